This design comes from an exercise in tuning for small area on the open sky130 flow, not from production work. Where RTL was checked, it was by simulation tests only, not by an equivalence proof against the original. Runs are listed by start time; runs that overlapped did not see each other's results, and the first one shown may already differ from the original design. Some runs may be left out. An edit can pass the tests and still lose a function that they never use. The RTL of runs 4 and 5 was laid out without a check of its function.

### flow/run.sh
#!/bin/bash
# synth_recipe.tcl (not shown) runs the flow's synth.tcl, then flattens the netlist and writes it again
# the make line also repeats each setting of config.mk as NAME=value (left out here)
make -C /OpenROAD-flow-scripts/flow DESIGN_CONFIG=/design/flow/config.mk WORK_HOME=/design/flow/orfs CLKGATE_MAP_FILE= SYNTH_SCRIPT=/design/flow/synth_recipe.tcl finish
### flow/config.mk
export PLATFORM = sky130hd
export DESIGN_NAME = pio_sm
export DESIGN_NICKNAME = pio_sm
export VERILOG_FILES = /design/flow/design.v
export SDC_FILE = /design/flow/constraint.sdc
export NUM_CORES = 4
export LEC_CHECK = 0
export CAP_MARGIN = 20
export CORE_MARGIN = 2
export CORE_UTILIZATION = 40
export SLEW_MARGIN = 20
### flow/constraint.sdc
create_clock -name core_clock -period 10.0 [get_ports {clk}]
set_input_delay 2.0000 -clock core_clock [delete_from_list [all_inputs] [get_ports {clk}]]
set_output_delay 2.0000 -clock core_clock [all_outputs]
set_load 0.01 [all_outputs]
### flow/design.v
`default_nettype none
package sm_pkg;
    typedef logic [31:0] word_t;
    typedef logic [4:0]  pc_t;
    typedef logic [5:0]  count_t;
    typedef enum logic [2:0] {
        JMP       = 3'd0,
        WAIT      = 3'd1,
        IN        = 3'd2,
        OUT       = 3'd3,
        PUSH_PULL = 3'd4,
        MOV       = 3'd5,
        IRQ       = 3'd6,
        SET       = 3'd7
    } opcode_t;
    typedef enum logic [2:0] {
        ALWAYS        = 3'd0,
        X_ZERO        = 3'd1,
        X_NZ_DEC      = 3'd2,
        Y_ZERO        = 3'd3,
        Y_NZ_DEC      = 3'd4,
        X_NE_Y        = 3'd5,
        PIN           = 3'd6,
        OSR_NOT_EMPTY = 3'd7
    } jmp_cond_t;
    typedef enum logic [2:0] {
        PINS = 3'd0,
        X    = 3'd1,
        Y    = 3'd2,
        NULL = 3'd3,
        EXEC = 3'd4,
        PC   = 3'd5,
        ISR  = 3'd6,
        OSR  = 3'd7
    } mov_operand_t;
    typedef struct packed {
        opcode_t      opcode;
        logic [4:0]   rsvd;
        jmp_cond_t    cond;
        pc_t          target;
    } instr_jmp_t;
    typedef struct packed {
        opcode_t      opcode;
        logic [4:0]   rsvd;
        mov_operand_t dest;
        logic [4:0]   data;
    } instr_opnd_t;
    typedef struct packed {
        opcode_t      opcode;
        logic [4:0]   rsvd;
        logic         pull;
        logic         if_empty;
        logic         block;
        logic [4:0]   rsvd_low;
    } instr_fifo_t;
    typedef union packed {
        instr_jmp_t  jmp;
        instr_opnd_t opnd;
        instr_fifo_t fifo;
    } instr_t;
    typedef struct packed {
        logic       full;
        logic       empty;
        logic [2:0] count;
    } fifo_status_t;
    typedef struct packed {
        logic   load;
        word_t  load_data;
        logic   shift_en;
        count_t shift_count;
    } osr_ctrl_t;
    typedef struct packed {
        logic       out_shiftdir;   
        logic [4:0] pull_thresh;    
    } sm_config_t;
endpackage
`default_nettype wire
`timescale 1ns/1ps
`default_nettype none
module sync_fifo #(
    parameter int FIFO_DEPTH = 4
) (
    input  logic                 clk,
    input  logic                 rst,
    input  logic                 push,
    input  sm_pkg::word_t        wdata,
    input  logic                 pop,
    output sm_pkg::word_t        rdata,
    output sm_pkg::fifo_status_t status
);
    localparam int PTR_W = $clog2(FIFO_DEPTH);
    localparam int CNT_W = PTR_W + 1;
    logic [31:0]      mem [0:FIFO_DEPTH-1];
    logic [PTR_W-1:0] wr_ptr;
    logic [PTR_W-1:0] rd_ptr;
    logic [CNT_W-1:0] count;
    logic             do_push;
    logic             do_pop;
    assign do_push = push && !status.full;
    assign do_pop  = pop && !status.empty;
    assign status.full  = (count == CNT_W'(FIFO_DEPTH));
    assign status.empty = (count == '0);
    assign status.count = 3'(count);
    assign rdata        = mem[rd_ptr];
    always_ff @(posedge clk) begin
        if (do_push) begin
            mem[wr_ptr] <= wdata;
        end
    end
    always_ff @(posedge clk or posedge rst) begin
        if (rst) begin
            wr_ptr <= '0;
            rd_ptr <= '0;
            count  <= '0;
        end else begin
            if (do_push) begin
                wr_ptr <= wr_ptr + PTR_W'(1);
            end
            if (do_pop) begin
                rd_ptr <= rd_ptr + PTR_W'(1);
            end
            case ({do_push, do_pop})
                2'b10:   count <= count + CNT_W'(1);
                2'b01:   count <= count - CNT_W'(1);
                default: count <= count;
            endcase
        end
    end
endmodule
`default_nettype wire
`timescale 1ns/1ps
`default_nettype none
module fetch_unit (
    input  logic           clk,
    input  logic           rst,
    input  logic           imem_we,
    input  sm_pkg::pc_t    imem_addr,
    input  sm_pkg::instr_t imem_wdata,
    input  logic           pc_advance,
    input  logic           jump_taken,
    input  sm_pkg::pc_t    jump_target,
    output sm_pkg::instr_t instr,
    output sm_pkg::pc_t    pc
);
    logic [15:0] imem [0:31];
    always_ff @(posedge clk) begin
        if (imem_we) begin
            imem[imem_addr] <= imem_wdata;
        end
    end
    assign instr = imem[pc];
    always_ff @(posedge clk or posedge rst) begin
        if (rst) begin
            pc <= '0;
        end else if (jump_taken) begin
            pc <= jump_target;
        end else if (pc_advance) begin
            pc <= pc + 5'd1;
        end
    end
endmodule
`default_nettype wire
`timescale 1ns/1ps
`default_nettype none
module osr_unit (
    input  logic               clk,
    input  logic               rst,
    input  sm_pkg::osr_ctrl_t  ctrl,
    input  sm_pkg::sm_config_t cfg,
    output sm_pkg::word_t      osr_data,
    output sm_pkg::word_t      shift_out,
    output logic               osr_empty
);
    sm_pkg::word_t  osr;
    sm_pkg::count_t shift_cnt;
    sm_pkg::count_t thresh;
    logic [6:0]     cnt_sum;
    assign osr_data = osr;
    assign thresh    = (cfg.pull_thresh == 5'd0) ? 6'd32 : {1'b0, cfg.pull_thresh};
    assign osr_empty = (shift_cnt >= thresh);
    always_comb begin
        if (cfg.out_shiftdir) begin
            shift_out = osr & ~({32{1'b1}} << ctrl.shift_count);
        end else begin
            shift_out = osr >> (6'd32 - ctrl.shift_count);
        end
    end
    assign cnt_sum = {1'b0, shift_cnt} + {1'b0, ctrl.shift_count};
    always_ff @(posedge clk or posedge rst) begin
        if (rst) begin
            osr       <= '0;
            shift_cnt <= '0;
        end else if (ctrl.load) begin
            osr       <= ctrl.load_data;
            shift_cnt <= '0;
        end else if (ctrl.shift_en) begin
            if (cfg.out_shiftdir) begin
                osr <= osr >> ctrl.shift_count;
            end else begin
                osr <= osr << ctrl.shift_count;
            end
            shift_cnt <= (cnt_sum > 7'd32) ? 6'd32 : cnt_sum[5:0];
        end
    end
endmodule
`default_nettype wire
`timescale 1ns/1ps
`default_nettype none
module sm_exec (
    input  logic                 clk,
    input  logic                 rst,
    input  logic                 run,
    input  sm_pkg::instr_t       instr,
    input  sm_pkg::fifo_status_t tx_status,
    input  sm_pkg::word_t        tx_rdata,
    input  sm_pkg::fifo_status_t rx_status,
    input  sm_pkg::word_t        osr_data,
    input  sm_pkg::word_t        shift_out,
    input  logic                 osr_empty,
    output logic                 pc_advance,
    output logic                 jump_taken,
    output sm_pkg::pc_t          jump_target,
    output sm_pkg::osr_ctrl_t    osr_ctrl,
    output logic                 tx_pop,
    output logic                 rx_push,
    output sm_pkg::word_t        rx_wdata
);
    sm_pkg::word_t        x;
    sm_pkg::word_t        y;
    sm_pkg::word_t        isr;
    sm_pkg::opcode_t      op;
    sm_pkg::mov_operand_t dest;
    sm_pkg::mov_operand_t mov_src;
    sm_pkg::word_t        src_value;
    logic                 cond_true;
    logic                 is_pull;
    logic                 is_push;
    logic                 pull_skip;
    logic                 stall;
    logic                 pull_exec;
    assign op      = instr.jmp.opcode;
    assign dest    = instr.opnd.dest;
    assign mov_src = sm_pkg::mov_operand_t'(instr.opnd.data[2:0]);
    always_comb begin
        case (instr.jmp.cond)
            sm_pkg::ALWAYS:        cond_true = 1'b1;
            sm_pkg::X_ZERO:        cond_true = (x == '0);
            sm_pkg::X_NZ_DEC:      cond_true = (x != '0);
            sm_pkg::Y_ZERO:        cond_true = (y == '0);
            sm_pkg::Y_NZ_DEC:      cond_true = (y != '0);
            sm_pkg::X_NE_Y:        cond_true = (x != y);
            sm_pkg::OSR_NOT_EMPTY: cond_true = !osr_empty;
            default:               cond_true = 1'b0;   
        endcase
    end
    always_comb begin
        case (mov_src)
            sm_pkg::X:   src_value = x;
            sm_pkg::Y:   src_value = y;
            sm_pkg::ISR: src_value = isr;
            sm_pkg::OSR: src_value = osr_data;
            default:     src_value = '0;
        endcase
    end
    assign is_pull   = (op == sm_pkg::PUSH_PULL) && instr.fifo.pull;
    assign is_push   = (op == sm_pkg::PUSH_PULL) && !instr.fifo.pull;
    assign pull_skip = is_pull && instr.fifo.if_empty && !osr_empty;
    assign stall = (is_pull && !pull_skip && instr.fifo.block && tx_status.empty)
                || (is_push && instr.fifo.block && rx_status.full);
    assign pull_exec   = run && is_pull && !pull_skip && !stall;
    assign pc_advance  = run && !stall;
    assign jump_taken  = run && (op == sm_pkg::JMP) && cond_true;
    assign jump_target = instr.jmp.target;
    assign tx_pop   = pull_exec && !tx_status.empty;
    assign rx_push  = run && is_push && !rx_status.full;
    assign rx_wdata = isr;
    always_comb begin
        osr_ctrl = '0;
        osr_ctrl.shift_count = (instr.opnd.data == 5'd0) ? 6'd32 : {1'b0, instr.opnd.data};
        if (pull_exec) begin
            osr_ctrl.load      = 1'b1;
            osr_ctrl.load_data = tx_status.empty ? x : tx_rdata;
        end else if (run && (op == sm_pkg::MOV) && (dest == sm_pkg::OSR)) begin
            osr_ctrl.load      = 1'b1;
            osr_ctrl.load_data = src_value;
        end
        osr_ctrl.shift_en = run && (op == sm_pkg::OUT);
    end
    always_ff @(posedge clk or posedge rst) begin
        if (rst) begin
            x   <= '0;
            y   <= '0;
            isr <= '0;
        end else if (run && !stall) begin
            case (op)
                sm_pkg::JMP: begin
                    if (instr.jmp.cond == sm_pkg::X_NZ_DEC) begin
                        x <= x - 32'd1;
                    end
                    if (instr.jmp.cond == sm_pkg::Y_NZ_DEC) begin
                        y <= y - 32'd1;
                    end
                end
                sm_pkg::SET: begin
                    if (dest == sm_pkg::X) x <= {27'd0, instr.opnd.data};
                    if (dest == sm_pkg::Y) y <= {27'd0, instr.opnd.data};
                end
                sm_pkg::OUT: begin
                    if (dest == sm_pkg::X) x <= shift_out;
                    if (dest == sm_pkg::Y) y <= shift_out;
                end
                sm_pkg::MOV: begin
                    if (dest == sm_pkg::X)   x   <= src_value;
                    if (dest == sm_pkg::Y)   y   <= src_value;
                    if (dest == sm_pkg::ISR) isr <= src_value;
                end
                sm_pkg::PUSH_PULL: begin
                    if (!instr.fifo.pull) isr <= '0;
                end
                default: begin
                end
            endcase
        end
    end
endmodule
`default_nettype wire
`timescale 1ns/1ps
`default_nettype none
module pio_sm #(
    parameter int FIFO_DEPTH = 4
) (
    input  logic        clk,
    input  logic        rst,
    input  logic        imem_we,
    input  logic [4:0]  imem_addr,
    input  logic [15:0] imem_wdata,
    input  logic        run,
    input  logic [5:0]  cfg,
    input  logic        tx_push,
    input  logic [31:0] tx_wdata,
    output logic        tx_full,
    input  logic        rx_pop,
    output logic [31:0] rx_rdata,
    output logic        rx_empty,
    output logic [4:0]  pc
);
    sm_pkg::instr_t       instr;
    logic                 pc_advance;
    logic                 jump_taken;
    sm_pkg::pc_t          jump_target;
    sm_pkg::osr_ctrl_t    osr_ctrl;
    sm_pkg::word_t        osr_data;
    sm_pkg::word_t        shift_out;
    logic                 osr_empty;
    logic                 tx_pop;
    sm_pkg::word_t        tx_rdata;
    sm_pkg::fifo_status_t tx_status;
    logic                 rx_push;
    sm_pkg::word_t        rx_wdata;
    sm_pkg::fifo_status_t rx_status;
    assign tx_full  = tx_status.full;
    assign rx_empty = rx_status.empty;
    fetch_unit u_fetch (
        .clk(clk), .rst(rst),
        .imem_we(imem_we), .imem_addr(imem_addr), .imem_wdata(sm_pkg::instr_t'(imem_wdata)),
        .pc_advance(pc_advance), .jump_taken(jump_taken), .jump_target(jump_target),
        .instr(instr), .pc(pc)
    );
    sm_exec u_exec (
        .clk(clk), .rst(rst), .run(run), .instr(instr),
        .tx_status(tx_status), .tx_rdata(tx_rdata), .rx_status(rx_status),
        .osr_data(osr_data), .shift_out(shift_out), .osr_empty(osr_empty),
        .pc_advance(pc_advance), .jump_taken(jump_taken), .jump_target(jump_target),
        .osr_ctrl(osr_ctrl), .tx_pop(tx_pop), .rx_push(rx_push), .rx_wdata(rx_wdata)
    );
    osr_unit u_osr (
        .clk(clk), .rst(rst), .ctrl(osr_ctrl), .cfg(sm_pkg::sm_config_t'(cfg)),
        .osr_data(osr_data), .shift_out(shift_out), .osr_empty(osr_empty)
    );
    sync_fifo #(.FIFO_DEPTH(FIFO_DEPTH)) tx_fifo (
        .clk(clk), .rst(rst), .push(tx_push), .wdata(tx_wdata),
        .pop(tx_pop), .rdata(tx_rdata), .status(tx_status)
    );
    sync_fifo #(.FIFO_DEPTH(FIFO_DEPTH)) rx_fifo (
        .clk(clk), .rst(rst), .push(rx_push), .wdata(rx_wdata),
        .pop(rx_pop), .rdata(rx_rdata), .status(rx_status)
    );
endmodule
`default_nettype wire
==> impl_metrics.env, run 1 <==
export IMPL_holdWs_ns=0.505
export IMPL_ctsHoldBuffers=0
export IMPL_post_cts_resized=0
export IMPL_path_cells="buf_4 -> mux4_2 -> a22o_1 -> a211o_1 -> nand2_2 -> ha_1 -> clkinv_1 -> nor3_4 -> a31o_4 -> inv_12 -> mux2i_1 -> a2bb2oi_1 -> o22ai_1 -> o31ai_1 -> a21oi_1 -> a21o_1"
export IMPL_wl_per_cell_um=31.8
export IMPL_grtUsageMet3=0.0541
export IMPL_synth_compound_area_frac=0.129
export IMPL_grt_start_max_net_pins=71
export IMPL_vias_per_cell=6.42
export IMPL_cp_arrival_ns=8.68
export IMPL_hp_class="reg2reg"
export IMPL_place_congestion=0.997
export IMPL_clkLatencyLatePin_ns=0.69
export IMPL_rows=115
export IMPL_hold_violations=0
export IMPL_async_flop_share=0.201
export IMPL_overflow=0
export IMPL_vias=28427
export IMPL_finalSetupViolCount=0
export IMPL_ys_seq_area_frac=0.560
export IMPL_initial_core_util=0.402
export IMPL_clock_path_buffers=3
export IMPL_cp_num_buf_inv=3
export IMPL_setup_tns_ns=0
export IMPL_gr_usage_met1=0.381
export IMPL_synth_edf_count=608
export IMPL_reg2reg_from="u_fetch.pc[0]"
export IMPL_synth_area_mux_share=0.170
export IMPL_min_to="rx_fifo.count[2]"
export IMPL_slew_headroom=0.209
export IMPL_dr_pass1_iters=5
export IMPL_min_delay_start="rx_fifo.count[2]"
export IMPL_grtUsageMet2=0.419
export IMPL_busiest_layer="met2"
export IMPL_slew_violations=0
export IMPL_synth_xor_area_frac=0.0115
export IMPL_htree_levels=3
export IMPL_fin_nets=3173
export IMPL_hpwl_um=96800
export IMPL_numCtsBuffers=82
export IMPL_drc=0
export IMPL_io_pin_count=104
export IMPL_syn_num_nets=3150
export IMPL_core_area_sq_mm=0.0981
export IMPL_synth_simple_area_share=0.0824
export IMPL_post_cts_buffers=0
export IMPL_worst_pin_slew_ns=1.17
export IMPL_crit_path_end_kind="flip-flop"
export IMPL_synthFlopType="edfxtp_1"
export IMPL_worst_path_max_delay_cell="dfrtp_4"
export IMPL_synth_seq_cells=761
export IMPL_ys_types=101
export IMPL_synthTopCellsByArea="edfxtp_1 (46%), mux4_2 (11%), dfrtp_1 (9.7%)"
export IMPL_layout_common_cells="edfxtp_1 (608), mux2i_1 (224), nand2_1 (211), o21ai_0 (211), nor2_1 (193)"
export IMPL_cp_required_ns=10.55
export IMPL_tritoncts="done"
export IMPL_rr_endpoint="u_exec.y[2]"
export IMPL_clock_sinks=761
export IMPL_wl_um=141000
export IMPL_grt_usage=0.274
export IMPL_fp_dieH_um=318
export IMPL_mostFrequentLayoutCell="edfxtp_1"
export IMPL_min_period_ns=8.14
export IMPL_critical_path_top_delay_family="compound AO/OA/AOI/OAI gates"
export IMPL_layout_drive_gt1_share=0.168
export IMPL_die_area_sq_mm=0.101
export IMPL_worst_path_max_fanout=70
export IMPL_synth_comb_area_leader="multiplexers"
export IMPL_fmax_mhz=123
export IMPL_drtIter0Drc=3658
export IMPL_regToRegSetupSlack_ns=1.86
export IMPL_antenna_found_initial=3
export IMPL_cts_clk_slew_worst_paths_ns=0.06
export IMPL_rsz0062_at_grt="no"
export IMPL_maxCapViolations=0
export IMPL_fin_skew_ns=0.0425
export IMPL_min_period_over_period=0.814
export IMPL_hold_depth=1
export IMPL_yosys_warnings=4
export IMPL_slowest_delay_ns=0.88
export IMPL_port_buffers=98
export IMPL_crit_type="reg2reg"
export IMPL_netlist_area_leader_share=0.463
export IMPL_synth_cells=3050
export IMPL_syn2layout_area_growth_pct=13.2
export IMPL_avgSynthCellArea_sq_um=12.9
export IMPL_ant_nets=0
export IMPL_synthesis_area_sq_mm=0.0395
export IMPL_grt_pass1_wl_um=203000
export IMPL_cts_root_buf="clkbuf_16"
export IMPL_startpoint_type="flip-flop"
export IMPL_status="complete, no violations"
export IMPL_fp_dieW_um=318
export IMPL_r2r_cells=16
export IMPL_grt_pass1_vias=27874
export IMPL_yosys_area_share_adder=0.0117
export IMPL_yosysTopAreaCell="edfxtp_1"
[synth_stat cells, types with 22 or more instances]
cell type    n
ha_1        32
o21ai_0    212
xnor2_1     42
a31oi_1     30
a21oi_1    127
nor2_1     209
a22o_1      27
dfrtp_1    153
mux4_2     187
clkbuf_1   178
nand2_1    212
a221o_1     23
buf_2       38
edfxtp_1   608
nor3_1      60
a221oi_1    27
buf_1       22
o221ai_1    29
mux2i_1    224
o31ai_1     42
o22ai_1     48
nand3_1     59
inv_1       46
and3_1      23
[metal layers]
layer | wire length [um] | share of wire
met3 | 12600 | 0.090
met5 | 28 | 0.00020
met1 | 58100 | 0.41
met4 | 6750 | 0.048
met2 | 63300 | 0.45
[logic make-up after synthesis]
group,count (synthesis)
simple gates,698
xor+xnor,52
fa+ha+maj,35
compound gates,756
buf+inv,315
mux,433
flops,761
[worst max path at each step]
stage | start | to | cells after the start
finish | u_fetch.pc[0] | u_exec.y[2] | 16
global route | u_fetch.pc[0] | u_exec.y[2] | 16
CTS | u_fetch.pc[0] | u_exec.y[2] | 16
detailed placement | u_fetch.pc[0] | u_exec.y[2] | 16
global placement | u_fetch.pc[0] | u_exec.y[2] | 16
floorplan | u_fetch.pc[0] | u_osr.shift_cnt[2] | 33
[flip-flops by register name (all words and copies together) (netlist names)]
signal           flops
u_exec.y            32
u_osr.shift_cnt      6
tx_fifo.wr_ptr       2
u_exec.x            32
rx_fifo.wr_ptr       2
u_osr.osr           32
rx_fifo.rd_ptr       2
tx_fifo.count        3
u_fetch.pc           5
rx_fifo.mem        128
tx_fifo.mem        128
tx_fifo.rd_ptr       2
u_fetch.imem       352
u_exec.isr          32
rx_fifo.count        3
[worst register-to-register path: cells and delay by family, from the launching register on]
kind                     cells  cell delay, ns
AO/OA/AOI/OAI                8            3.27
buffers and inverters        3            1.23
adder cells (fa/ha/maj)      1            0.57
multiplexers                 2            1.13
flip-flops                   1            0.88
AND/OR/NAND/NOR              2            0.91
[layout make-up]
class                   count  area, sq um
repair buffers            201         1710
flip-flops and latches    761        22100
diodes                      1         2.50
clock buffers              93         2140
multi-input cells        1974        16100
well taps                1287         1610
clock inverters            59          812
inverters                  53          216
fillers                  8703        53500
[through the flow]
| stage | setup WS, ns | cell area, sq um | util | instances |
|---|---|---|---|---|
| 2_1_floorplan | 3.74 | 39500 | - | 3050 |
| 3_3_place_gp | 2.23 | 41700 | 0.425 | 4273 |
| 3_5_place_dp | 2.09 | 41700 | 0.425 | 4275 |
| 4_1_cts | 2.08 | 44700 | 0.455 | 4427 |
| 5_1_grt | 1.66 | 44700 | 0.455 | 4428 |
| 6_report | 1.86 | 44700 | 0.455 | 4429 |
Power of run 1 is left out: the tool's default activity adds up to more than one toggle a clock period on the data nets, which glitch-free logic cannot reach.
==> inputs of run 2 (changes only) <==
==> flow/design.v (replaced) <==
`timescale 1ns/1ps
`default_nettype none
module sync_fifo (
    input  logic        clk,
    input  logic        rst,
    input  logic        push,
    input  logic [31:0] wdata,
    input  logic        pop,
    output logic [31:0] rdata,
    output logic        full,
    output logic        empty
);
    logic [31:0] mem [0:3];
    logic [2:0]  wr_ptr;
    logic [2:0]  rd_ptr;
    logic        do_push;
    logic        do_pop;
    assign empty   = (wr_ptr == rd_ptr);
    assign full    = (wr_ptr[1:0] == rd_ptr[1:0]) && (wr_ptr[2] != rd_ptr[2]);
    assign do_push = push && !full;
    assign do_pop  = pop && !empty;
    assign rdata   = mem[rd_ptr[1:0]];
    always_ff @(posedge clk) begin
        if (do_push) begin
            mem[wr_ptr[1:0]] <= wdata;
        end
    end
    always_ff @(posedge clk or posedge rst) begin
        if (rst) begin
            wr_ptr <= '0;
            rd_ptr <= '0;
        end else begin
            if (do_push) wr_ptr <= wr_ptr + 3'd1;
            if (do_pop)  rd_ptr <= rd_ptr + 3'd1;
        end
    end
endmodule
`default_nettype wire
`timescale 1ns/1ps
`default_nettype none
module pio_sm #(
    parameter int FIFO_DEPTH = 4
) (
    input  logic        clk,
    input  logic        rst,
    input  logic        imem_we,
    input  logic [4:0]  imem_addr,
    input  logic [15:0] imem_wdata,
    input  logic        run,
    input  logic [5:0]  cfg,
    input  logic        tx_push,
    input  logic [31:0] tx_wdata,
    output logic        tx_full,
    input  logic        rx_pop,
    output logic [31:0] rx_rdata,
    output logic        rx_empty,
    output logic [4:0]  pc
);
    logic [2:0] w_op;
    logic [2:0] w_f;
    logic [4:0] w_d;
    logic [2:0] w_s;
    logic [8:0] w_enc;
    assign w_op = imem_wdata[15:13];
    assign w_f  = imem_wdata[7:5];
    assign w_d  = imem_wdata[4:0];
    assign w_s  = imem_wdata[2:0];
    always_comb begin
        w_enc = {1'b0, 3'd6, 5'd0};   
        case (w_op)
            3'd0: w_enc = {1'b0, w_f, w_d};
            3'd3: begin
                if (w_f == 3'd1)      w_enc = {1'b1, 3'b010, w_d};
                else if (w_f == 3'd2) w_enc = {1'b1, 3'b011, w_d};
                else                  w_enc = {1'b1, 3'b100, w_d};
            end
            3'd4: w_enc = {1'b1, 3'b110, 2'b00, w_f};
            3'd5: begin
                case (w_f)
                    3'd1: w_enc = {1'b1, 3'b101, 2'b00, w_s};
                    3'd2: w_enc = {1'b1, 3'b101, 2'b01, w_s};
                    3'd6: w_enc = {1'b1, 3'b101, 2'b10, w_s};
                    3'd7: w_enc = {1'b1, 3'b101, 2'b11, w_s};
                    default: ;
                endcase
            end
            3'd7: begin
                if (w_f == 3'd1)      w_enc = {1'b1, 3'b000, w_d};
                else if (w_f == 3'd2) w_enc = {1'b1, 3'b001, w_d};
            end
            default: ;
        endcase
    end
    logic [8:0] imem [0:31];
    logic [8:0] e;
    always_ff @(posedge clk) begin
        if (imem_we) begin
            imem[imem_addr] <= w_enc;
        end
    end
    assign e = imem[pc];
    logic [31:0] x, y, isr, osr;
    logic [5:0]  shift_cnt;
    logic        tx_pop, tx_empty;
    logic [31:0] tx_head;
    logic        rx_push, rx_full;
    sync_fifo tx_fifo (
        .clk(clk), .rst(rst), .push(tx_push), .wdata(tx_wdata),
        .pop(tx_pop), .rdata(tx_head), .full(tx_full), .empty(tx_empty)
    );
    sync_fifo rx_fifo (
        .clk(clk), .rst(rst), .push(rx_push), .wdata(isr),
        .pop(rx_pop), .rdata(rx_rdata), .full(rx_full), .empty(rx_empty)
    );
    logic [2:0] sub, cond;
    logic [4:0] d;
    logic       is_jmp, is_set, is_out, is_mov, is_pp, is_pull, is_push;
    logic       fl_ifempty, fl_block;
    assign sub    = e[7:5];
    assign cond   = e[7:5];
    assign d      = e[4:0];
    assign is_jmp = !e[8];
    assign is_set = e[8] && (sub[2:1] == 2'b00);
    assign is_out = e[8] && ((sub == 3'b010) || (sub == 3'b011) || (sub == 3'b100));
    assign is_mov = e[8] && (sub == 3'b101);
    assign is_pp  = e[8] && (sub == 3'b110);
    assign is_pull    = is_pp && d[2];
    assign is_push    = is_pp && !d[2];
    assign fl_ifempty = d[1];
    assign fl_block   = d[0];
    logic [1:0] mov_dst;
    logic [2:0] mov_src;
    assign mov_dst = d[4:3];
    assign mov_src = d[2:0];
    logic [5:0] thresh;
    logic       osr_empty;
    assign thresh    = (cfg[4:0] == 5'd0) ? 6'd32 : {1'b0, cfg[4:0]};
    assign osr_empty = (shift_cnt >= thresh);
    logic pull_skip, stall, exec, pull_exec;
    assign pull_skip = is_pull && fl_ifempty && !osr_empty;
    assign stall     = is_pp && fl_block && (is_pull ? (!pull_skip && tx_empty) : rx_full);
    assign exec      = run && !stall;
    assign pull_exec = exec && is_pull && !pull_skip;
    assign tx_pop    = pull_exec;
    assign rx_push   = exec && is_push;
    logic sel_x, sel_y, sel_isr, sel_osr, sel_tx, sel_d;
    logic [31:0] v;
    assign sel_x   = (is_mov && mov_src == 3'd1)
                  || (is_jmp && (cond == 3'd1 || cond == 3'd2))
                  || (is_pull && tx_empty);
    assign sel_y   = (is_mov && mov_src == 3'd2)
                  || (is_jmp && (cond == 3'd3 || cond == 3'd4));
    assign sel_isr = is_mov && mov_src == 3'd6;
    assign sel_osr = is_mov && mov_src == 3'd7;
    assign sel_tx  = is_pull && !tx_empty;
    assign sel_d   = is_set;
    assign v = ({32{sel_x}}   & x)
             | ({32{sel_y}}   & y)
             | ({32{sel_isr}} & isr)
             | ({32{sel_osr}} & osr)
             | ({32{sel_tx}}  & tx_head)
             | ({27'd0, {5{sel_d}} & d});
    logic v_zero, cond_true;
    assign v_zero = (v == 32'd0);
    always_comb begin
        case (cond)
            3'd0:    cond_true = 1'b1;
            3'd1:    cond_true = v_zero;
            3'd2:    cond_true = !v_zero;
            3'd3:    cond_true = v_zero;
            3'd4:    cond_true = !v_zero;
            3'd5:    cond_true = (x != y);
            3'd7:    cond_true = !osr_empty;
            default: cond_true = 1'b0;
        endcase
    end
    logic jump;
    assign jump = run && is_jmp && cond_true;
    always_ff @(posedge clk or posedge rst) begin
        if (rst) begin
            pc <= '0;
        end else if (jump) begin
            pc <= d;
        end else if (exec) begin
            pc <= pc + 5'd1;
        end
    end
    logic        dir_r;
    logic [4:0]  amt;
    logic [31:0] rot, mask_lo, mask_hi, mask, shifted, shift_out;
    assign dir_r = cfg[5];
    assign amt   = dir_r ? (5'd0 - d) : d;
    logic [31:0] r0, r1, r2, r3;
    assign r0  = amt[0] ? {osr[30:0], osr[31]}  : osr;
    assign r1  = amt[1] ? {r0[29:0], r0[31:30]} : r0;
    assign r2  = amt[2] ? {r1[27:0], r1[31:28]} : r1;
    assign r3  = amt[3] ? {r2[23:0], r2[31:24]} : r2;
    assign rot = amt[4] ? {r3[15:0], r3[31:16]} : r3;
    for (genvar i = 0; i < 32; i++) begin : g_mask
        assign mask_lo[i]      = (d == 5'd0) || (5'(i) < d);
        assign mask_hi[31 - i] = mask_lo[i];
    end
    assign mask      = dir_r ? mask_hi : mask_lo;
    assign shifted   = rot & ~mask;
    assign shift_out = (dir_r ? osr : rot) & mask_lo;
    logic [6:0] cnt_sum;
    assign cnt_sum = {1'b0, shift_cnt} + {1'b0, (d == 5'd0), d};
    logic        wr_x, wr_y, wr_isr, ld_osr, sh_osr;
    logic [31:0] wdat;
    assign wr_x   = exec && ((is_jmp && cond == 3'd2)
                          || (e[8] && sub[2] == 1'b0 && sub[0] == 1'b0)    
                          || (is_mov && mov_dst == 2'b00));
    assign wr_y   = exec && ((is_jmp && cond == 3'd4)
                          || (e[8] && sub[2] == 1'b0 && sub[0] == 1'b1)    
                          || (is_mov && mov_dst == 2'b01));
    assign wr_isr = exec && ((is_mov && mov_dst == 2'b10) || is_push);
    assign ld_osr = pull_exec || (exec && is_mov && mov_dst == 2'b11);
    assign sh_osr = exec && is_out;
    assign wdat = is_out ? shift_out : (is_jmp ? v - 32'd1 : v);
    always_ff @(posedge clk or posedge rst) begin
        if (rst) begin
            x         <= '0;
            y         <= '0;
            isr       <= '0;
            osr       <= '0;
            shift_cnt <= '0;
        end else begin
            if (wr_x)   x   <= wdat;
            if (wr_y)   y   <= wdat;
            if (wr_isr) isr <= v;
            if (ld_osr) begin
                osr       <= v;
                shift_cnt <= '0;
            end else if (sh_osr) begin
                osr       <= shifted;
                shift_cnt <= (cnt_sum > 7'd32) ? 6'd32 : cnt_sum[5:0];
            end
        end
    end
endmodule
`default_nettype wire
==> impl_metrics.env, run 2 <==
export IMPL_port_buffers=98
export IMPL_ant_nets=0
export IMPL_numCtsBuffers=73
export IMPL_path_cells="buf_4 -> mux4_2 -> mux4_2 -> mux2_2 -> ha_1 -> buf_4 -> a41oi_2 -> o22ai_2 -> buf_4 -> a221oi_1 -> nand3_1 -> or4_1 -> xor2_1 -> o31ai_1 -> mux2_2"
export IMPL_fmax_mhz=136
export IMPL_synth_most_common_cell="edfxtp_1"
export IMPL_cts_clk_slew_worst_paths_ns=0.06
export IMPL_slowest_delay_ns=0.92
export IMPL_setup_worst_path_start="pc[0]"
export IMPL_syn_num_nets=2315
export IMPL_synthFlopType="edfxtp_1"
export IMPL_initial_core_util=0.404
export IMPL_fp_dieW_um=292
export IMPL_fin_area_sq_mm=0.0376
export IMPL_grt_pass1_wl_um=130000
export IMPL_largest_reg_flops=288
export IMPL_reg2reg_from="pc[0]"
export IMPL_yosys_warnings=2
export IMPL_hp_class="reg2reg"
export IMPL_ctsHoldBuffers=0
export IMPL_worst_pin_slew_ns=1.14
export IMPL_core_area_sq_mm=0.0821
export IMPL_cp_required_ns=10.51
export IMPL_dr_pass1_iters=7
export IMPL_syn2layout_area_growth_pct=13.5
export IMPL_ys_types=96
export IMPL_hpwl_um=59200
export IMPL_multi_input_area_sq_mm=0.0122
export IMPL_seqCellArea_sq_mm=0.0201
export IMPL_rows=105
export IMPL_netlist_area_leader_share=0.493
export IMPL_crit_path_frequent_cell="buf_4"
export IMPL_vias=20281
export IMPL_hold_depth=1
export IMPL_post_cts_resized=0
export IMPL_tritoncts="done"
export IMPL_fin_nets=2409
export IMPL_drtIter0Drc=1855
export IMPL_finalSetupViolCount=0
export IMPL_async_flop_share=0.217
export IMPL_maxCapViolations=0
export IMPL_dpl_cell_area_sq_mm=0.0351
export IMPL_fin_util=0.458
export IMPL_post_cts_buffers=0
export IMPL_fin_skew_ns=0.0339
export IMPL_die_area_sq_mm=0.0852
export IMPL_overflow=0
export IMPL_synth_edf_count=544
export IMPL_antenna_found_initial=7
export IMPL_slew_headroom=0.239
export IMPL_wl_um=87400
export IMPL_grt_pass1_vias=20042
export IMPL_synth_cells=2218
export IMPL_grt_start_max_net_pins=78
export IMPL_vias_per_cell=5.90
export IMPL_min_delay_start="rx_fifo.wr_ptr[2]"
export IMPL_synthesis_area_sq_mm=0.0332
export IMPL_drc=0
export IMPL_clock_path_buffers=3
export IMPL_layout_common_cells="edfxtp_1 (544), nand2_1 (195), mux2i_1 (194)"
export IMPL_crit_path_end_kind="flip-flop"
export IMPL_rsz0062_at_grt="no"
export IMPL_setup_tns_ns=0
export IMPL_clkLatencyLatePin_ns=0.65
export IMPL_cp_arrival_ns=7.87
export IMPL_synth_seq_cells=695
export IMPL_wl_per_cell_um=25.4
export IMPL_grt_usage=0.204
export IMPL_worst_path_max_delay_cell="a221oi_1"
export IMPL_regMostFlops="imem"
export IMPL_io_pin_count=104
export IMPL_status="complete, no violations"
export IMPL_mostFrequentLayoutCell="edfxtp_1"
export IMPL_min_period_ns=7.35
export IMPL_htree_levels=3
export IMPL_worst_path_max_fanout=36
export IMPL_yosysTopAreaCell="edfxtp_1"
export IMPL_r2r_cells=15
export IMPL_hold_violations=0
export IMPL_crit_type="reg2reg"
export IMPL_avgSynthCellArea_sq_um=15.0
export IMPL_fill_cells=7075
export IMPL_ys_seq_area_frac=0.607
export IMPL_layout_drive_gt1_share=0.196
export IMPL_place_congestion=0.919
export IMPL_synthTopCellsByArea="edfxtp_1 (49%), dfrtp_1 (11%), mux4_2 (8.2%)"
export IMPL_min_period_over_period=0.735
export IMPL_fp_dieH_um=292
export IMPL_synthTopCellsByCount="edfxtp_1 (544), mux2i_1 (197), nand2_1 (195)"
export IMPL_slew_violations=0
export IMPL_cts_root_buf="clkbuf_16"
export IMPL_clock_sinks=695
export IMPL_startpoint_type="flip-flop"
## run 2: worst paths after layout
check	endpoint	slack [ns]
worst min-delay path	rx_fifo.wr_ptr[2]	0.49
min in group asynchronous	rx_fifo.rd_ptr[0]	1.86
max in group asynchronous	tx_fifo.rd_ptr[0]	6.90
worst min register to register	rx_fifo.wr_ptr[2]	0.49
worst max-delay path	x[11]	2.65
worst max register to register	x[11]	2.65
## run 2: area by class of cell
cell class,count,share of cell area
Tap cell,1070,0.0356
Sequential cell,695,0.535
Antenna cell,1,0.0000665
Clock inverter,43,0.0159
Multi-Input combinational cell,1364,0.324
Timing Repair Buffer,149,0.0365
Clock buffer,88,0.0506
Inverter,29,0.00303
## run 2: cell families after synthesis
kind of cell	count (synthesis)	share of synthesized area
muxes	431	0.183
DFF	695	0.607
and+or+nand+nor	489	0.0726
AOI/OAI and AO/OA	329	0.0743
adders and majority gates	32	0.0123
xor gates and xnor gates	83	0.0219
buffers and inverters	159	0.0292
## run 2: through the flow
stage                     hold slack, ns  worst slack, ns  cells
after floorplan                    0.460             3.82   2218
final                              0.486             2.65   3439
after CTS                          0.488             2.70   3438
after detailed placement           0.476             2.72   3307
after global routing               0.501             2.32   3438
after global placement             0.474             2.80   3304
## run 2: worst max-delay path, delay by kind of cell, from the launching register on
kind                       cells  cell delay, ns
and+or+nand+nor                2            1.50
DFF                            1            0.87
AOI/OAI and AO/OA              4            1.35
adders and majority gates      1            0.22
muxes                          4            1.90
buffers and inverters          3            1.14
xor gates and xnor gates       1            0.15
## run 2: metal layers
| metal | GRT usage | part of all wire | vias to the layer above |
|---|---|---|---|
| li1 | - | - | 8913 |
| met1 | 0.300 | 0.45 | 10438 |
| met2 | 0.313 | 0.45 | 799 |
| met3 | 0.0381 | 0.076 | 121 |
| met4 | 0.0488 | 0.019 | 10 |
| met5 | 0 | 0.00072 | - |
Power of run 2 is not shown: the default activity estimate is doubtful for this run.
==> inputs of run 3 (changes only) <==
--- a/flow/config.mk
+++ b/flow/config.mk
@@ -8,4 +8,5 @@
 export CAP_MARGIN = 20
 export CORE_MARGIN = 2
-export CORE_UTILIZATION = 40
+export CORE_UTILIZATION = 60
+export CTS_BUF_LIST = sky130_fd_sc_hd__clkbuf_4 sky130_fd_sc_hd__clkbuf_8
 export SLEW_MARGIN = 20
==> impl_metrics.env, run 3 <==
export IMPL_ys_seq_area_frac=0.607
export IMPL_syn_num_nets=2315
export IMPL_wl_um=86600
export IMPL_ctsHoldBuffers=0
export IMPL_rows=86
export IMPL_syn2layout_area_growth_pct=10.8
export IMPL_core_area_sq_mm=0.0549
export IMPL_min_period_ns=7.63
export IMPL_drc=0
export IMPL_grt_start_max_net_pins=82
export IMPL_rr_endpoint="x[11]"
export IMPL_fin_util=0.670
export IMPL_reg2reg_from="pc[0]"
export IMPL_layout_common_cells="edfxtp_1 (544), mux2i_1 (195), nand2_1 (195)"
export IMPL_synthFlopType="edfxtp_1"
export IMPL_clock_sinks=695
export IMPL_overflow=0
export IMPL_wl_per_cell_um=27.6
export IMPL_min_delay_start="tx_fifo.wr_ptr[2]"
export IMPL_cts_clk_slew_worst_paths_ns=0.06
export IMPL_dp_cells=2935
export IMPL_fp_dieW_um=239
export IMPL_fmax_mhz=131
export IMPL_netlist_area_leader_share=0.493
export IMPL_cp_required_ns=10.59
export IMPL_layout_drive_gt1_share=0.212
export IMPL_grt_pass1_vias=20346
export IMPL_setup_tns_ns=0
export IMPL_io_pin_count=104
export IMPL_fin_skew_ns=0.0276
export IMPL_synth_edf_count=544
export IMPL_fill_cells=3867
export IMPL_synthTopCellsByArea="edfxtp_1 (49%), dfrtp_1 (11%), mux4_2 (8.2%)"
export IMPL_status="complete, no violations"
export IMPL_mostFrequentLayoutCell="edfxtp_1"
export IMPL_cts_root_buf="clkbuf_8"
export IMPL_htree_levels=3
export IMPL_avgSynthCellArea_sq_um=15.0
export IMPL_grt_pass1_wl_um=129000
export IMPL_synth_most_common_cell="edfxtp_1"
export IMPL_min_period_over_period=0.763
export IMPL_clock_path_buffers=3
export IMPL_port_buffers=98
export IMPL_synth_seq_cells=695
export IMPL_clkLatencyLatePin_ns=0.72
export IMPL_post_cts_resized=0
export IMPL_startpoint_type="flip-flop"
export IMPL_synthTopCellsByCount="edfxtp_1 (544), mux2i_1 (197), nand2_1 (195)"
export IMPL_fin_nets=2439
export IMPL_worst_path_max_fanout=39
export IMPL_finalSetupViolCount=0
export IMPL_hp_class="reg2reg"
export IMPL_hold_depth=1
export IMPL_async_flop_share=0.217
export IMPL_slew_headroom=0.231
export IMPL_ys_types=96
export IMPL_numCtsBuffers=108
export IMPL_r2r_cells=17
export IMPL_post_cts_buffers=0
export IMPL_grt_usage=0.308
export IMPL_crit_path_end_kind="flip-flop"
export IMPL_min_to="tx_fifo.wr_ptr[2]"
export IMPL_rsz0062_at_grt="no"
export IMPL_drtIter0Drc=2399
export IMPL_die_area_sq_mm=0.0572
export IMPL_regMostFlops="imem"
export IMPL_antenna_found_initial=1
export IMPL_initial_core_util=0.604
export IMPL_final_cell_count_no_fill=3135
export IMPL_dr_pass1_iters=6
export IMPL_seqCellArea_sq_mm=0.0201
export IMPL_maxCapViolations=0
export IMPL_hpwl_um=58800
export IMPL_crit_type="reg2reg"
export IMPL_synthesis_area_sq_mm=0.0332
export IMPL_hold_violations=0
export IMPL_slew_violations=0
export IMPL_place_congestion=0.957
export IMPL_yosys_warnings=2
export IMPL_cp_arrival_ns=8.21
export IMPL_vias_per_cell=6.57
export IMPL_fp_dieH_um=239
export IMPL_largest_reg_flops=288
export IMPL_synth_cells=2218
export IMPL_ant_nets=0
export IMPL_yosysTopAreaCell="edfxtp_1"
export IMPL_regToRegSetupSlack_ns=2.37
export IMPL_multi_input_area_sq_mm=0.0122
export IMPL_tritoncts="done"
export IMPL_worst_pin_slew_ns=1.14
export IMPL_vias=20588
==> run 3: layout make-up <==
class / count / share of cell area
antenna: 2 / 0.000136
tap: 704 / 0.0240
inverter: 29 / 0.00310
clock inverter: 55 / 0.00895
timing repair buffer: 144 / 0.0363
multi-input combinational: 1364 / 0.332
clock buffer: 142 / 0.0484
sequential: 695 / 0.548
==> run 3: logic make-up (layout without fill, tap and decap cells) <==
kind of cell	count (synthesis)	count (layout)	synth area share
AOI/OAI and AO/OA	329	329	0.0743
DFF	695	695	0.607
other	0	2	0
xor gates and xnor gates	83	83	0.0219
adders and majority gates	32	32	0.0123
and+or+nand+nor	489	489	0.0726
buffers and inverters	159	370	0.0292
muxes	431	431	0.183
==> run 3: worst max-delay path by stage <==
stage,cells after the start,startpoint,endpoint
3_5_place_dp,17,pc[0],x[11]
6_report,17,pc[0],x[11]
2_1_floorplan,26,pc[0],y[26]
3_3_place_gp,17,pc[0],x[11]
5_1_grt,17,pc[0],x[11]
4_1_cts,17,pc[0],x[11]
==> run 3: metrics by stage <==
stage	setup WS [ns]	area [sq um]	hold WS [ns]
finish	2.37	36800	0.486
global route	2.05	36800	0.506
CTS	2.44	36700	0.489
detailed placement	2.43	34600	0.478
global placement	2.52	34600	0.474
floorplan	3.82	33200	0.460
==> run 3: per-layer routing <==
| metal | global-route usage | routed length [um] |
|---|---|---|
| met5 | 0 | 0 |
| met4 | 0.0875 | 1800 |
| met3 | 0.0587 | 8230 |
| met2 | 0.444 | 38200 |
| met1 | 0.482 | 38400 |
==> run 3: critical path, cell delays in order (launching register included) <==
cell	delay, ns
dfrtp_4	0.91
buf_4	0.46
buf_4	0.48
mux4_1	0.64
a22o_1	0.22
a2111oi_2	0.33
nor2_1	0.30
and4_1	0.31
buf_4	0.23
and2_1	0.45
a32o_1	0.35
a221oi_2	0.53
and4_1	0.35
nand3_1	0.58
or4_1	0.74
xor2_1	0.16
o31ai_1	0.12
mux2_2	0.32
Power of run 3 is not shown: the default activity estimate is doubtful for this run.
==> inputs of run 4 (changes only) <==
--- a/flow/design.v
+++ b/flow/design.v
@@ -188,5 +188,5 @@
     logic        dir_r;
     logic [4:0]  amt;
-    logic [31:0] rot, mask_lo, mask_hi, mask, shifted, shift_out;
+    logic [31:0] rot, shifted, shift_out;
     assign dir_r = cfg[5];
     assign amt   = dir_r ? (5'd0 - d) : d;
@@ -197,11 +197,12 @@
     assign r3  = amt[3] ? {r2[23:0], r2[31:24]} : r2;
     assign rot = amt[4] ? {r3[15:0], r3[31:16]} : r3;
+    logic [31:0] t;
+    logic        full;
+    assign full = (d == 5'd0);
     for (genvar i = 0; i < 32; i++) begin : g_mask
-        assign mask_lo[i]      = (d == 5'd0) || (5'(i) < d);
-        assign mask_hi[31 - i] = mask_lo[i];
-    end
-    assign mask      = dir_r ? mask_hi : mask_lo;
-    assign shifted   = rot & ~mask;
-    assign shift_out = (dir_r ? osr : rot) & mask_lo;
+        assign t[i]         = (5'(i) < amt);
+        assign shifted[i]   = rot[i] & (dir_r ? t[i] : !(t[i] || full));
+        assign shift_out[i] = dir_r ? (osr[i] & !t[31 - i]) : (rot[i] & (t[i] || full));
+    end
     logic [6:0] cnt_sum;
     assign cnt_sum = {1'b0, shift_cnt} + {1'b0, (d == 5'd0), d};
--- a/flow/config.mk
+++ b/flow/config.mk
@@ -9,4 +9,6 @@
 export CORE_MARGIN = 2
 export CORE_UTILIZATION = 60
-export CTS_BUF_LIST = sky130_fd_sc_hd__clkbuf_4 sky130_fd_sc_hd__clkbuf_8
+export CTS_BUF_LIST = sky130_fd_sc_hd__clkbuf_16
+export CTS_CLUSTER_DIAMETER = 60
+export CTS_CLUSTER_SIZE = 20
 export SLEW_MARGIN = 20
==> impl_metrics.env, run 4 <==
export IMPL_avgSynthCellArea_sq_um=14.7
export IMPL_clkLatencyLatePin_ns=0.63
export IMPL_tritoncts="done"
export IMPL_clock_path_buffers=3
export IMPL_wl_um=90100
export IMPL_async_flop_share=0.217
export IMPL_synth_most_common_cell="edfxtp_1"
export IMPL_worst_pin_slew_ns=1.14
export IMPL_seqCellArea_sq_mm=0.0201
export IMPL_htree_levels=2
export IMPL_synth_area_mux_share=0.173
export IMPL_vias=20696
export IMPL_grt_pass1_wl_um=133000
export IMPL_post_cts_resized=0
export IMPL_hold_violations=0
export IMPL_reg2reg_from="pc[0]"
export IMPL_synth_edf_count=544
export IMPL_crit_path_end_kind="flip-flop"
export IMPL_setup_tns_ns=0
export IMPL_ys_seq_area_frac=0.613
export IMPL_cts_clk_slew_worst_paths_ns=0.08
export IMPL_synthesis_area_sq_mm=0.0328
export IMPL_setup_worst_path_start="pc[0]"
export IMPL_synth_seq_cells=695
export IMPL_die_area_sq_mm=0.0565
export IMPL_ys_types=96
export IMPL_dr_pass1_iters=8
export IMPL_min_to="tx_fifo.rd_ptr[2]"
export IMPL_netlist_area_leader_share=0.498
export IMPL_yosys_area_share_adder=0.0121
export IMPL_overflow=0
export IMPL_wl_per_cell_um=29.8
export IMPL_cp_num_buf_inv=3
export IMPL_grt_start_max_net_pins=87
export IMPL_cp_required_ns=10.55
export IMPL_status="complete, no violations"
export IMPL_grt_usage=0.323
export IMPL_regToRegSetupSlack_ns=2.16
export IMPL_antenna_found_initial=0
export IMPL_rr_endpoint="osr[0]"
export IMPL_synth_comb_area_leader="multiplexers"
export IMPL_synth_compound_area_frac=0.0809
export IMPL_worst_path_max_delay_cell="dfrtp_4"
export IMPL_hold_depth=1
export IMPL_grt_pass1_vias=20073
export IMPL_numCtsBuffers=47
export IMPL_regMostFlops="imem"
export IMPL_vias_per_cell=6.84
export IMPL_synth_xor_area_frac=0.0219
export IMPL_slew_violations=0
export IMPL_hpwl_um=61600
export IMPL_yosysTopAreaCell="edfxtp_1"
export IMPL_core_area_sq_mm=0.0539
export IMPL_min_period_ns=7.84
export IMPL_min_delay_start="tx_fifo.rd_ptr[2]"
export IMPL_synthTopCellsByArea="edfxtp_1 (50%), dfrtp_1 (12%), mux4_2 (8.7%)"
export IMPL_drc=0
export IMPL_post_cts_buffers=0
export IMPL_layout_drive_gt1_share=0.166
export IMPL_maxCapViolations=0
export IMPL_cp_arrival_ns=8.39
export IMPL_fin_nets=2387
export IMPL_syn_num_nets=2327
export IMPL_rows=85
export IMPL_syn2layout_area_growth_pct=9.80
export IMPL_worst_path_max_fanout=43
export IMPL_critical_path_top_delay_family="simple AND/OR/NAND/NOR gates"
export IMPL_mostFrequentLayoutCell="edfxtp_1"
export IMPL_synthTopCellsByCount="edfxtp_1 (544), mux2i_1 (170), nand2_1 (153)"
export IMPL_synth_simple_area_share=0.0707
export IMPL_io_pin_count=104
export IMPL_fp_dieW_um=238
export IMPL_synthFlopType="edfxtp_1"
export IMPL_fill_cells=3712
export IMPL_finalSetupViolCount=0
export IMPL_hp_class="reg2reg"
export IMPL_crit_type="reg2reg"
export IMPL_slowest_delay_ns=0.93
export IMPL_clock_sinks=695
export IMPL_largest_reg_flops=288
export IMPL_path_cells="buf_12 -> mux4_2 -> mux4_2 -> mux2_2 -> inv_1 -> ha_1 -> and3_1 -> ha_1 -> nor2_1 -> a21oi_4 -> buf_4 -> nor2_1 -> a21oi_1 -> or3_1 -> a2111oi_0 -> a221o_1"
export IMPL_startpoint_type="flip-flop"
export IMPL_holdWs_ns=0.500
export IMPL_rsz0062_at_grt="no"
export IMPL_place_congestion=1.00
export IMPL_ant_nets=0
export IMPL_slew_headroom=0.238
export IMPL_r2r_cells=16
export IMPL_port_buffers=98
export IMPL_initial_core_util=0.608
export IMPL_fp_dieH_um=238
export IMPL_min_period_over_period=0.784
export IMPL_synth_cells=2231
export IMPL_fin_util=0.668
export IMPL_layout_common_cells="edfxtp_1 (544), mux2i_1 (169), nand2_1 (153)"
export IMPL_cts_root_buf="clkbuf_16"
export IMPL_yosys_warnings=2
export IMPL_drtIter0Drc=2616
export IMPL_fmax_mhz=127
export IMPL_multi_input_area_sq_mm=0.0119
export IMPL_ctsHoldBuffers=0
export IMPL_fin_skew_ns=0.0408
-- run 4: logic make-up after synthesis --
family / Yosys count
AND/OR/NAND/NOR: 471
flip-flops: 695
buffers and inverters: 192
adder cells (fa/ha/maj): 31
AO/OA/AOI/OAI: 378
multiplexers: 382
XOR/XNOR: 82
-- run 4: area by class of cell --
type,count,area share
Timing Repair Buffer,144,0.0370
Clock inverter,38,0.0101
Clock buffer,48,0.0334
Tap cell,696,0.0242
Antenna cell,1,0.0000695
Inverter,59,0.00636
Multi-Input combinational cell,1344,0.330
Sequential cell,695,0.559
-- run 4: layer usage --
metal / GRT usage / wire length (um)
met5: 0 / 0
met4: 0.0820 / 2230
met3: 0.0549 / 8060
met2: 0.475 / 40000
met1: 0.506 / 39800
-- run 4: worst max-delay path by stage --
stage                  end  slack [ns]  cells after the start
finish              osr[0]        2.16                     16
global route         y[21]        2.00                     17
CTS                  y[21]        2.28                     17
detailed placement   y[21]        2.30                     17
global placement     y[21]        2.43                     17
floorplan           isr[0]        3.94                      1
-- run 4: worst register-to-register path, stage by stage (launching register included) --
cell	delay [ns]
dfrtp_4	0.93
buf_12	0.47
mux4_2	0.62
mux4_2	0.48
mux2_2	0.46
inv_1	0.20
ha_1	0.18
and3_1	0.15
ha_1	0.42
nor2_1	0.93
a21oi_4	0
buf_4	0.29
nor2_1	0.63
a21oi_1	0.50
or3_1	0.50
a2111oi_0	0.81
a221o_1	0.22
-- run 4: stage by stage --
stage / cells / worst slack [ns] / area (sq um)
global route: 3024 / 2.00 / 36000
CTS: 3024 / 2.28 / 36000
floorplan: 2231 / 3.94 / 32800
detailed placement: 2938 / 2.30 / 34400
global placement: 2938 / 2.43 / 34400
finish: 3025 / 2.16 / 36000
Power of run 4 is not shown: the default activity estimate is doubtful for this run.
==> inputs of run 5 (changes only) <==
==> flow/flow/run.sh (new file) <==
#!/bin/bash
# The standard layout (standard.sh), with ports buffered by buf_1 cells
set -euo pipefail
export BUFFER_PORTS_ARGS="-buffer_cell sky130_fd_sc_hd__buf_1"
bash standard.sh > standard.log 2>&1
==> flow/standard.sh (new file) <==
#!/bin/bash
# synth_recipe.tcl (not shown) runs the flow's synth.tcl, then flattens the netlist and writes it again
# the make line also repeats each setting of config.mk as NAME=value (left out here)
make -C /OpenROAD-flow-scripts/flow DESIGN_CONFIG=/design/flow/config.mk WORK_HOME=/design/flow/orfs CLKGATE_MAP_FILE= SYNTH_SCRIPT=/design/flow/synth_recipe.tcl "${@:-finish}"
--- a/flow/config.mk
+++ b/flow/config.mk
@@ -11,4 +11,4 @@
 export CTS_BUF_LIST = sky130_fd_sc_hd__clkbuf_16
 export CTS_CLUSTER_DIAMETER = 60
-export CTS_CLUSTER_SIZE = 20
+export CTS_CLUSTER_SIZE = 25
 export SLEW_MARGIN = 20
removed: flow/run.sh
==> impl_metrics.env, run 5 <==
export IMPL_drc=0
export IMPL_fp_dieH_um=238
export IMPL_post_cts_buffers=0
export IMPL_die_area_sq_mm=0.0565
export IMPL_status="complete, no violations"
export IMPL_finalSetupViolCount=0
export IMPL_critical_path_top_delay_family="multiplexers"
export IMPL_worst_path_max_delay_cell="dfrtp_4"
export IMPL_wl_per_cell_um=29.2
export IMPL_htree_levels=2
export IMPL_synth_seq_cells=695
export IMPL_rsz0062_at_grt="no"
export IMPL_ys_types=96
export IMPL_ant_nets=0
export IMPL_crit_path_end_kind="flip-flop"
export IMPL_fin_skew_ns=0.0379
export IMPL_yosys_warnings=2
export IMPL_layout_drive_gt1_share=0.168
export IMPL_fmax_mhz=132
export IMPL_setup_tns_ns=0
export IMPL_synth_cells=2231
export IMPL_path_cells="buf_4 -> mux4_2 -> mux4_2 -> mux2_2 -> inv_1 -> ha_1 -> and3_1 -> ha_1 -> nor2_1 -> a21oi_2 -> buf_4 -> nor2_1 -> a21oi_1 -> a31oi_1 -> nor2_1 -> a31oi_1 -> o21ai_0 -> mux2_2"
export IMPL_netlist_area_leader_share=0.498
export IMPL_synthTopCellsByCount="edfxtp_1 (544), mux2i_1 (170), nand2_1 (153)"
export IMPL_holdWs_ns=0.494
export IMPL_regToRegSetupSlack_ns=2.40
export IMPL_regMostFlops="imem"
export IMPL_clock_sinks=695
export IMPL_tritoncts="done"
export IMPL_largest_reg_flops=288
export IMPL_dr_wl_met3_um=8600
export IMPL_synth_most_common_cell="edfxtp_1"
export IMPL_min_period_ns=7.60
export IMPL_worst_path_max_fanout=45
export IMPL_port_buffers=98
export IMPL_grt_start_max_net_pins=92
export IMPL_hold_violations=0
export IMPL_fill_cells=3857
export IMPL_wl_um=88000
export IMPL_rr_endpoint="y[5]"
export IMPL_slowest_delay_ns=0.99
export IMPL_overflow=0
export IMPL_layout_common_cells="edfxtp_1 (544), mux2i_1 (169), nand2_1 (153)"
export IMPL_synthesis_area_sq_mm=0.0328
export IMPL_hpwl_um=60900
export IMPL_top_layer="met5"
export IMPL_core_area_sq_mm=0.0539
export IMPL_r2r_cells=18
export IMPL_clock_path_buffers=3
export IMPL_avgSynthCellArea_sq_um=14.7
export IMPL_vias_per_cell=6.80
export IMPL_synthTopCellsByArea="edfxtp_1 (50%), dfrtp_1 (12%), mux4_2 (8.7%)"
export IMPL_numCtsBuffers=43
export IMPL_crit_path_frequent_cell="nor2_1"
export IMPL_reg2reg_from="pc[0]"
export IMPL_post_cts_resized=0
export IMPL_syn_num_nets=2327
export IMPL_cp_num_buf_inv=3
export IMPL_cp_required_ns=10.49
export IMPL_slew_violations=0
export IMPL_crit_type="reg2reg"
export IMPL_seqCellArea_sq_mm=0.0201
export IMPL_cp_arrival_ns=8.09
export IMPL_grt_pass1_wl_um=130000
export IMPL_worst_pin_slew_ns=1.20
export IMPL_drtIter0Drc=2484
export IMPL_grt_pass1_vias=20003
export IMPL_synthFlopType="edfxtp_1"
export IMPL_wl_met2_um=38700
export IMPL_async_flop_share=0.217
export IMPL_dr_pass1_iters=8
export IMPL_startpoint_type="flip-flop"
export IMPL_mostFrequentLayoutCell="edfxtp_1"
export IMPL_io_pin_count=104
export IMPL_fin_nets=2382
export IMPL_antenna_found_initial=2
export IMPL_ys_seq_area_frac=0.613
export IMPL_grt_usage=0.316
export IMPL_synth_edf_count=544
export IMPL_num_antenna_cells=0
export IMPL_hp_class="reg2reg"
export IMPL_multi_input_area_sq_mm=0.0119
export IMPL_cts_clk_slew_worst_paths_ns=0.09
export IMPL_wl_met1_um=38200
export IMPL_place_congestion=0.979
export IMPL_setup_worst_path_start="pc[0]"
export IMPL_fp_dieW_um=238
export IMPL_yosysTopAreaCell="edfxtp_1"
export IMPL_maxCapViolations=0
export IMPL_crit_cells=18
export IMPL_slew_headroom=0.198
export IMPL_min_period_over_period=0.760
export IMPL_worstSetupEndpoint="y[5]"
export IMPL_initial_core_util=0.608
export IMPL_clkLatencyLatePin_ns=0.62
export IMPL_cts_root_buf="clkbuf_16"
export IMPL_vias=20498
export IMPL_rows=85
export IMPL_syn2layout_area_growth_pct=7.60
export IMPL_ctsHoldBuffers=0
run 5: per-stage QoR:
| stage | setup slack, ns | instance area (sq um) | std cells | util |
|---|---|---|---|---|
| after global routing | 2.14 | 35300 | 3015 | 0.654 |
| after detailed placement | 2.53 | 33800 | 2936 | 0.627 |
| after global placement | 2.60 | 33800 | 2936 | 0.627 |
| after floorplan | 3.94 | 32800 | 2231 | - |
| final | 2.40 | 35300 | 3015 | 0.654 |
| after CTS | 2.54 | 35300 | 3014 | 0.654 |
run 5: cell type report:
| class | instances | share of cell area |
|---|---|---|
| clock inverters | 34 | 0.0107 |
| multi-input cells | 1344 | 0.337 |
| inverters | 59 | 0.00649 |
| clock buffers | 44 | 0.0312 |
| well taps | 696 | 0.0247 |
| repair buffers | 143 | 0.0200 |
| flip-flops and latches | 695 | 0.570 |
run 5: how the worst min path moves through the flow:
stage | endpoint | cells after the start | slack [ns] | from
2_1_floorplan | rx_fifo.wr_ptr[2] | 1 | 0.46 | rx_fifo.wr_ptr[2]
3_3_place_gp | rx_fifo.wr_ptr[2] | 1 | 0.47 | rx_fifo.wr_ptr[2]
3_5_place_dp | tx_fifo.wr_ptr[2] | 1 | 0.48 | tx_fifo.wr_ptr[2]
4_1_cts | tx_fifo.wr_ptr[2] | 1 | 0.49 | tx_fifo.wr_ptr[2]
5_1_grt | tx_fifo.wr_ptr[2] | 1 | 0.52 | tx_fifo.wr_ptr[2]
6_report | tx_fifo.wr_ptr[2] | 1 | 0.49 | tx_fifo.wr_ptr[2]
run 5: cells by family after synthesis:
| group | Yosys count | share of synthesized area |
|---|---|---|
| AND/OR/NAND/NOR | 471 | 0.0707 |
| flip-flops | 695 | 0.613 |
| multiplexers | 382 | 0.173 |
| AO/OA/AOI/OAI | 378 | 0.0809 |
| adder cells (fa/ha/maj) | 31 | 0.0121 |
| buffers and inverters | 192 | 0.0282 |
| XOR/XNOR | 82 | 0.0219 |
run 5: per-layer routing:
layer,global-route usage,vias up
met4,0.0886,4
met5,0,-
met3,0.0635,155
li1,-,8835
met2,0.456,985
met1,0.492,10519
Power of run 5 is not shown: the default activity estimate is doubtful for this run.
==> inputs of run 6 (changes only) <==
--- a/flow/design.v
+++ b/flow/design.v
@@ -103,10 +103,30 @@
     logic [5:0]  shift_cnt;
     logic        tx_pop, tx_empty;
-    logic [31:0] tx_head;
     logic        rx_push, rx_full;
-    sync_fifo tx_fifo (
-        .clk(clk), .rst(rst), .push(tx_push), .wdata(tx_wdata),
-        .pop(tx_pop), .rdata(tx_head), .full(tx_full), .empty(tx_empty)
-    );
+    logic [31:0] tx_mem [0:3];
+    logic [2:0]  tx_wp, tx_rp;
+    logic [3:0]  tx_rsel;
+    logic        tx_do_push, tx_do_pop;
+    assign tx_empty   = (tx_wp == tx_rp);
+    assign tx_full    = (tx_wp[1:0] == tx_rp[1:0]) && (tx_wp[2] != tx_rp[2]);
+    assign tx_do_push = tx_push && !tx_full;
+    assign tx_do_pop  = tx_pop && !tx_empty;
+    for (genvar k = 0; k < 4; k++) begin : g_txsel
+        assign tx_rsel[k] = (tx_rp[1:0] == 2'(k));
+    end
+    always_ff @(posedge clk) begin
+        if (tx_do_push) begin
+            tx_mem[tx_wp[1:0]] <= tx_wdata;
+        end
+    end
+    always_ff @(posedge clk or posedge rst) begin
+        if (rst) begin
+            tx_wp <= '0;
+            tx_rp <= '0;
+        end else begin
+            if (tx_do_push) tx_wp <= tx_wp + 3'd1;
+            if (tx_do_pop)  tx_rp <= tx_rp + 3'd1;
+        end
+    end
     sync_fifo rx_fifo (
         .clk(clk), .rst(rst), .push(rx_push), .wdata(isr),
@@ -159,5 +179,8 @@
              | ({32{sel_isr}} & isr)
              | ({32{sel_osr}} & osr)
-             | ({32{sel_tx}}  & tx_head)
+             | ({32{sel_tx && tx_rsel[0]}} & tx_mem[0])
+             | ({32{sel_tx && tx_rsel[1]}} & tx_mem[1])
+             | ({32{sel_tx && tx_rsel[2]}} & tx_mem[2])
+             | ({32{sel_tx && tx_rsel[3]}} & tx_mem[3])
              | ({27'd0, {5{sel_d}} & d});
     logic v_zero, cond_true;
@@ -200,6 +223,6 @@
     logic        full;
     assign full = (d == 5'd0);
+    assign t    = ~(32'hFFFF_FFFF << amt);
     for (genvar i = 0; i < 32; i++) begin : g_mask
-        assign t[i]         = (5'(i) < amt);
         assign shifted[i]   = rot[i] & (dir_r ? t[i] : !(t[i] || full));
         assign shift_out[i] = dir_r ? (osr[i] & !t[31 - i]) : (rot[i] & (t[i] || full));
@@ -218,5 +241,12 @@
     assign ld_osr = pull_exec || (exec && is_mov && mov_dst == 2'b11);
     assign sh_osr = exec && is_out;
-    assign wdat = is_out ? shift_out : (is_jmp ? v - 32'd1 : v);
+    logic [31:0] vdec;
+    logic [31:0] lowz;
+    assign lowz[0] = is_jmp;
+    for (genvar i = 1; i < 32; i++) begin : g_dec
+        assign lowz[i] = lowz[i-1] & !v[i-1];
+    end
+    assign vdec = v ^ lowz;
+    assign wdat = is_out ? shift_out : vdec;
     always_ff @(posedge clk or posedge rst) begin
         if (rst) begin
==> flow/run.sh (new file) <==
#!/bin/bash
# synth_recipe.tcl (not shown) runs the flow's synth.tcl, then flattens the netlist and writes it again
# the make line also repeats each setting of config.mk as NAME=value (left out here)
make -C /OpenROAD-flow-scripts/flow DESIGN_CONFIG=/design/flow/config.mk WORK_HOME=/design/flow/orfs CLKGATE_MAP_FILE= SYNTH_SCRIPT=/design/flow/synth_recipe.tcl finish
--- a/flow/config.mk
+++ b/flow/config.mk
@@ -10,5 +10,5 @@
 export CORE_UTILIZATION = 60
 export CTS_BUF_LIST = sky130_fd_sc_hd__clkbuf_16
-export CTS_CLUSTER_DIAMETER = 60
+export CTS_CLUSTER_DIAMETER = 120
 export CTS_CLUSTER_SIZE = 25
 export SLEW_MARGIN = 20
removed: flow/flow/run.sh
removed: flow/standard.sh
==> impl_metrics.env, run 6 <==
export IMPL_status="complete, no violations"
export IMPL_clock_path_buffers=3
export IMPL_place_congestion=1.01
export IMPL_vias=20963
export IMPL_synth_edf_count=544
export IMPL_cp_required_ns=10.54
export IMPL_synthFlopType="edfxtp_1"
export IMPL_dr_pass1_iters=6
export IMPL_tritoncts="done"
export IMPL_fin_skew_ns=0.0340
export IMPL_numCtsBuffers=31
export IMPL_hold_depth=1
export IMPL_synthTopCellsByCount="edfxtp_1 (544), mux2i_1 (174), dfrtp_1 (151)"
export IMPL_yosysTopAreaCell="edfxtp_1"
export IMPL_antenna_found_initial=1
export IMPL_htree_levels=1
export IMPL_holdWs_ns=0.491
export IMPL_ant_nets=0
export IMPL_vias_per_cell=6.88
export IMPL_worst_pin_slew_ns=1.22
export IMPL_layout_common_cells="edfxtp_1 (544), mux2i_1 (174), dfrtp_1 (147)"
export IMPL_slowest_delay_ns=0.63
export IMPL_die_area_sq_mm=0.0562
export IMPL_slew_headroom=0.184
export IMPL_r2r_cells=45
export IMPL_drc=0
export IMPL_crit_path_frequent_cell="ha_1"
export IMPL_grt_pass1_wl_um=130000
export IMPL_avgSynthCellArea_sq_um=14.6
export IMPL_synth_cells=2234
export IMPL_rr_endpoint="x[31]"
export IMPL_ys_types=77
export IMPL_wl_per_cell_um=28.8
export IMPL_syn_num_nets=2362
export IMPL_regMostFlops="imem"
export IMPL_cts_clk_slew_worst_paths_ns=0.12
export IMPL_regToRegSetupSlack_ns=0.33
export IMPL_clock_sinks=695
export IMPL_rsz0062_at_grt="no"
export IMPL_yosys_warnings=2
export IMPL_reg2reg_from="pc[1]"
export IMPL_initial_core_util=0.607
export IMPL_cp_arrival_ns=10.21
export IMPL_async_flop_share=0.217
export IMPL_hp_class="reg2reg"
export IMPL_min_delay_start="rx_fifo.wr_ptr[2]"
export IMPL_port_buffers=98
export IMPL_largest_reg_flops=288
export IMPL_crit_path_end_kind="flip-flop"
export IMPL_layout_drive_gt1_share=0.154
export IMPL_grt_usage=0.312
export IMPL_synth_seq_cells=695
export IMPL_netlist_area_leader_share=0.501
export IMPL_setup_tns_ns=0
export IMPL_core_area_sq_mm=0.0537
export IMPL_fp_dieH_um=237
export IMPL_drtIter0Drc=2336
export IMPL_ctsHoldBuffers=0
export IMPL_slew_violations=0
export IMPL_min_period_ns=9.67
export IMPL_critical_path_top_delay_family="adder cells"
export IMPL_synthTopCellsByArea="edfxtp_1 (50%), dfrtp_1 (12%), mux4_2 (7.1%)"
export IMPL_fp_dieW_um=237
export IMPL_multi_input_area_sq_mm=0.0117
export IMPL_cts_root_buf="clkbuf_16"
export IMPL_crit_type="reg2reg"
export IMPL_min_to="rx_fifo.wr_ptr[2]"
export IMPL_worst_path_max_delay_cell="dfrtp_4"
export IMPL_grt_start_max_net_pins=88
export IMPL_cp_num_buf_inv=2
export IMPL_clkLatencyLatePin_ns=0.65
export IMPL_dpl_cell_area_sq_mm=0.0347
export IMPL_worst_path_max_fanout=16
export IMPL_fin_area_sq_mm=0.0357
export IMPL_overflow=0
export IMPL_mostFrequentLayoutCell="edfxtp_1"
export IMPL_min_period_over_period=0.967
export IMPL_hold_violations=0
export IMPL_finalSetupViolCount=0
export IMPL_fin_nets=2454
export IMPL_hpwl_um=60900
export IMPL_rows=85
export IMPL_ys_seq_area_frac=0.617
export IMPL_grt_pass1_vias=20226
export IMPL_fill_cells=3798
export IMPL_synthesis_area_sq_mm=0.0326
export IMPL_fmax_mhz=103
export IMPL_syn2layout_area_growth_pct=9.54
export IMPL_synth_most_common_cell="edfxtp_1"
export IMPL_io_pin_count=104
export IMPL_maxCapViolations=0
export IMPL_wl_um=87900
export IMPL_seqCellArea_sq_mm=0.0201
export IMPL_startpoint_type="flip-flop"
==> run 6: cell types whose count changed in the layout (fill, tap and decap cells not counted), moves of 35 or more <==
cell	previous run	this run
a221oi_1	8	43
buf_1	97	0
buf_4	45	101
clkdlybuf4s50_1	0	97
nand2_1	153	76
xor2_1	53	9
==> run 6: area by class of cell <==
| class | instances | area share |
|---|---|---|
| well taps | 696 | 0.0244 |
| clock inverters | 27 | 0.00305 |
| flip-flops and latches | 695 | 0.564 |
| diodes | 1 | 0.0000701 |
| clock buffers | 31 | 0.0217 |
| repair buffers | 205 | 0.0517 |
| inverters | 56 | 0.00603 |
| multi-input cells | 1337 | 0.329 |
==> run 6: what timing repair did <==
| action | 4_1_cts | 5_1_grt |
|---|---|---|
| setup buffers | 0 | 3 |
| resized for setup | 0 | 7 |
| setup endpoints to repair | 0 | 4 |
==> run 6: worst max-delay path by stage <==
stage,from,endpoint,cells past startpoint
final,pc[1],x[31],45
after global routing,pc[1],x[31],43
after CTS,pc[0],x[31],46
after detailed placement,pc[0],x[31],46
after global placement,pc[0],y[31],46
after floorplan,pc[0],x[31],49
==> run 6: stage by stage <==
step           instances  setup WS (ns)  utilization
5_1_grt             3048         0.0250        0.664
3_3_place_gp        2986          0.332        0.646
2_1_floorplan       2234         0.0469            -
3_5_place_dp        2986          0.219        0.646
6_report            3048          0.330        0.664
4_1_cts             3044          0.164        0.663
==> run 6: kinds of logic after synthesis <==
kind of cell | Yosys count | share of synthesized area
AOI/OAI and AO/OA | 474 | 0.107
and+or+nand+nor | 393 | 0.0588
buffers and inverters | 202 | 0.0265
adders and majority gates | 63 | 0.0244
DFF | 695 | 0.617
xor gates and xnor gates | 57 | 0.0153
muxes | 350 | 0.150
==> run 6: metal layers <==
metal  global-route usage  part of all wire  vias up
met3               0.0381             0.087      134
li1                     -                 -     9039
met5                    0                 0        -
met1                0.485              0.44    10760
met4               0.0807             0.026        0
met2                0.473              0.45     1030
Power of run 6 is not shown: the default activity estimate is doubtful for this run.

static timing again, ports no longer ideal:
The results above use ideal ports. As a check the final layouts listed here were re-extracted and re-timed, cells and wires unchanged. Step 1 assumes that a clkbuf_16 drives the clock port and a buf_2 every other input. Step 2 times the ports against the registers' clock, not the clock port: input delays grow and output delays shrink by t, the midpoint of the rising clock arrivals with the driver on. a / b / c = ideal ports / drivers / drivers and shift; a / b = the first two.
| run | t (ns) | setup WS [ns] | worst setup path after step 2 | latest minus earliest clock arrival (ns) | slew at the worst register clock pin (ns) |
|---|---|---|---|---|---|
| run 1 | 0.742 | 1.863 / 1.863 / 1.863 | register to register | 0.043 / 0.043 | 0.07 / 0.07 |
| run 2 | 0.692 | 2.646 / 2.646 / 2.646 | register to register | 0.035 / 0.034 | 0.07 / 0.07 |
| run 3 | 0.759 | 2.375 / 2.375 / 2.375 | register to register | 0.027 / 0.028 | 0.07 / 0.07 |
| run 4 | 0.675 | 2.156 / 2.156 / 2.156 | register to register | 0.040 / 0.041 | 0.09 / 0.09 |
| run 5 | 0.661 | 2.400 / 2.400 / 2.400 | register to register | 0.038 / 0.038 | 0.10 / 0.10 |
| run 6 | 0.700 | 0.330 / 0.330 / 0.330 | register to register | 0.034 / 0.034 | 0.12 / 0.12 |
After both steps setup and hold are still met in every run listed.
